What follows belongs to an exercise in optimizing a design on an open flow for small area; a production flow would make more cautious choices. Where RTL was checked, it was by simulation tests only, not by an equivalence proof against the original. Order is by start time. A run may have started before the one above it ended, and the first run may already hold edits. The series may have gaps, and a smaller design here may also do less where the tests do not look. The RTL of run 13 was laid out without a check of its function. Power is estimated from default activity; no workload was simulated.

===== flow/run.sh =====
#!/bin/bash
# synth_recipe.tcl (not shown) runs the flow's synth.tcl, then flattens the netlist and writes it again
# the make line also repeats each setting of config.mk as NAME=value (left out here)
make -C /OpenROAD-flow-scripts/flow DESIGN_CONFIG=/design/flow/config.mk WORK_HOME=/design/flow/orfs CLKGATE_MAP_FILE= SYNTH_SCRIPT=/design/flow/synth_recipe.tcl finish

===== flow/design.v =====
module register_bank #(
    parameter int unsigned DATA_W   = 32,
    parameter int unsigned ADDR_W   = 5,
    parameter int unsigned NUM_READ = 2
) (
    input  logic                         clk,
    input  logic                         resetN,
    input  logic [NUM_READ*ADDR_W-1:0]   readAddr,
    output logic [NUM_READ*DATA_W-1:0]   readData,
    output logic [NUM_READ-1:0]          readBusy,
    input  logic                         writeEnable,
    input  logic [ADDR_W-1:0]            writeReg,
    input  logic [DATA_W-1:0]            writeData,
    input  logic                         reserveEnable,
    input  logic [ADDR_W-1:0]            reserveReg,
    input  logic                         flush
);
    localparam int unsigned DEPTH = 2 ** ADDR_W;
    logic [DATA_W-1:0] regs_q [DEPTH];
    logic [DEPTH-1:0]  busy_q;
    logic [DEPTH-1:0]  busy_d;
    logic              write_hit;
    logic              reserve_hit;
    assign write_hit   = writeEnable && (writeReg != '0);
    assign reserve_hit = reserveEnable && (reserveReg != '0);
    always_ff @(posedge clk or negedge resetN) begin
        if (!resetN) begin
            for (int i = 0; i < int'(DEPTH); i++) begin
                regs_q[i] <= '0;
            end
        end else if (write_hit) begin
            regs_q[writeReg] <= writeData;
        end
    end
    always_comb begin
        busy_d = busy_q;
        if (write_hit) begin
            busy_d[writeReg] = 1'b0;
        end
        if (flush) begin
            busy_d = '0;
        end
        if (reserve_hit) begin
            busy_d[reserveReg] = 1'b1;
        end
    end
    always_ff @(posedge clk or negedge resetN) begin
        if (!resetN) begin
            busy_q <= '0;
        end else begin
            busy_q <= busy_d;
        end
    end
    for (genvar p = 0; p < NUM_READ; p++) begin : g_read
        logic [ADDR_W-1:0] addr;
        logic [DATA_W-1:0] data;
        logic              busy;
        assign addr = readAddr[p*ADDR_W +: ADDR_W];
        always_comb begin
            data = regs_q[addr];
            busy = busy_q[addr];
            if (addr == '0) begin
                data = '0;
                busy = 1'b0;
            end
        end
        assign readData[p*DATA_W +: DATA_W] = data;
        assign readBusy[p]                  = busy;
    end
endmodule

===== flow/config.mk =====
export PLATFORM = sky130hd
export DESIGN_NAME = register_bank
export DESIGN_NICKNAME = register_bank
export VERILOG_FILES = /design/flow/design.v
export SDC_FILE = /design/flow/constraint.sdc
export NUM_CORES = 4
export LEC_CHECK = 0
export CAP_MARGIN = 20
export CORE_MARGIN = 2
export CORE_UTILIZATION = 30
export SETUP_SLACK_MARGIN = 0.2
export SLEW_MARGIN = 20

===== flow/constraint.sdc =====
create_clock -name core_clock -period 7.0 [get_ports {clk}]
set_input_delay 1.4000 -clock core_clock [delete_from_list [all_inputs] [get_ports {clk}]]
set_output_delay 1.4000 -clock core_clock [all_outputs]
set_load 0.01 [all_outputs]

==> flow_metrics.py, run 1 <==
metrics = {
    "run_status": {
        "outcome": "no timing/DRC/antenna violations",
    },
    "clock_tree": {
        "cts_resized": 0,
        "root_buffer": "clkbuf_16",
        "htreeDepth": 3,
        "cts_tree": "built",
        "postCtsSetupBuffers": 0,
        "cts_sinks": 1024,
        "clkSlewWorstSetupHoldPaths_ns": 0.06,
        "clock_latency_ns": 0.75,
        "numCtsBuffers": 107,
        "clockBufferDepth": 3,
        "ctsHoldBuffers": 0,
    },
    "setup_path": {
        "start_kind": "input pin",
        "crit_chain": "clkdlybuf4s50_1 > nand2b_1 > buf_4 > nor2_4 > buf_4 > a22oi_1 > nand4_1 > a2111oi_0 > a21oi_1 > clkdlybuf4s50_1",
        "reg2reg_depth": 1,
        "worst-path-max-fanout": 9,
        "worst_setup_path_end_kind": "output pin",
        "r2r_start": "regs_q[26][7]",
        "r2r-end": "regs_q[26][7]",
        "path_class": "in -> out",
        "critPathMaxStageDelay_ns": 0.85,
        "cp_slowest_cell": "clkdlybuf4s50_1",
        "r2r_slack_ns": 6.07,
        "required_ns": 5.60,
        "cp.arrival_ns": 5.45,
    },
    "grt": {
        "grtUsageTotal_pct": 29.0,
        "grt_max_degree": 162,
        "grt_first_pass_wirelength_um": 359000,
        "grt-ovfl-total": 0,
        "grt_pass1_vias": 44800,
        "antenna_found_initial": 17,
    },
    "sta": {
        "setup_violations": 0,
        "fin_crit_sh_pct": 97.9,
        "fin_skew_ns": 0,
        "tns_ns": 0,
        "layout_setup_ws_ns": 0.148,
        "fin_crit_ns": 6.85,
        "worst_slew_pin_slew_ns": 1.21,
        "finalMaxSlewViolations": 0,
        "rsz0062_at_grt": "no",
        "whs_ns": 0.525,
        "hold_viol": 0,
        "relSlewSlack_pct": 19.4,
        "clock.fmax_mhz": 146,
    },
    "finish": {
        "layout-drive-gt1-share_pct": 33.2,
        "fin_nets": 4526,
        "fill_cells": 16600,
        "final_area_sq_um": 60400,
        "syn2layout_area_growth_pct": 17.7,
    },
    "floorplan": {
        "die_w_um": 418,
        "die_area_sq_um": 174000,
        "die_h_um": 418,
        "io_pins": 123,
        "core_sq_um": 170000,
        "start_util_pct": 30.3,
        "fp-row-count": 151,
    },
    "synthesis": {
        "synthCells": 4384,
        "synthTopCellsByArea": "dfrtp_1 50%, mux2_2 20%, a22oi_1 12%, buf_2 2.0%, clkbuf_1 1.5%",
        "ys_seq_area_share_pct": 49.9,
        "synth_seq_cells": 1024,
        "synthDominantCellAreaShare_pct": 49.9,
        "netlist_area_sq_um": 51300,
        "async_flop_share_pct": 100,
        "yosysTopAreaCell": "dfrtp_1",
        "yosys_warnings": 2,
        "synthDistinctLibCells": 59,
        "syn_avg_cell_area_sq_um": 11.7,
        "syn-num-nets": 4451,
        "synth_edf_count": 0,
        "synth_flop_cell": "dfrtp_1",
    },
    "min_path": {
        "hold_start": "regs_q[22][4]",
        "min_path_cells": 1,
        "min_to": "regs_q[22][4]",
        "hp-class": "reg -> reg",
    },
    "routing": {
        "wl_um": 260000,
        "dr.first_iter.drc_count": 9207,
        "viasPerCell": 6.85,
        "routed-via-count": 46400,
        "dr.pass1.iters": 13,
        "routedWlPerCell_um": 38.4,
        "ant_nets": 0,
        "route.detailed.drc": 0,
    },
    "placed_design": {
        "io_buffer_count": 122,
        "dp_hpwl_um": 158000,
        "gp_congestion": 1.00,
        "placed_area_sq_um": 56800,
        "place_ws_ns": 0.480,
    },
    "power": {
        "power.density_nw_per_um2": 278,
        "p_total_mw": 16.8,
        "power.leakage_nw": 25.4,
        "vdd_drop_max_mv": 0.198,
    },
    "run": {
        "cap_viol_max_count": 0,
    },
}
layout make-up:
cell class	instances	area (sq um)	share of cell area [%]
Tap cell	2218	2780	4.59
Antenna cell	19	47.5	0.0787
Inverter	19	71.3	0.118
Clock inverter	53	711	1.18
Clock buffer	140	2950	4.89
Timing Repair Buffer	399	3850	6.36
Multi-Input combinational cell	2908	24400	40.4
Sequential cell	1024	25600	42.4
flip-flops by register name, indices dropped and copies added (netlist names):
| register | cells |
|---|---|
| regs_q | 992 |
| busy_q | 32 |
through the flow:
stage	cells	util [%]
4_1_cts	6761	35.6
3_3_place_gp	6567	33.4
6_report	6780	35.6
2_1_floorplan	4384	-
5_1_grt	6768	35.6
3_5_place_dp	6568	33.5
metal layers:
metal	vias to the layer above	routed length [um]	GRT usage, %
li1	17000	-	-
met1	23100	91200	34.6
met2	4638	106000	41.2
met3	1700	37500	12.0
met4	16	25500	22.4
met5	-	104	0.194
cell usage after synthesis (20+ instances only):
cell type and number:
nor4_1 23, mux2_1 65, a222oi_1 39, mux2_2 928, buf_1 20, clkbuf_1 205
o21ai_0 69, nand2_1 179, nor2_1 151, a21oi_1 146, nor3_1 60, nand3_1 77
dfrtp_1 1024, nand4_1 119, a22oi_1 824, buf_2 201
worst max-delay path by stage:
stage | startpoint | slack [ns] | end | cells past startpoint
finish | readAddr[1] | 0.15 | readData[13] | 10
global route | readAddr[9] | 0.23 | readData[53] | 10
CTS | readAddr[9] | 0.46 | readData[32] | 9
detailed placement | readAddr[2] | 0.48 | readData[13] | 9
global placement | readAddr[2] | 0.48 | readData[13] | 9
floorplan | readAddr[0] | 2.60 | readBusy[0] | 7
critical path: cells and delay by family:
kind	cells	cell delay [ns]
and+or+nand+nor	3	1.01
buffers and inverters	4	2.21
AOI/OAI and AO/OA	3	0.82
report_power, final:
part / switching [mW] / internal, mW / leakage [nW] / total, mW
Combinational: 1.21 / 1.22 / 10.5 / 2.43
Clock: 2.64 / 3.46 / 1.80 / 6.10
Sequential: 1.21 / 7.05 / 13.2 / 8.26
Total: 5.07 / 11.7 / 25.4 / 16.8
cell usage in the layout, fill, tap and decap left out, types with 86 or more instances in the layout:
cell             netlist  layout
clkdlybuf4s50_1        0     107
dfrtp_1             1024    1024
nand2_1              179     174
nand4_1              119     119
buf_4                  7     229
clkbuf_16              0     108
a21oi_1              146     146
nor2_1               151      86
a22oi_1              824     824
mux2_2               928     928
cells by family after synthesis:
kind of cell    share of synthesized area [%]
flops                                    49.9
compound gates                           16.4
mux                                      22.7
simple gates                             6.72
xor+xnor                                0.102
buf+inv                                  3.85
fa+ha+maj                               0.244
==> run 2, diff against run 1 <==
==> flow/design.v (replaced) <==
module register_bank #(
    parameter int unsigned DATA_W   = 32,
    parameter int unsigned ADDR_W   = 5,
    parameter int unsigned NUM_READ = 2
) (
    input  logic                         clk,
    input  logic                         resetN,
    input  logic [NUM_READ*ADDR_W-1:0]   readAddr,
    output logic [NUM_READ*DATA_W-1:0]   readData,
    output logic [NUM_READ-1:0]          readBusy,
    input  logic                         writeEnable,
    input  logic [ADDR_W-1:0]            writeReg,
    input  logic [DATA_W-1:0]            writeData,
    input  logic                         reserveEnable,
    input  logic [ADDR_W-1:0]            reserveReg,
    input  logic                         flush
);
    localparam int unsigned DEPTH = 2 ** ADDR_W;
    logic [DATA_W-1:0] regs_q [DEPTH];
    logic [DEPTH-1:0]  valid_q;
    logic [DEPTH-1:0]  busy_q;
    logic [DEPTH-1:0]  wsel;
    logic [DEPTH-1:0]  rsel;
    always_comb begin
        wsel = '0;
        rsel = '0;
        if (writeEnable) wsel[writeReg] = 1'b1;
        if (reserveEnable) rsel[reserveReg] = 1'b1;
    end
    for (genvar i = 1; i < DEPTH; i++) begin : g_reg
        always_ff @(posedge clk) begin
            if (wsel[i]) regs_q[i] <= writeData;
        end
        always_ff @(posedge clk or negedge resetN) begin
            if (!resetN) begin
                valid_q[i] <= 1'b0;
                busy_q[i]  <= 1'b0;
            end else begin
                if (wsel[i]) valid_q[i] <= 1'b1;
                busy_q[i] <= rsel[i] | (busy_q[i] & ~flush & ~wsel[i]);
            end
        end
    end
    assign regs_q[0]  = '0;
    assign valid_q[0] = 1'b0;
    assign busy_q[0]  = 1'b0;
    localparam int unsigned NGRP = DEPTH / 3;    
    for (genvar p = 0; p < NUM_READ; p++) begin : g_read
        logic [ADDR_W-1:0] addr;
        logic [DEPTH-1:0]  dec;
        logic [DEPTH-1:0]  dsel;
        logic [DATA_W-1:0] data;
        logic              busy;
        assign addr = readAddr[p*ADDR_W +: ADDR_W];
        always_comb begin
            for (int i = 0; i < int'(DEPTH); i++) begin
                dec[i]  = (addr == ADDR_W'(i)) && (i != 0);
                dsel[i] = dec[i] & valid_q[i];
            end
        end
        for (genvar b = 0; b < DATA_W; b++) begin : g_bit
            logic [DEPTH/3:0] t;    
            for (genvar g = 0; g < int'(NGRP); g++) begin : g_grp
                rb_aoi222 u_aoi (
                    .a0(dsel[3*g+1]), .b0(regs_q[3*g+1][b]),
                    .a1(dsel[3*g+2]), .b1(regs_q[3*g+2][b]),
                    .a2(dsel[3*g+3]), .b2(regs_q[3*g+3][b]),
                    .y (t[g])
                );
            end
            for (genvar k = 3*NGRP+1; k < int'(DEPTH); k++) begin : g_rest
                rb_nand2 u_nand (.a(dsel[k]), .b(regs_q[k][b]), .y(t[NGRP + k - 3*NGRP - 1]));
            end
            rb_nand_wide #(.N(DEPTH/3 + 1)) u_or (.t(t), .y(data[b]));
        end
        assign busy = |(dec & busy_q);
        assign readData[p*DATA_W +: DATA_W] = data;
        assign readBusy[p]                  = busy;
    end
endmodule
module rb_aoi222 (
    input  logic a0, b0, a1, b1, a2, b2,
    output logic y
);
    assign y = ~((a0 & b0) | (a1 & b1) | (a2 & b2));
endmodule
module rb_nand2 (
    input  logic a, b,
    output logic y
);
    assign y = ~(a & b);
endmodule
module rb_nand_wide #(
    parameter int unsigned N = 11
) (
    input  logic [N-1:0] t,
    output logic         y
);
    assign y = ~&t;
endmodule
--- a/flow/config.mk
+++ b/flow/config.mk
@@ -10,3 +10,4 @@
 export CORE_UTILIZATION = 30
 export SETUP_SLACK_MARGIN = 0.2
 export SLEW_MARGIN = 20
+export SYNTH_HIERARCHICAL = 1
==> run 2 against run 1 <==
Compared with the run above: still clean on timing, DRC and antenna; register-to-register slack gained 0.04 ns; combinational power shrank 57%; flip-flop and latch count grew 30; synthesized cell count shrank 45%; sequential share of layout area grew 20 points; critical path type unchanged; largest cell class unchanged; largest power group unchanged.
==> flow_metrics.py, run 2 <==
metrics = {
    "setup_path": {
        "worst_setup_path_end_kind": "output pin",
        "critical_path_depth": 8,
        "required_ns": 5.60,
        "cp_slowest_cell": "and3_2",
        "crit_chain": "clkdlybuf4s50_1 > inv_1 > nor2_1 > and3_2 > a222oi_1 > nand3_1 > or3_1 > clkdlybuf4s50_1",
        "r2r_slack_ns": 6.11,
        "cp.arrival_ns": 5.25,
        "cp_common_cell": "clkdlybuf4s50_1",
        "path_class": "in -> out",
        "crit_start": "readAddr[3]",
        "start_kind": "input pin",
        "r2r-end": "busy_q[29]",
        "reg2reg_depth": 2,
        "crit_buf_inv": 3,
        "endpoint": "readData[21]",
        "critPathMaxStageDelay_ns": 0.93,
        "crit_family": "simple AND/OR/NAND/NOR gates",
        "worst-path-max-fanout": 32,
        "r2r_start": "busy_q[29]",
    },
    "routing": {
        "routed-via-count": 30900,
        "routedWlPerCell_um": 32.9,
        "dr.first_iter.drc_count": 7902,
        "ant_nets": 0,
        "viasPerCell": 6.59,
        "wl_um": 154000,
        "dr.pass1.iters": 13,
        "route.detailed.drc": 0,
    },
    "run": {
        "cap_viol_max_count": 0,
    },
    "placed_design": {
        "dp_hpwl_um": 93100,
        "io_buffer_count": 122,
        "placed_area_sq_um": 46900,
        "place_ws_ns": 0.576,
        "gp_congestion": 0.920,
    },
    "synthesis": {
        "synthTopCellsByArea": "edfxtp_1 71%, a222oi_1 15%, dfrtp_1 3.7%, nand4_1 1.9%, nand3_1 1.0%",
        "syn-num-nets": 2474,
        "netlist_area_sq_um": 42000,
        "async_flop_share_pct": 5.88,
        "synth_flop_cell": "edfxtp_1",
        "synth.most_common_cell": "edfxtp_1",
        "synthCells": 2409,
        "synthDistinctLibCells": 58,
        "syn_avg_cell_area_sq_um": 17.4,
        "yosys_warnings": 15,
        "synth_edf_count": 992,
        "yosysTopAreaCell": "edfxtp_1",
        "synth_commonest_cells": "992 x edfxtp_1, 640 x a222oi_1, 129 x nand4_1",
        "ys_seq_area_share_pct": 74.7,
        "synthDominantCellAreaShare_pct": 71.0,
        "synth_seq_cells": 1054,
    },
    "sta": {
        "fin_crit_ns": 6.65,
        "finalMaxSlewViolations": 0,
        "layout_setup_ws_ns": 0.345,
        "fin_crit_sh_pct": 95.1,
        "tns_ns": 0,
        "setup_violations": 0,
        "hold_viol": 0,
        "clock.fmax_mhz": 150,
        "relSlewSlack_pct": 18.1,
        "rsz0062_at_grt": "no",
        "worst_slew_pin_slew_ns": 1.23,
        "fin_skew_ns": 0,
    },
    "floorplan": {
        "start_util_pct": 30.2,
        "core_sq_um": 139000,
        "die_w_um": 378,
        "die_h_um": 378,
        "fp-row-count": 137,
        "io_pins": 123,
        "die_area_sq_um": 143000,
    },
    "power": {
        "power.leakage_nw": 15.7,
        "p_total_mw": 13.8,
        "power.density_nw_per_um2": 275,
        "vdd_drop_max_mv": 0.202,
    },
    "grt": {
        "grt_pass1_vias": 29100,
        "grtUsageTotal_pct": 20.8,
        "antenna_found_initial": 3,
        "grt-ovfl-total": 0,
        "grt_max_degree": 63,
        "grt_first_pass_wirelength_um": 215000,
    },
    "clock_tree": {
        "ctsHoldBuffers": 0,
        "htreeDepth": 3,
        "root_buffer": "clkbuf_16",
        "clockBufferDepth": 3,
        "cts_resized": 0,
        "clock_latency_ns": 0.70,
        "numCtsBuffers": 100,
        "cts_sinks": 1054,
        "clkSlewWorstSetupHoldPaths_ns": 0.06,
        "postCtsSetupBuffers": 0,
        "cts_tree": "built",
    },
    "finish": {
        "fin_nets": 2789,
        "largest_register_ffs": 992,
        "post-route-util_pct": 36.1,
        "final_area_sq_um": 50200,
        "syn2layout_area_growth_pct": 19.7,
        "top_register": "regs_q",
        "layout-drive-gt1-share_pct": 13.7,
        "final_common_cell": "edfxtp_1",
        "largestRegisters": "regs_q x992, busy_q x31, valid_q x31",
        "final_cell_mix": "992 x edfxtp_1, 640 x a222oi_1, 129 x nand4_1",
    },
    "min_path": {
        "hp-class": "reg -> reg",
    },
    "run_status": {
        "outcome": "no timing/DRC/antenna violations",
    },
}
-- run 2: worst reg2reg max path: stages, from the launching register on --
cell	delay, ns
dfrtp_1	0.47
inv_1	0.06
o32ai_1	0.27
-- run 2: metal layers --
metal  vias to the layer above  GRT usage [%]  routed length [um]
li1                      12200              -                   -
met1                     15600           29.2               58100
met2                      2721           30.9               67500
met3                       325           5.25               22400
met4                         2           7.98                6280
met5                         -              0                  13
-- run 2: logic make-up after synthesis --
family | share of synthesized area (%)
flops | 74.7
buf+inv | 0.641
mux | 0.101
simple gates | 7.48
compound gates | 16.7
fa+ha+maj | 0.238
xor+xnor | 0.167
-- run 2: cell type report --
class	count	area [sq um]
antenna	1	2.50
clock buffer	114	2580
clock inverter	72	785
fill	13100	88900
inverter	37	139
multi-input combinational	1290	10700
sequential	1054	31300
tap	1876	2350
timing repair buffer	241	2380
-- run 2: per-module statistics from Yosys (local to each module, per instance), excerpt --
module | cells | flip-flops and latches | cell area [sq um] | copies in the design
rb_nand2 | 1 | 0 | 3.75 | 64
register_bank | 1449 | 1054 | 33800 | 1
rb_aoi222 | 1 | 0 | 10.0 | 640
-- run 2: how the worst min path moves through the flow --
stage           startpoint     endpoint  slack, ns  depth (start not counted)
3_5_place_dp   valid_q[11]  valid_q[11]       0.46                          1
2_1_floorplan  valid_q[16]  valid_q[16]       0.44                          1
6_report       valid_q[12]  valid_q[12]       0.47                          1
3_3_place_gp   valid_q[24]  valid_q[24]       0.45                          1
5_1_grt        valid_q[13]  valid_q[13]       0.49                          1
4_1_cts        valid_q[11]  valid_q[11]       0.47                          1
-- run 2: stage by stage --
| stage | hold WS [ns] | instances |
|---|---|---|
| 3_5_place_dp | 0.457 | 4496 |
| 4_1_cts | 0.473 | 4682 |
| 3_3_place_gp | 0.452 | 4494 |
| 5_1_grt | 0.485 | 4685 |
| 6_report | 0.475 | 4685 |
| 2_1_floorplan | 0.439 | 2409 |
-- run 2: report_power, final --
part	switching (mW)	internal (mW)	leakage (nW)
combinational	0.688	0.364	4.37
clock	2.44	3.18	1.63
sequential	0.0826	7.06	9.72
==> run 3, diff against run 2 <==
--- a/flow/config.mk
+++ b/flow/config.mk
@@ -8,6 +8,7 @@
 export CAP_MARGIN = 20
 export CORE_MARGIN = 2
 export CORE_UTILIZATION = 30
+export CTS_BUF_LIST = sky130_fd_sc_hd__clkbuf_2 sky130_fd_sc_hd__clkbuf_4 sky130_fd_sc_hd__clkbuf_8
 export SETUP_SLACK_MARGIN = 0.2
 export SLEW_MARGIN = 20
 export SYNTH_HIERARCHICAL = 1
==> run 3 against run 2 <==
Compared with the run above: first-iteration DRC count shrank 2.1%; non-clock buffer count is the same; maximum frequency grew 0.67%; flip-flop and latch count is the same; clock skew is the same; cell area shrank 0.45%; worst setup slack gained 0.044 ns; still clean on timing, DRC and antenna; die area is the same; count of clock-buffer cells in the layout grew 105; clock power shrank about 10%.
==> flow_metrics.py, run 3 <==
metrics = {
    "sta": {
        "fin_crit_sh_pct": 94.4,
        "fin_skew_ns": 0,
        "worst_slew_pin_slew_ns": 1.18,
        "whs_ns": 0.473,
        "setup_violations": 0,
        "tns_ns": 0,
        "rsz0062_at_grt": "no",
        "layout_setup_ws_ns": 0.390,
        "finalMaxSlewViolations": 0,
        "clock.fmax_mhz": 151,
        "hold_viol": 0,
        "fin_crit_ns": 6.61,
        "relSlewSlack_pct": 21.4,
    },
    "setup_path": {
        "r2r-end": "busy_q[29]",
        "r2r_slack_ns": 6.09,
        "cp_slowest_cell": "and3_2",
        "worst_setup_path_end_kind": "output pin",
        "worst-path-max-fanout": 32,
        "critPathMaxStageDelay_ns": 0.91,
        "start_kind": "input pin",
        "required_ns": 5.60,
        "reg2reg_depth": 2,
        "cp.arrival_ns": 5.21,
        "cp_common_cell": "clkdlybuf4s50_1",
        "crit_chain": "clkdlybuf4s50_1 > inv_1 > nor2_1 > and3_2 > a222oi_1 > nand3_1 > or3_1 > clkdlybuf4s50_1",
        "r2r_start": "busy_q[29]",
        "path_class": "in -> out",
    },
    "placed_design": {
        "dp_hpwl_um": 93100,
        "place_ws_ns": 0.576,
        "placedCellCount": 4496,
        "gp_congestion": 0.920,
        "io_buffer_count": 122,
        "placed_area_sq_um": 46900,
    },
    "synthesis": {
        "synth_edf_count": 992,
        "synth_xor_area_share_pct": 0.167,
        "synth_commonest_cells": "992 x edfxtp_1, 640 x a222oi_1, 129 x nand4_1",
        "yosys_warnings": 15,
        "synth_comb_area_leader": "compound AO/OA/AOI/OAI gates",
        "async_flop_share_pct": 5.88,
        "synth.most_common_cell": "edfxtp_1",
        "synth_compound_area_share_pct": 16.7,
        "synth_flop_cell": "edfxtp_1",
        "ys_seq_area_share_pct": 74.7,
        "synth_fa_ha_area_share_pct": 0.238,
        "netlist_area_sq_um": 42000,
        "synth.area.mux_share_pct": 0.101,
        "yosys.area_share.simple_pct": 7.48,
        "synthDistinctLibCells": 58,
        "synthDominantCellAreaShare_pct": 71.0,
        "synthTopCellsByArea": "edfxtp_1 71%, a222oi_1 15%, dfrtp_1 3.7%, nand4_1 1.9%, nand3_1 1.0%",
        "syn_avg_cell_area_sq_um": 17.4,
        "synthCells": 2409,
        "synth_seq_cells": 1054,
        "yosysTopAreaCell": "edfxtp_1",
        "syn-num-nets": 2474,
    },
    "routing": {
        "wl_um": 156000,
        "viasPerCell": 6.55,
        "dr.pass1.iters": 13,
        "routed-via-count": 31400,
        "routedWlPerCell_um": 32.5,
        "dr.first_iter.drc_count": 7733,
        "ant_nets": 0,
        "route.detailed.drc": 0,
    },
    "clock_tree": {
        "numCtsBuffers": 161,
        "clkSlewWorstSetupHoldPaths_ns": 0.06,
        "cts_resized": 0,
        "root_buffer": "clkbuf_8",
        "htreeDepth": 4,
        "clock_latency_ns": 0.87,
        "cts_sinks": 1054,
        "postCtsSetupBuffers": 0,
        "clockBufferDepth": 3,
        "cts_tree": "built",
        "ctsHoldBuffers": 0,
    },
    "finish": {
        "multiInputGateArea_sq_um": 10700,
        "largest_register_ffs": 992,
        "syn2layout_area_growth_pct": 19.2,
        "largestRegisters": "regs_q x992, busy_q x31, valid_q x31",
        "layout-drive-gt1-share_pct": 16.5,
        "ff_latch_area_sq_um": 31300,
        "top_register": "regs_q",
        "final_area_sq_um": 50000,
        "fill_cells": 13200,
        "final_common_cell": "edfxtp_1",
        "fin_nets": 2850,
        "post-route-util_pct": 35.9,
        "final_cell_mix": "992 x edfxtp_1, 640 x a222oi_1, 173 x clkbuf_8",
        "instances_no_fill": 4795,
    },
    "min_path": {
        "min_to": "valid_q[12]",
        "hold_start": "valid_q[12]",
        "min_path_cells": 1,
        "hp-class": "reg -> reg",
    },
    "floorplan": {
        "core_sq_um": 139000,
        "die_w_um": 378,
        "die_h_um": 378,
        "io_pins": 123,
        "die_area_sq_um": 143000,
        "start_util_pct": 30.2,
        "fp-row-count": 137,
    },
    "power": {
        "vdd_drop_max_mv": 0.136,
        "power.leakage_nw": 15.7,
        "power.density_nw_per_um2": 265,
        "p_total_mw": 13.3,
    },
    "grt": {
        "antenna_found_initial": 5,
        "grt_max_degree": 63,
        "grt-ovfl-total": 0,
        "grt_pass1_vias": 29800,
        "grtUsageTotal_pct": 21.1,
        "grt_first_pass_wirelength_um": 217000,
    },
    "run_status": {
        "outcome": "no timing/DRC/antenna violations",
    },
    "run": {
        "cap_viol_max_count": 0,
    },
}
[run 3: cell count changes in the layout (fill, tap and decap cells not counted), sizes merged, moves of 4 or more]
cell | before | now
diode | 1 | 6
clkinvlp | 7 | 3
bufinv | 14 | 2
clkbuf | 114 | 219
clkinv | 45 | 60
[run 3: how the worst max path moves through the flow]
| stage | startpoint | to | slack, ns | depth (start not counted) |
|---|---|---|---|---|
| floorplan | readAddr[4] | readData[0] | 2.17 | 7 |
| global placement | readAddr[7] | readData[52] | 0.59 | 7 |
| detailed placement | readAddr[3] | readData[18] | 0.58 | 8 |
| CTS | readAddr[3] | readData[21] | 0.55 | 8 |
| global route | readAddr[3] | readData[21] | 0.35 | 8 |
| finish | readAddr[3] | readData[21] | 0.39 | 8 |
[run 3: cell type report]
class / count / share of cell area, %
antenna: 6 / 0.0300
clock buffer: 219 / 5.45
sequential: 1054 / 62.7
inverter: 37 / 0.278
timing repair buffer: 241 / 4.75
tap: 1876 / 4.69
clock inverter: 72 / 0.793
multi-input combinational: 1290 / 21.4
[run 3: power by group]
group | internal (mW) | switching, mW | total, mW | leakage [nW]
logic | 0.364 | 0.690 | 1.05 | 4.37
registers | 7.06 | 0.0840 | 7.14 | 9.72
clock network | 2.60 | 2.45 | 5.06 | 1.65
[run 3: cell families (layout without fill, tap and decap cells)]
group           after synthesis  after routing
mux                           4              4
fa+ha+maj                     8              8
compound gates              718            718
xor+xnor                      8              8
buf+inv                      65            569
simple gates                552            552
flops                      1054           1054
other cells                   0              6
[run 3: worst max-delay path: cells and delay by family]
| family | cells | cell delay, ns |
|---|---|---|
| and+or+nand+nor | 4 | 1.91 |
| buffers and inverters | 3 | 1.58 |
| AOI/OAI and AO/OA | 1 | 0.27 |
[run 3: per-layer routing]
layer  up-vias  routed length [um]  global-route usage [%]
li1      12400                   -                       -
met1     15800               57900                    28.9
met2      2842               66800                    30.7
met3       438               23500                    5.92
met4         2                7520                    9.87
met5         -                  13                       0
[run 3: Yosys stat by module, one instance, submodules excluded, excerpt]
module | flip-flops and latches | cells inside | area (sq um) | times used
register_bank | 1054 | 1449 | 33800 | 1
rb_aoi222 | 0 | 1 | 10.0 | 640
rb_nand2 | 0 | 1 | 3.75 | 64
==> run 4, diff against run 3 <==
--- a/flow/config.mk
+++ b/flow/config.mk
@@ -7,8 +7,9 @@
 export LEC_CHECK = 0
 export CAP_MARGIN = 20
 export CORE_MARGIN = 2
-export CORE_UTILIZATION = 30
+export CORE_UTILIZATION = 50
 export CTS_BUF_LIST = sky130_fd_sc_hd__clkbuf_2 sky130_fd_sc_hd__clkbuf_4 sky130_fd_sc_hd__clkbuf_8
+export GPL_TIMING_DRIVEN = 0
 export SETUP_SLACK_MARGIN = 0.2
 export SLEW_MARGIN = 20
 export SYNTH_HIERARCHICAL = 1
==> run 4 against run 3 <==
Compared with the run above: maximum frequency is 4.1% lower; cell count is 16% lower; sequential power hardly changed; wire length is 2.7% higher; synthesized cell count stayed put; critical path type unchanged; non-clock buffer count is 19 higher; largest power group unchanged; clock skew stayed put; first-iteration DRC count is 4.8% higher.
==> flow_metrics.py, run 4 <==
metrics = {
    "clock_tree": {
        "clkSlewWorstSetupHoldPaths_ns": 0.06,
        "clockBufferDepth": 3,
        "htreeDepth": 4,
        "ctsHoldBuffers": 0,
        "postCtsSetupBuffers": 0,
        "numCtsBuffers": 169,
        "cts_tree": "built",
        "clock_latency_ns": 0.86,
        "root_buffer": "clkbuf_8",
        "cts_sinks": 1054,
    },
    "finish": {
        "top_register": "regs_q",
        "syn2layout_area_growth_pct": 20.7,
        "layout-drive-gt1-share_pct": 17.7,
        "largestRegisters": "regs_q x992, busy_q x31, valid_q x31",
        "final_cell_mix": "992 x edfxtp_1, 640 x a222oi_1, 173 x clkbuf_8",
        "largest_register_ffs": 992,
        "post-route-util_pct": 60.7,
        "final_common_cell": "edfxtp_1",
        "fin_nets": 2877,
        "fill_cells": 6079,
    },
    "power": {
        "power.density_nw_per_um2": 263,
        "internal_power_mw": 10.1,
        "p_sw_mw": 3.20,
        "swShare_pct": 24.0,
        "sequentialPowerShare_pct": 53.6,
        "vdd_drop_max_mv": 0.209,
        "power.leakage_nw": 16.3,
        "p_total_mw": 13.3,
        "pwr-share-clk_pct": 38.3,
        "pwr-share-comb_pct": 8.1,
    },
    "synthesis": {
        "synth_xor_area_share_pct": 0.167,
        "syn_avg_cell_area_sq_um": 17.4,
        "syn-num-nets": 2474,
        "synthCells": 2409,
        "synthTopCellsByArea": "edfxtp_1 71%, a222oi_1 15%, dfrtp_1 3.7%, nand4_1 1.9%, nand3_1 1.0%",
        "synth_seq_cells": 1054,
        "yosys.area_share.simple_pct": 7.48,
        "yosysTopAreaCell": "edfxtp_1",
        "netlist_area_sq_um": 42000,
        "synth_flop_cell": "edfxtp_1",
        "yosys_warnings": 15,
        "ys_seq_area_share_pct": 74.7,
        "synth_comb_area_leader": "compound AO/OA/AOI/OAI gates",
        "async_flop_share_pct": 5.88,
        "synth_edf_count": 992,
        "synth.most_common_cell": "edfxtp_1",
        "synth_compound_area_share_pct": 16.7,
        "synthDistinctLibCells": 58,
        "synth_commonest_cells": "992 x edfxtp_1, 640 x a222oi_1, 129 x nand4_1",
        "synth_fa_ha_area_share_pct": 0.238,
        "synth.area.mux_share_pct": 0.101,
        "synthDominantCellAreaShare_pct": 71.0,
    },
    "grt": {
        "grtUsageTotal_pct": 36.7,
        "antenna_found_initial": 4,
        "grt-ovfl-total": 0,
        "grt_pass1_vias": 31400,
        "grt_first_pass_wirelength_um": 223000,
        "grt_max_degree": 51,
    },
    "setup_path": {
        "r2r-end": "busy_q[5]",
        "required_ns": 5.60,
        "cp.arrival_ns": 5.49,
        "r2r_start": "busy_q[5]",
        "path_class": "in -> out",
        "start_kind": "input pin",
        "worst-path-max-fanout": 17,
        "reg2reg_depth": 2,
        "r2r_slack_ns": 5.96,
        "worst_setup_path_end_kind": "output pin",
    },
    "floorplan": {
        "fp-row-count": 106,
        "io_pins": 123,
        "die_w_um": 294,
        "start_util_pct": 50.3,
        "core_sq_um": 83400,
        "die_area_sq_um": 86300,
        "die_h_um": 294,
    },
    "min_path": {
        "hp-class": "in -> async",
    },
    "routing": {
        "dr.pass1.iters": 11,
        "routed-via-count": 31700,
        "dr.first_iter.drc_count": 8105,
        "ant_nets": 0,
        "routedWlPerCell_um": 39.7,
        "route.detailed.drc": 0,
        "wl_um": 160000,
        "viasPerCell": 7.87,
    },
    "sta": {
        "fin_crit_ns": 6.89,
        "relSlewSlack_pct": 24.0,
        "worst_slew_pin_slew_ns": 1.14,
        "fin_skew_ns": 0,
        "hold_viol": 0,
        "whs_ns": 0.415,
        "finalMaxSlewViolations": 0,
        "fin_crit_sh_pct": 98.5,
        "setup_violations": 0,
        "clock.fmax_mhz": 145,
        "rsz0062_at_grt": "yes",
    },
    "placed_design": {
        "gp_congestion": 0.953,
        "io_buffer_count": 119,
        "dp_hpwl_um": 103000,
    },
    "run": {
        "cap_viol_max_count": 0,
    },
    "run_status": {
        "outcome": "no timing/DRC/antenna violations",
    },
}
run 4: changes by cell type in the layout (fill, tap and decap cells not counted), sizes merged:
cell           change
buf               +21
clkbuf            +29
clkdlybuf4s50     -17
clkinv             -9
clkinvlp           +4
diode              -2
inv                -1
run 4: layer usage:
layer	routed length, um	track usage (%)	vias up
li1	-	-	12500
met1	54500	48.2	15700
met2	70700	54.8	2997
met3	23900	10.1	540
met4	10900	22.3	0
met5	0	0	-
run 4: per-module statistics from Yosys (local to each module, per instance), a selection:
module | flops+latches | area (sq um) | copies in the design
register_bank | 1054 | 33800 | 1
rb_aoi222 | 0 | 10.0 | 640
rb_nand2 | 0 | 3.75 | 64
run 4: logic make-up after synthesis:
group | after synthesis
fa+ha+maj | 8
xor+xnor | 8
simple gates | 552
compound gates | 718
buf+inv | 65
flops | 1054
mux | 4
run 4: area by class of cell:
| cell class | count | area (sq um) | share of cell area, % |
|---|---|---|---|
| antenna | 4 | 10.0 | 0.0198 |
| buffer | 28 | 135 | 0.267 |
| clock buffer | 233 | 2830 | 5.59 |
| clock inverter | 66 | 390 | 0.770 |
| inverter | 37 | 139 | 0.274 |
| multi-input combinational | 1290 | 10700 | 21.2 |
| sequential | 1054 | 31300 | 61.9 |
| tap | 1080 | 1350 | 2.67 |
| timing repair buffer | 232 | 3750 | 7.40 |
run 4: metrics by stage:
step                      TNS, ns  instance area (sq um)  setup slack [ns]  instances
after global routing            0                  50700             0.212       4021
after floorplan                 0                  42000              2.17       2409
final                           0                  50700             0.105       4024
after global placement     -80.85                  44500            -0.929       3608
after CTS                       0                  50700             0.231       4018
after detailed placement        0                  47500            0.0204       3719
run 4: power by group through the flow:
stage / combinational, mW / sequential (mW) / clock (mW)
after floorplan: 0.386 / 7.24 / 0
after global placement: 0.962 / 7.27 / 0
after detailed placement: 1.05 / 7.27 / 0
after CTS: 1.06 / 7.15 / 5.16
after global routing: 1.11 / 7.16 / 5.42
final: 1.08 / 7.15 / 5.11
run 4: worst max path at each step:
stage / endpoint / from / cells after the start
after floorplan: readData[0] / readAddr[4] / 7
after global routing: readData[17] / readAddr[0] / 10
final: readData[58] / readAddr[9] / 9
after global placement: readData[26] / readAddr[1] / 10
after detailed placement: readData[49] / readAddr[5] / 8
after CTS: readData[17] / readAddr[1] / 10
run 4: worst max-delay path: stages:
cell	delay, ns
clkdlybuf4s50_1	0.57
buf_2	0.27
nor3b_1	0.89
and3_2	0.83
buf_16	0.26
a222oi_1	0.09
nand4_1	0.24
or3_1	0.33
clkdlybuf4s50_1	0.60
run 4: timing repair:
action / in CTS / in global routing
gates resized for setup: 3 / 13
pin swaps: 1 / 1
endpoints found under the setup margin: 41 / 25
==> run 5, diff against run 4 <==
==> flow/flow/run.sh (new file) <==
#!/bin/bash
# Own layout flow: the standard ORFS flow, with three changes to how the
# layout is made (the design, clock period and constraints are untouched):
#  - ports are buffered with the smallest buffer (repair may upsize it),
#  - the clock tree uses clkbuf_8 in sink clusters of up to 16 and no
#    dummy loads,
#  - non-critical gates are downsized after global routing.
# Each ORFS step writes its full log under orfs/logs; make's own output goes
# to standard.log in this folder.
set -euo pipefail
export BUFFER_PORTS_ARGS="-buffer_cell sky130_fd_sc_hd__buf_1"
export CTS_ARGS="-sink_clustering_enable -repair_clock_nets -buf_list {sky130_fd_sc_hd__clkbuf_8} -sink_clustering_size 16 -sink_clustering_max_diameter 50 -dont_use_dummy_load"
export RECOVER_POWER=100
bash standard.sh > standard.log 2>&1
==> flow/standard.sh (new file) <==
#!/bin/bash
# synth_recipe.tcl (not shown) runs the flow's synth.tcl, then flattens the netlist and writes it again
# the make line also repeats each setting of config.mk as NAME=value (left out here)
make -C /OpenROAD-flow-scripts/flow DESIGN_CONFIG=/design/flow/config.mk WORK_HOME=/design/flow/orfs CLKGATE_MAP_FILE= SYNTH_SCRIPT=/design/flow/synth_recipe.tcl "${@:-finish}"
==> flow/config.mk (replaced) <==
export PLATFORM = sky130hd
export DESIGN_NAME = register_bank
export DESIGN_NICKNAME = register_bank
export VERILOG_FILES = /design/flow/design.v
export SDC_FILE = /design/flow/constraint.sdc
export NUM_CORES = 4
export LEC_CHECK = 0
export CAP_MARGIN = 20
export CORE_MARGIN = 2
export CORE_UTILIZATION = 30
export SETUP_SLACK_MARGIN = 0.2
export SLEW_MARGIN = 20
export SYNTH_HIERARCHICAL = 1
removed: flow/run.sh
==> run 5 against run 4 <==
Compared with the run above: utilization decreased by 27 points; first-iteration DRC count increased by 0.88%; the layout now fails its checks (max-capacitance violations, max-slew violations); critical endpoint is now readData[60]; worst hold slack improved by 0.067 ns; combinational power decreased by 14%; cell area decreased by 7.3%; register-to-register slack improved by 0.11 ns; synthesized cell count unchanged.
==> flow_metrics.py, run 5 <==
metrics = {
    "synthesis": {
        "synth_flop_cell": "edfxtp_1",
        "synthDistinctLibCells": 58,
        "ys_seq_area_share_pct": 74.7,
        "synth_seq_cells": 1054,
        "synth_edf_count": 992,
        "yosys_warnings": 15,
        "yosysTopAreaCell": "edfxtp_1",
        "async_flop_share_pct": 5.88,
        "syn-num-nets": 2474,
        "synth_commonest_cells": "992 x edfxtp_1, 640 x a222oi_1, 129 x nand4_1",
        "synthDominantCellAreaShare_pct": 71.0,
        "syn_avg_cell_area_sq_um": 17.4,
        "synthCells": 2409,
        "netlist_area_sq_um": 42000,
        "synthTopCellsByArea": "edfxtp_1 71%, a222oi_1 15%, dfrtp_1 3.7%, nand4_1 1.9%, nand3_1 1.0%",
        "synth.most_common_cell": "edfxtp_1",
    },
    "clock_tree": {
        "clock_latency_ns": 0.72,
        "cts_tree": "built",
        "ctsHoldBuffers": 0,
        "clkSlewWorstSetupHoldPaths_ns": 0.06,
        "cts_resized": 0,
        "clockBufferDepth": 3,
        "cts_sinks": 1054,
        "numCtsBuffers": 98,
        "postCtsSetupBuffers": 0,
        "htreeDepth": 3,
        "root_buffer": "clkbuf_8",
    },
    "finish": {
        "largest_register_ffs": 992,
        "final_area_sq_um": 47000,
        "largestRegisters": "regs_q x992, busy_q x31, valid_q x31",
        "final_cell_mix": "992 x edfxtp_1, 640 x a222oi_1, 129 x nand4_1",
        "top_register": "regs_q",
        "syn2layout_area_growth_pct": 11.9,
        "fin_nets": 2787,
        "fill_cells": 13500,
        "final_common_cell": "edfxtp_1",
        "layout-drive-gt1-share_pct": 8.82,
    },
    "floorplan": {
        "start_util_pct": 30.2,
        "io_pins": 123,
        "core_sq_um": 139000,
        "die_area_sq_um": 143000,
        "fp-row-count": 137,
        "die_h_um": 378,
        "die_w_um": 378,
    },
    "setup_path": {
        "start_kind": "input pin",
        "r2r-end": "busy_q[29]",
        "r2r_start": "busy_q[29]",
        "reg2reg_depth": 2,
        "path_class": "in -> out",
        "required_ns": 5.60,
        "cp.arrival_ns": 5.20,
        "worst_setup_path_end_kind": "output pin",
        "worst-path-max-fanout": 22,
        "r2r_slack_ns": 6.07,
    },
    "routing": {
        "ant_nets": 0,
        "route.detailed.drc": 0,
        "dr_wl_met3_um": 23200,
        "dr.first_iter.drc_count": 8176,
        "routedWlPerCell_um": 33.5,
        "dr.pass1.iters": 14,
        "met1_length_um": 57800,
        "wl_met2_um": 66200,
        "viasPerCell": 6.71,
        "routed-via-count": 30900,
        "routed.top_layer": "met5",
        "wl_um": 154000,
    },
    "grt": {
        "grt_first_pass_wirelength_um": 215000,
        "grt_max_degree": 63,
        "grt-ovfl-total": 0,
        "grt_pass1_vias": 29200,
        "antenna_found_initial": 5,
        "grtUsageTotal_pct": 20.8,
    },
    "sta": {
        "finalMaxSlewViolations": 1380,
        "fin_crit_sh_pct": 94.3,
        "hold_viol": 0,
        "worst_slew_pin_slew_ns": 3.61,
        "tns_ns": 0,
        "rsz0062_at_grt": "no",
        "setup_violations": 0,
        "fin_crit_ns": 6.60,
        "relSlewSlack_pct": -141,
        "clock.fmax_mhz": 151,
        "fin_skew_ns": 0,
    },
    "power": {
        "power.density_nw_per_um2": 241,
        "power.leakage_nw": 14.2,
        "vdd_drop_max_mv": 0.134,
    },
    "run_status": {
        "outcome": "finished with violations",
        "so.violations": "max-capacitance violations, max-slew violations",
    },
    "placed_design": {
        "io_buffer_count": 122,
        "placed_area_sq_um": 45900,
        "gp_congestion": 0.928,
        "dp_hpwl_um": 92100,
    },
    "min_path": {
        "hp-class": "reg -> reg",
        "min_to": "valid_q[29]",
        "min_path_cells": 1,
        "hold_start": "valid_q[29]",
    },
    "run": {
        "cap_viol_max_count": 47,
    },
}
## run 5: worst max-delay path, cell delays in order
cell and delay [ns]:
clkbuf_1 0.24, nor3b_1 0.88, and3_1 1.40, a222oi_1 0.38
nand4_1 0.36, or3_1 0.32, buf_1 0.19
## run 5: logic make-up (layout without fill, tap and decap cells)
| group | Yosys count | after routing | synth area share, % |
|---|---|---|---|
| adders and majority gates | 8 | 8 | 0.238 |
| AOI/OAI and AO/OA | 718 | 718 | 16.7 |
| xor gates and xnor gates | 8 | 8 | 0.167 |
| and+or+nand+nor | 552 | 552 | 7.48 |
| buffers and inverters | 65 | 376 | 0.641 |
| other | 0 | 7 | 0 |
| DFF | 1054 | 1054 | 74.7 |
| muxes | 4 | 4 | 0.101 |
## run 5: stage by stage
stage                     power [mW]  hold WS [ns]  setup WS, ns  std cells  util [%]
final                           11.3         0.482         0.398       4603      33.7
after global routing            11.6         0.512         0.409       4597      33.7
after CTS                       11.3         0.477         0.923       4596      34.0
after detailed placement        8.19         0.457         0.926       4498      33.0
after global placement          8.17         0.455          1.04       4498      33.0
after floorplan                 7.63         0.439          2.17       2409         -
## run 5: modules after synthesis (local to each module, per instance), a selection
| module | flip-flops and latches | area [sq um] | copies in the design |
|---|---|---|---|
| rb_nand2 | 0 | 3.75 | 64 |
| register_bank | 1054 | 33800 | 1 |
| rb_aoi222 | 0 | 10.0 | 640 |
## run 5: worst max path at each step
stage | start | cells past startpoint | to | slack, ns
3_3_place_gp | readAddr[1] | 8 | readData[17] | 1.04
2_1_floorplan | readAddr[4] | 7 | readData[0] | 2.17
5_1_grt | readAddr[6] | 7 | readData[60] | 0.41
3_5_place_dp | readAddr[1] | 7 | readData[4] | 0.93
4_1_cts | readAddr[1] | 7 | readData[4] | 0.92
6_report | readAddr[6] | 7 | readData[60] | 0.40
## run 5: cell type report
type,count,area (sq um),area share [%]
Antenna cell,7,17.5,0.0373
Multi-Input combinational cell,1290,10600,22.6
Clock buffer,98,1350,2.87
Timing Repair Buffer,241,1180,2.52
Tap cell,1876,2350,5.00
Sequential cell,1054,31300,66.7
Inverter,37,139,0.296
## run 5: report_power, final
part	total (mW)	switching, mW	internal [mW]
Clock	3.23	1.99	1.24
Combinational	0.929	0.689	0.239
Sequential	7.15	0.0887	7.06
## run 5: per-layer routing
layer	global-route usage, %	vias to the layer above
met5	0	-
met1	29.2	15600
met3	5.68	361
li1	-	12100
met2	30.1	2811
met4	8.86	4
==> run 6, diff against run 5 <==
==> flow/flow/run.sh (replaced) <==
#!/bin/bash
# Own layout flow: the standard ORFS flow, with three changes to how the
# layout is made (the design, clock period and constraints are untouched):
#  - ports are buffered with the smallest buffer (repair may upsize it),
#  - the clock tree uses clkbuf_16 in sink clusters of up to 25 and no
#    dummy loads,
#  - non-critical gates are downsized after global routing.
# Each ORFS step writes its full log under orfs/logs; make's own output goes
# to standard.log in this folder.
set -euo pipefail
export BUFFER_PORTS_ARGS="-buffer_cell sky130_fd_sc_hd__buf_1"
export CTS_ARGS="-sink_clustering_enable -repair_clock_nets -buf_list {sky130_fd_sc_hd__clkbuf_16} -sink_clustering_size 25 -sink_clustering_max_diameter 60 -dont_use_dummy_load"
export RECOVER_POWER=100
bash standard.sh > standard.log 2>&1
==> run 6 against run 5 <==
Compared with the run above: the layout still fails its checks (max-capacitance violations, max-slew violations); clock skew unchanged; synthesized cell count did not move; combinational power up 0.8%; register-to-register slack barely moved; first-iteration DRC count decreased by 2.8%; cell area rose by 0.74%; sequential power about the same; critical endpoint unchanged; largest cell class unchanged.
==> flow_metrics.py, run 6 <==
metrics = {
    "min_path": {
        "min_to": "valid_q[31]",
        "hold_start": "valid_q[31]",
        "hp-class": "reg -> reg",
        "min_path_cells": 1,
    },
    "sta": {
        "worst_slew_pin_slew_ns": 3.65,
        "whs_ns": 0.480,
        "tns_ns": 0,
        "layout_setup_ws_ns": 0.355,
        "relSlewSlack_pct": -143,
        "finalMaxSlewViolations": 1473,
        "fin_crit_sh_pct": 94.9,
        "fin_crit_ns": 6.65,
        "clock.fmax_mhz": 150,
        "hold_viol": 0,
        "setup_violations": 0,
        "fin_skew_ns": 0,
        "rsz0062_at_grt": "no",
    },
    "setup_path": {
        "r2r_start": "busy_q[29]",
        "required_ns": 5.60,
        "path_class": "in -> out",
        "r2r_slack_ns": 6.07,
        "worst_setup_path_end_kind": "output pin",
        "cp.arrival_ns": 5.25,
        "worst-path-max-fanout": 22,
        "start_kind": "input pin",
        "reg2reg_depth": 2,
        "r2r-end": "busy_q[29]",
    },
    "synthesis": {
        "synth.most_common_cell": "edfxtp_1",
        "synth_comb_area_leader": "compound AO/OA/AOI/OAI gates",
        "yosysTopAreaCell": "edfxtp_1",
        "syn-num-nets": 2474,
        "async_flop_share_pct": 5.88,
        "netlist_area_sq_um": 42000,
        "synth_fa_ha_area_share_pct": 0.238,
        "synth_commonest_cells": "992 x edfxtp_1, 640 x a222oi_1, 129 x nand4_1",
        "synthCells": 2409,
        "synthTopCellsByArea": "edfxtp_1 71%, a222oi_1 15%, dfrtp_1 3.7%, nand4_1 1.9%, nand3_1 1.0%",
        "yosys_warnings": 15,
        "synth_edf_count": 992,
        "synth_compound_area_share_pct": 16.7,
        "synthDominantCellAreaShare_pct": 71.0,
        "synthDistinctLibCells": 58,
        "synth_flop_cell": "edfxtp_1",
        "synth_seq_cells": 1054,
        "ys_seq_area_share_pct": 74.7,
        "syn_avg_cell_area_sq_um": 17.4,
        "synth.area.mux_share_pct": 0.101,
        "synth_xor_area_share_pct": 0.167,
        "yosys.area_share.simple_pct": 7.48,
    },
    "run_status": {
        "outcome": "finished with violations",
        "so.violations": "max-capacitance violations, max-slew violations",
    },
    "routing": {
        "viasPerCell": 6.73,
        "dr.first_iter.drc_count": 7945,
        "routed-via-count": 30800,
        "route.detailed.drc": 0,
        "ant_nets": 0,
        "wl_um": 154000,
        "routedWlPerCell_um": 33.6,
        "dr.pass1.iters": 10,
    },
    "finish": {
        "multiInputGateArea_sq_um": 10600,
        "fill_cells": 13500,
        "final_area_sq_um": 47300,
        "post-route-util_pct": 34.0,
        "syn2layout_area_growth_pct": 12.7,
        "fin_nets": 2757,
        "instances_no_fill": 4571,
        "largestRegisters": "regs_q x992, busy_q x31, valid_q x31",
        "ff_latch_area_sq_um": 31300,
        "top_register": "regs_q",
        "final_common_cell": "edfxtp_1",
        "layout-drive-gt1-share_pct": 7.84,
        "final_cell_mix": "992 x edfxtp_1, 640 x a222oi_1, 129 x nand4_1",
        "largest_register_ffs": 992,
    },
    "clock_tree": {
        "postCtsSetupBuffers": 0,
        "clkSlewWorstSetupHoldPaths_ns": 0.08,
        "ctsHoldBuffers": 0,
        "cts_sinks": 1054,
        "cts_tree": "built",
        "clock_latency_ns": 0.62,
        "htreeDepth": 3,
        "root_buffer": "clkbuf_16",
        "cts_resized": 0,
        "clockBufferDepth": 3,
        "numCtsBuffers": 68,
    },
    "floorplan": {
        "die_h_um": 378,
        "start_util_pct": 30.2,
        "fp-row-count": 137,
        "core_sq_um": 139000,
        "die_w_um": 378,
        "io_pins": 123,
        "die_area_sq_um": 143000,
    },
    "grt": {
        "antenna_found_initial": 6,
        "grt_first_pass_wirelength_um": 214000,
        "grt_max_degree": 63,
        "grt-ovfl-total": 0,
        "grt_pass1_vias": 29000,
        "grtUsageTotal_pct": 20.7,
    },
    "placed_design": {
        "io_buffer_count": 122,
        "gp_congestion": 0.928,
        "placedCellCount": 4498,
        "placed_area_sq_um": 45900,
        "dp_hpwl_um": 92100,
        "place_ws_ns": 0.926,
    },
    "power": {
        "vdd_drop_max_mv": 0.151,
        "power.leakage_nw": 14.3,
        "p_total_mw": 11.8,
        "power.density_nw_per_um2": 250,
    },
    "run": {
        "cap_viol_max_count": 51,
    },
}
-- run 6: layout make-up --
cell class              instances  area share (%)
multi-input cells            1290            22.4
diodes                          5          0.0264
inverters                      37           0.294
clock buffers                  68            3.60
flip-flops and latches       1054            66.2
repair buffers                241            2.50
well taps                    1876            4.96
-- run 6: modules after synthesis (local to each module, per instance), excerpt --
module	flops+latches	cell area (sq um)	cells inside	copies in the design
rb_nand2	0	3.75	1	64
register_bank	1054	33800	1449	1
rb_aoi222	0	10.0	1	640
-- run 6: critical path, cell delays in order --
cell	delay (ns)
clkbuf_1	0.24
nor3b_1	0.94
and3_1	1.40
a222oi_1	0.39
nand4_1	0.34
or3_1	0.31
buf_1	0.19
-- run 6: kinds of logic after synthesis --
kind of cell,after synthesis
flip-flops,1054
AO/OA/AOI/OAI,718
AND/OR/NAND/NOR,552
buffers and inverters,65
XOR/XNOR,8
adder cells (fa/ha/maj),8
multiplexers,4
-- run 6: how the worst max path moves through the flow --
stage                      startpoint           end  slack [ns]  cells after the start
after floorplan           readAddr[4]   readData[0]        2.17                      7
after global placement    readAddr[1]  readData[17]        1.04                      8
after detailed placement  readAddr[1]   readData[4]        0.93                      7
after CTS                 readAddr[1]   readData[4]        0.93                      7
after global routing      readAddr[6]  readData[34]        0.42                      7
final                     readAddr[6]  readData[60]        0.35                      7
-- run 6: where the power goes --
group / total [mW] / internal (mW) / leakage [nW] / switching, mW
combinational: 0.936 / 0.239 / 3.74 / 0.697
sequential: 7.15 / 7.06 / 9.72 / 0.0869
clock: 3.72 / 1.73 / 0.838 / 2.00
-- run 6: metal layers --
metal / wire length (um) / track usage [%] / vias to the layer above / share of wire [%]
met5: 13 / 0 / - / 0.0085
met3: 23900 / 5.67 / 356 / 16
met4: 7450 / 8.19 / 2 / 4.8
li1: - / - / 12100 / -
met2: 65300 / 30.1 / 2815 / 42
met1: 57100 / 29.1 / 15500 / 37
==> run 7, diff against run 6 <==
--- a/flow/design.v
+++ b/flow/design.v
@@ -16,18 +16,31 @@
     input  logic                         flush
 );
     localparam int unsigned DEPTH = 2 ** ADDR_W;
+    localparam int unsigned LO_W  = 2;
+    localparam int unsigned HI_W  = ADDR_W - LO_W;
+    localparam int unsigned NLO   = 2 ** LO_W;
+    localparam int unsigned NHI   = 2 ** HI_W;
+    localparam int unsigned NGRP  = (DEPTH - 1) / 3;    
     logic [DATA_W-1:0] regs_q [DEPTH];
     logic [DEPTH-1:0]  valid_q;
     logic [DEPTH-1:0]  busy_q;
     logic [DEPTH-1:0]  wsel;
     logic [DEPTH-1:0]  rsel;
-    always_comb begin
-        wsel = '0;
-        rsel = '0;
-        if (writeEnable) wsel[writeReg] = 1'b1;
-        if (reserveEnable) rsel[reserveReg] = 1'b1;
-    end
+    function automatic logic [NLO-1:0] dec_lo_n(input logic [ADDR_W-1:0] a);
+        for (int j = 0; j < int'(NLO); j++) dec_lo_n[j] = (a[LO_W-1:0] != LO_W'(j));
+    endfunction
+    function automatic logic [NHI-1:0] dec_hi_n(input logic [ADDR_W-1:0] a, input logic en);
+        for (int k = 0; k < int'(NHI); k++) dec_hi_n[k] = !(en && (a[ADDR_W-1:LO_W] == HI_W'(k)));
+    endfunction
+    logic [NLO-1:0] wlo_n, rlo_n;
+    logic [NHI-1:0] whi_n, rhi_n;
+    assign wlo_n = dec_lo_n(writeReg);
+    assign whi_n = dec_hi_n(writeReg, writeEnable);
+    assign rlo_n = dec_lo_n(reserveReg);
+    assign rhi_n = dec_hi_n(reserveReg, reserveEnable);
     for (genvar i = 1; i < DEPTH; i++) begin : g_reg
+        rb_nor2 u_wsel (.a(wlo_n[i % NLO]), .b(whi_n[i / NLO]), .y(wsel[i]));
+        rb_nor2 u_rsel (.a(rlo_n[i % NLO]), .b(rhi_n[i / NLO]), .y(rsel[i]));
         always_ff @(posedge clk) begin
             if (wsel[i]) regs_q[i] <= writeData;
         end
@@ -44,22 +57,26 @@
     assign regs_q[0]  = '0;
     assign valid_q[0] = 1'b0;
     assign busy_q[0]  = 1'b0;
-    localparam int unsigned NGRP = DEPTH / 3;    
+    assign wsel[0]    = 1'b0;
+    assign rsel[0]    = 1'b0;
     for (genvar p = 0; p < NUM_READ; p++) begin : g_read
         logic [ADDR_W-1:0] addr;
+        logic [NLO-1:0]    lo_n;
+        logic [NHI-1:0]    hi_n;
         logic [DEPTH-1:0]  dec;
         logic [DEPTH-1:0]  dsel;
         logic [DATA_W-1:0] data;
-        logic              busy;
         assign addr = readAddr[p*ADDR_W +: ADDR_W];
-        always_comb begin
-            for (int i = 0; i < int'(DEPTH); i++) begin
-                dec[i]  = (addr == ADDR_W'(i)) && (i != 0);
-                dsel[i] = dec[i] & valid_q[i];
-            end
+        assign lo_n = dec_lo_n(addr);
+        assign hi_n = dec_hi_n(addr, 1'b1);
+        assign dec[0]  = 1'b0;
+        assign dsel[0] = 1'b0;
+        for (genvar i = 1; i < DEPTH; i++) begin : g_sel
+            assign dec[i] = ~(lo_n[i % NLO] | hi_n[i / NLO]);
+            rb_and3 u_dsel (.a(~lo_n[i % NLO]), .b(~hi_n[i / NLO]), .c(valid_q[i]), .y(dsel[i]));
         end
         for (genvar b = 0; b < DATA_W; b++) begin : g_bit
-            logic [DEPTH/3:0] t;    
+            logic [NGRP:0] t;    
             for (genvar g = 0; g < int'(NGRP); g++) begin : g_grp
                 rb_aoi222 u_aoi (
                     .a0(dsel[3*g+1]), .b0(regs_q[3*g+1][b]),
@@ -68,14 +85,11 @@
                     .y (t[g])
                 );
             end
-            for (genvar k = 3*NGRP+1; k < int'(DEPTH); k++) begin : g_rest
-                rb_nand2 u_nand (.a(dsel[k]), .b(regs_q[k][b]), .y(t[NGRP + k - 3*NGRP - 1]));
-            end
-            rb_nand_wide #(.N(DEPTH/3 + 1)) u_or (.t(t), .y(data[b]));
+            rb_nand2 u_last (.a(dsel[DEPTH-1]), .b(regs_q[DEPTH-1][b]), .y(t[NGRP]));
+            rb_nand_wide #(.N(NGRP + 1)) u_or (.t(t), .y(data[b]));
         end
-        assign busy = |(dec & busy_q);
         assign readData[p*DATA_W +: DATA_W] = data;
-        assign readBusy[p]                  = busy;
+        assign readBusy[p]                  = |(dec & busy_q);
     end
 endmodule
 module rb_aoi222 (
@@ -90,6 +104,18 @@
 );
     assign y = ~(a & b);
 endmodule
+module rb_nor2 (
+    input  logic a, b,
+    output logic y
+);
+    assign y = ~(a | b);
+endmodule
+module rb_and3 (
+    input  logic a, b, c,
+    output logic y
+);
+    assign y = a & b & c;
+endmodule
 module rb_nand_wide #(
     parameter int unsigned N = 11
 ) (
==> flow/flow/run.sh (replaced) <==
#!/bin/bash
# Own layout flow: the standard ORFS flow (standard.sh), with two changes
# to how the layout is made; the design, clock period and constraints are
# untouched:
#  - ports are buffered with the smallest buffer (repair may upsize it),
#  - the clock tree uses clkbuf_8 in sink clusters of up to 16 and no dummy
#    loads.
# Each ORFS step writes its full log under orfs/logs; make's own output goes
# to standard.log in this folder.
set -euo pipefail
export BUFFER_PORTS_ARGS="-buffer_cell sky130_fd_sc_hd__buf_1"
export CTS_ARGS="-sink_clustering_enable -repair_clock_nets -buf_list {sky130_fd_sc_hd__clkbuf_8} -sink_clustering_size 16 -sink_clustering_max_diameter 50 -dont_use_dummy_load"
bash standard.sh > standard.log 2>&1
==> run 7 against run 6 <==
Compared with the run above: clock skew is the same; highest routed layer unchanged; now clean on timing, DRC and antenna; flip-flop and latch count is the same; critical path type unchanged; first-iteration DRC count grew 14%; global-route usage grew 2.1 points; count of clock-buffer cells in the layout grew 20; synthesized cell count shrank 1.1%; wire length grew 10%.
==> flow_metrics.py, run 7 <==
metrics = {
    "setup_path": {
        "crit_buf_inv": 3,
        "critPathMaxStageDelay_ns": 1.13,
        "r2r-end": "busy_q[12]",
        "path_class": "in -> out",
        "start_kind": "input pin",
        "cp.arrival_ns": 4.81,
        "critical_path_depth": 8,
        "cp_common_cell": "buf_1",
        "cp_slowest_cell": "and3_2",
        "required_ns": 5.60,
        "reg2reg_depth": 2,
        "worst-path-max-fanout": 32,
        "crit_family": "simple AND/OR/NAND/NOR gates",
        "r2r_slack_ns": 6.01,
        "crit_chain": "buf_1 > inv_1 > nor3_1 > and3_2 > a222oi_1 > nand4_1 > or3_1 > buf_1",
        "endpoint": "readData[21]",
        "crit_start": "readAddr[4]",
        "r2r_start": "busy_q[12]",
        "worst_setup_path_end_kind": "output pin",
    },
    "routing": {
        "routedWlPerCell_um": 37.4,
        "dr.pass1.iters": 13,
        "wl_um": 169000,
        "dr.first_iter.drc_count": 9080,
        "ant_nets": 0,
        "routed-via-count": 31700,
        "viasPerCell": 7.01,
        "route.detailed.drc": 0,
    },
    "power": {
        "internal_power_mw": 8.35,
        "pwr-share-clk_pct": 28.2,
        "sequentialPowerShare_pct": 64.3,
        "power.leakage_nw": 14.7,
        "swShare_pct": 24.0,
        "p_sw_mw": 2.63,
        "power.density_nw_per_um2": 233,
        "vdd_drop_max_mv": 0.134,
        "p_total_mw": 11.0,
        "pwr-share-comb_pct": 7.5,
    },
    "synthesis": {
        "syn_avg_cell_area_sq_um": 17.5,
        "syn-num-nets": 2440,
        "netlist_area_sq_um": 41800,
        "synth_edf_count": 992,
        "synth_flop_cell": "edfxtp_1",
        "synthDominantCellAreaShare_pct": 71.3,
        "synthCells": 2383,
        "synthDistinctLibCells": 44,
        "synth.most_common_cell": "edfxtp_1",
        "synthTopCellsByArea": "edfxtp_1 71%, a222oi_1 15%, dfrtp_1 3.7%, nand4_1 1.9%, and3_1 0.97%",
        "ys_seq_area_share_pct": 75.1,
        "yosysTopAreaCell": "edfxtp_1",
        "synth_commonest_cells": "992 x edfxtp_1, 640 x a222oi_1, 130 x nand4_1",
        "yosys_warnings": 15,
        "async_flop_share_pct": 5.88,
        "synth_seq_cells": 1054,
    },
    "clock_tree": {
        "numCtsBuffers": 88,
        "cts_resized": 0,
        "cts_sinks": 1054,
        "clockBufferDepth": 3,
        "root_buffer": "clkbuf_8",
        "clock_latency_ns": 0.75,
        "htreeDepth": 3,
        "cts_tree": "built",
        "postCtsSetupBuffers": 0,
        "ctsHoldBuffers": 0,
        "clkSlewWorstSetupHoldPaths_ns": 0.08,
    },
    "finish": {
        "final_cell_mix": "992 x edfxtp_1, 640 x a222oi_1, 130 x nand4_1",
        "largestRegisters": "regs_q x992, busy_q x31, valid_q x31",
        "largest_register_ffs": 992,
        "instances_no_fill": 4517,
        "fin_nets": 2776,
        "final_area_sq_um": 47100,
        "layout-drive-gt1-share_pct": 15.1,
        "final_common_cell": "edfxtp_1",
        "top_register": "regs_q",
        "fill_cells": 13100,
        "syn2layout_area_growth_pct": 12.9,
    },
    "min_path": {
        "hp-class": "reg -> reg",
    },
    "run": {
        "cap_viol_max_count": 0,
    },
    "floorplan": {
        "die_w_um": 377,
        "start_util_pct": 30.3,
        "die_h_um": 377,
        "die_area_sq_um": 142000,
        "io_pins": 123,
        "fp-row-count": 136,
        "core_sq_um": 138000,
    },
    "sta": {
        "tns_ns": 0,
        "fin_crit_ns": 6.21,
        "finalMaxSlewViolations": 0,
        "clock.fmax_mhz": 161,
        "fin_crit_sh_pct": 88.7,
        "relSlewSlack_pct": 17.9,
        "worst_slew_pin_slew_ns": 1.23,
        "rsz0062_at_grt": "no",
        "hold_viol": 0,
        "fin_skew_ns": 0,
        "setup_violations": 0,
    },
    "grt": {
        "grtUsageTotal_pct": 22.8,
        "grt_max_degree": 63,
        "grt-ovfl-total": 0,
        "grt_pass1_vias": 30100,
        "grt_first_pass_wirelength_um": 229000,
        "antenna_found_initial": 12,
    },
    "placed_design": {
        "gp_congestion": 0.934,
        "io_buffer_count": 122,
        "placedCellCount": 4423,
        "dp_hpwl_um": 103000,
        "placed_area_sq_um": 45900,
    },
    "run_status": {
        "outcome": "no timing/DRC/antenna violations",
    },
}
run 7: changes by cell type after synthesis, sizes merged, moves of 8 or more:
cell and delta:
clkbuf -12, or2 +31, nor2b +8, nor2 +38, o32ai -33, ha -8
inv -34, mux2 +15, nor3b +25
run 7: area by class of cell:
class	instances	area (sq um)	area share [%]
inverters	3	11.3	0.0239
flip-flops and latches	1054	31300	66.5
clock buffers	88	1210	2.57
multi-input cells	1312	10600	22.6
diodes	6	15.0	0.0319
repair buffers	260	1670	3.55
well taps	1794	2240	4.76
run 7: modules after synthesis, one instance, submodules excluded, a selection:
| module | flip-flops and latches | area, sq um | copies in the design | cells inside |
|---|---|---|---|---|
| rb_aoi222 | 0 | 10.0 | 640 | 1 |
| rb_and3 | 0 | 6.26 | 62 | 1 |
| register_bank | 1054 | 33000 | 1 | 1299 |
| rb_nand2 | 0 | 3.75 | 64 | 1 |
| rb_nor2 | 0 | 3.75 | 62 | 1 |
run 7: metal layers:
layer | vias up | track usage (%) | part of all wire [%]
met5 | - | 0.206 | 0.020
met4 | 6 | 9.71 | 4.4
met3 | 476 | 8.31 | 18
met2 | 3375 | 32.7 | 42
met1 | 15800 | 30.9 | 36
li1 | 12000 | - | -
run 7: cells by family (layout without fill, tap and decap cells):
group                  Yosys count  count (layout)  share of synthesized area [%]
other                            0               6                              0
AND/OR/NAND/NOR                623             623                           8.27
multiplexers                    25              25                          0.668
buffers and inverters           17             351                          0.231
AO/OA/AOI/OAI                  664             664                           15.8
flip-flops                    1054            1054                           75.1
run 7: worst reg2reg max path, delay by kind of cell, from the launching register on:
kind / cells / cell delay (ns)
AND/OR/NAND/NOR: 2 / 0.46
flip-flops: 1 / 0.41
run 7: how the worst min path moves through the flow:
stage	start	endpoint	slack, ns	cells after the start
floorplan	valid_q[10]	valid_q[10]	0.45	1
global placement	valid_q[24]	valid_q[24]	0.46	1
detailed placement	valid_q[1]	valid_q[1]	0.46	1
CTS	valid_q[5]	valid_q[5]	0.49	1
global route	valid_q[10]	valid_q[10]	0.50	1
finish	valid_q[4]	valid_q[4]	0.49	1
run 7: power by group through the flow:
stage	sequential, mW	clock, mW	combinational (mW)
2_1_floorplan	7.19	0	0.331
4_1_cts	7.06	3.09	0.798
6_report	7.06	3.10	0.826
3_5_place_dp	7.20	0	0.797
5_1_grt	7.08	3.30	0.849
3_3_place_gp	7.20	0	0.790
run 7: through the flow:
step | hold WS, ns | setup WS, ns | util [%]
4_1_cts | 0.488 | 1.03 | 34.2
2_1_floorplan | 0.445 | 2.39 | -
5_1_grt | 0.503 | 0.800 | 34.2
6_report | 0.485 | 0.792 | 34.2
3_5_place_dp | 0.464 | 1.04 | 33.3
3_3_place_gp | 0.460 | 1.14 | 33.3
==> run 8, diff against run 7 <==
--- a/flow/config.mk
+++ b/flow/config.mk
@@ -7,7 +7,7 @@
 export LEC_CHECK = 0
 export CAP_MARGIN = 20
 export CORE_MARGIN = 2
-export CORE_UTILIZATION = 30
+export CORE_UTILIZATION = 45
 export SETUP_SLACK_MARGIN = 0.2
 export SLEW_MARGIN = 20
 export SYNTH_HIERARCHICAL = 1
==> run 8 against run 7 <==
Compared with the run above: via count decreased by 3.3%; worst hold slack improved by 0.0027 ns; total power up 1.7%; combinational power fell by 1%; wire length fell by 8.3%; global-route usage is 9.1 points higher; critical endpoint is now readData[7].
==> flow_metrics.py, run 8 <==
metrics = {
    "sta": {
        "hold_viol": 0,
        "finalMaxSlewViolations": 0,
        "fin_crit_ns": 6.37,
        "layout_setup_ws_ns": 0.625,
        "fin_crit_sh_pct": 91.1,
        "setup_violations": 0,
        "tns_ns": 0,
        "clock.fmax_mhz": 157,
        "relSlewSlack_pct": 16.3,
        "worst_slew_pin_slew_ns": 1.26,
        "fin_skew_ns": 0,
        "rsz0062_at_grt": "no",
    },
    "synthesis": {
        "synth_comb_area_leader": "compound AO/OA/AOI/OAI gates",
        "async_flop_share_pct": 5.88,
        "synth_xor_area_share_pct": 0,
        "syn_avg_cell_area_sq_um": 17.5,
        "yosys.area_share.simple_pct": 8.27,
        "synth.most_common_cell": "edfxtp_1",
        "synth.area.mux_share_pct": 0.668,
        "yosys_warnings": 15,
        "synthTopCellsByArea": "edfxtp_1 71%, a222oi_1 15%, dfrtp_1 3.7%, nand4_1 1.9%, and3_1 0.97%",
        "synthDominantCellAreaShare_pct": 71.3,
        "synth_fa_ha_area_share_pct": 0,
        "ys_seq_area_share_pct": 75.1,
        "synthDistinctLibCells": 44,
        "syn-num-nets": 2440,
        "synth_compound_area_share_pct": 15.8,
        "synth_seq_cells": 1054,
        "synth_edf_count": 992,
        "synth_commonest_cells": "992 x edfxtp_1, 640 x a222oi_1, 130 x nand4_1",
        "synthCells": 2383,
        "netlist_area_sq_um": 41800,
        "yosysTopAreaCell": "edfxtp_1",
        "synth_flop_cell": "edfxtp_1",
    },
    "setup_path": {
        "worst_setup_path_end_kind": "output pin",
        "crit_buf_inv": 3,
        "r2r_start": "busy_q[9]",
        "required_ns": 5.60,
        "crit_chain": "buf_1 > inv_1 > nor3_1 > and3_2 > a222oi_1 > nand4_1 > or3_1 > buf_1",
        "critPathMaxStageDelay_ns": 1.08,
        "path_class": "in -> out",
        "crit_start": "readAddr[4]",
        "cp_slowest_cell": "and3_2",
        "cp.arrival_ns": 4.97,
        "start_kind": "input pin",
        "worst-path-max-fanout": 29,
        "r2r-end": "busy_q[9]",
        "cp_common_cell": "buf_1",
        "reg2reg_depth": 2,
        "crit_family": "simple AND/OR/NAND/NOR gates",
        "r2r_slack_ns": 5.98,
    },
    "power": {
        "power.leakage_nw": 14.7,
        "swShare_pct": 23.4,
        "vdd_drop_max_mv": 0.164,
        "pwr-share-comb_pct": 7.3,
        "power.density_nw_per_um2": 241,
        "p_sw_mw": 2.61,
        "pwr-share-clk_pct": 29.4,
        "sequentialPowerShare_pct": 63.3,
        "p_total_mw": 11.2,
        "internal_power_mw": 8.56,
    },
    "routing": {
        "dr.first_iter.drc_count": 7756,
        "route.detailed.drc": 0,
        "viasPerCell": 7.74,
        "routed-via-count": 30600,
        "wl_um": 155000,
        "dr.pass1.iters": 15,
        "ant_nets": 0,
        "routedWlPerCell_um": 39.2,
    },
    "clock_tree": {
        "ctsHoldBuffers": 0,
        "cts_tree": "built",
        "cts_sinks": 1054,
        "clockBufferDepth": 3,
        "postCtsSetupBuffers": 0,
        "clock_latency_ns": 0.69,
        "htreeDepth": 3,
        "clkSlewWorstSetupHoldPaths_ns": 0.05,
        "root_buffer": "clkbuf_8",
        "cts_resized": 0,
        "numCtsBuffers": 106,
    },
    "grt": {
        "antenna_found_initial": 7,
        "grt-ovfl-total": 0,
        "grt_first_pass_wirelength_um": 216000,
        "grtUsageTotal_pct": 31.9,
        "grt_max_degree": 63,
        "grt_pass1_vias": 30200,
    },
    "floorplan": {
        "core_sq_um": 91800,
        "die_area_sq_um": 95200,
        "die_h_um": 309,
        "die_w_um": 309,
        "fp-row-count": 111,
        "io_pins": 123,
        "start_util_pct": 45.5,
    },
    "placed_design": {
        "place_ws_ns": 0.877,
        "io_buffer_count": 122,
        "placed_area_sq_um": 44800,
        "gp_congestion": 1.00,
        "dp_hpwl_um": 86900,
    },
    "finish": {
        "fin_nets": 2767,
        "final_common_cell": "edfxtp_1",
        "fill_cells": 7486,
        "largestRegisters": "regs_q x992, busy_q x31, valid_q x31",
        "largest_register_ffs": 992,
        "final_area_sq_um": 46300,
        "layout-drive-gt1-share_pct": 14.0,
        "multiInputGateArea_sq_um": 10600,
        "syn2layout_area_growth_pct": 10.9,
        "final_cell_mix": "992 x edfxtp_1, 640 x a222oi_1, 130 x nand4_1",
        "post-route-util_pct": 50.4,
        "top_register": "regs_q",
        "ff_latch_area_sq_um": 31300,
    },
    "run_status": {
        "outcome": "no timing/DRC/antenna violations",
    },
    "min_path": {
        "min_to": "valid_q[25]",
        "hp-class": "reg -> reg",
        "hold_start": "valid_q[25]",
        "min_path_cells": 1,
    },
    "run": {
        "cap_viol_max_count": 0,
    },
}
==> run 8: cells by family after synthesis <==
family	Yosys count
AO/OA/AOI/OAI	664
multiplexers	25
AND/OR/NAND/NOR	623
buffers and inverters	17
flip-flops	1054
==> run 8: worst max-delay path by stage <==
stage | to | slack, ns | cells after the start
2_1_floorplan | readData[32] | 2.39 | 7
3_3_place_gp | readData[3] | 0.96 | 8
3_5_place_dp | readData[3] | 0.88 | 8
4_1_cts | readData[3] | 0.87 | 8
5_1_grt | readData[7] | 0.54 | 8
6_report | readData[7] | 0.63 | 8
==> run 8: layer usage <==
layer	share of wire [%]	GRT usage, %
met5	0.021	0
met4	6.4	17.3
met3	15	7.93
met2	44	48.5
met1	35	42.4
==> run 8: layout make-up <==
type	count	area share [%]
Multi-Input combinational cell	1312	22.9
Tap cell	1243	3.36
Timing Repair Buffer	233	2.84
Clock buffer	106	3.15
Sequential cell	1054	67.7
Inverter	3	0.0243
Antenna cell	4	0.0216
==> run 8: per-stage QoR <==
stage	hold slack (ns)	cells
floorplan	0.445	2383
global placement	0.462	3843
detailed placement	0.463	3845
CTS	0.482	3951
global route	0.504	3952
finish	0.488	3955
==> run 8: modules after synthesis (local to each module, per instance), a selection <==
module / flops+latches / copies in the design / area, sq um / cells inside
rb_nand2: 0 / 64 / 3.75 / 1
rb_aoi222: 0 / 640 / 10.0 / 1
register_bank: 1054 / 1 / 33000 / 1299
rb_and3: 0 / 62 / 6.26 / 1
rb_nor2: 0 / 62 / 3.75 / 1
==> run 8: power by group through the flow <==
stage	sequential [mW]	clock (mW)	combinational [mW]
detailed placement	7.20	0	0.789
finish	7.07	3.29	0.816
CTS	7.07	3.32	0.789
floorplan	7.19	0	0.331
global route	7.08	3.54	0.841
global placement	7.20	0	0.775
==> run 9, diff against run 8 <==
==> flow/flow/run.sh (replaced) <==
#!/bin/bash
# Own layout flow: the standard ORFS flow (standard.sh), with two changes
# to how the layout is made; the design, clock period and constraints are
# untouched:
#  - ports are buffered with the smallest buffer (repair may upsize it),
#  - the clock tree uses clkbuf_8 in sink clusters of up to 19 and no dummy
#    loads.
# Each ORFS step writes its full log under orfs/logs; make's own output goes
# to standard.log in this folder.
set -euo pipefail
export BUFFER_PORTS_ARGS="-buffer_cell sky130_fd_sc_hd__buf_1"
export CTS_ARGS="-sink_clustering_enable -repair_clock_nets -buf_list {sky130_fd_sc_hd__clkbuf_8} -sink_clustering_size 19 -sink_clustering_max_diameter 50 -dont_use_dummy_load"
bash standard.sh > standard.log 2>&1
==> run 9 against run 8 <==
Compared with the run above: largest cell class unchanged; synthesized area unchanged; via count grew 0.73%; first-iteration DRC count decreased by 2.1%; sequential power hardly changed.
==> flow_metrics.py, run 9 <==
metrics = {
    "run_status": {
        "outcome": "no timing/DRC/antenna violations",
    },
    "routing": {
        "routedWlPerCell_um": 39.2,
        "viasPerCell": 7.80,
        "wl_um": 155000,
        "dr.pass1.iters": 12,
        "ant_nets": 0,
        "route.detailed.drc": 0,
        "dr.first_iter.drc_count": 7596,
        "routed-via-count": 30800,
    },
    "sta": {
        "relSlewSlack_pct": 19.9,
        "fin_crit_ns": 6.32,
        "worst_slew_pin_slew_ns": 1.20,
        "fin_skew_ns": 0,
        "setup_violations": 0,
        "clock.fmax_mhz": 158,
        "finalMaxSlewViolations": 0,
        "fin_crit_sh_pct": 90.3,
        "tns_ns": 0,
        "rsz0062_at_grt": "no",
        "hold_viol": 0,
    },
    "setup_path": {
        "critPathMaxStageDelay_ns": 1.07,
        "cp_common_cell": "buf_1",
        "cp.arrival_ns": 4.92,
        "required_ns": 5.60,
        "worst_setup_path_end_kind": "output pin",
        "crit_chain": "buf_1 > inv_1 > nor3_1 > and3_2 > a222oi_1 > nand4_1 > or3_1 > buf_1",
        "worst-path-max-fanout": 29,
        "crit_buf_inv": 3,
        "reg2reg_depth": 2,
        "crit_family": "simple AND/OR/NAND/NOR gates",
        "cp_slowest_cell": "and3_2",
        "start_kind": "input pin",
        "critical_path_depth": 8,
        "path_class": "in -> out",
    },
    "run": {
        "cap_viol_max_count": 0,
    },
    "synthesis": {
        "synthDistinctLibCells": 44,
        "synthCells": 2383,
        "synth_edf_count": 992,
        "synthTopCellsByArea": "edfxtp_1 71%, a222oi_1 15%, dfrtp_1 3.7%, nand4_1 1.9%, and3_1 0.97%",
        "yosysTopAreaCell": "edfxtp_1",
        "synth_seq_cells": 1054,
        "syn_avg_cell_area_sq_um": 17.5,
        "syn-num-nets": 2440,
        "synthDominantCellAreaShare_pct": 71.3,
        "netlist_area_sq_um": 41800,
        "synth_commonest_cells": "992 x edfxtp_1, 640 x a222oi_1, 130 x nand4_1",
        "ys_seq_area_share_pct": 75.1,
        "synth.most_common_cell": "edfxtp_1",
        "async_flop_share_pct": 5.88,
        "synth_flop_cell": "edfxtp_1",
        "yosys_warnings": 15,
    },
    "power": {
        "pwr-share-clk_pct": 29.3,
        "swShare_pct": 23.3,
        "pwr-share-comb_pct": 7.3,
        "vdd_drop_max_mv": 0.141,
        "power.density_nw_per_um2": 241,
        "p_sw_mw": 2.60,
        "sequentialPowerShare_pct": 63.4,
        "power.leakage_nw": 14.7,
        "internal_power_mw": 8.55,
    },
    "finish": {
        "syn2layout_area_growth_pct": 10.8,
        "post-route-util_pct": 50.4,
        "layout-drive-gt1-share_pct": 14.0,
        "largest_register_ffs": 992,
        "ff_latch_area_sq_um": 31300,
        "final_cell_mix": "992 x edfxtp_1, 640 x a222oi_1, 130 x nand4_1",
        "multiInputGateArea_sq_um": 10600,
        "largestRegisters": "regs_q x992, busy_q x31, valid_q x31",
        "fill_cells": 7491,
        "top_register": "regs_q",
        "final_common_cell": "edfxtp_1",
        "fin_nets": 2766,
    },
    "clock_tree": {
        "clockBufferDepth": 3,
        "numCtsBuffers": 105,
        "cts_tree": "built",
        "cts_sinks": 1054,
        "postCtsSetupBuffers": 0,
        "root_buffer": "clkbuf_8",
        "clock_latency_ns": 0.68,
        "cts_resized": 0,
        "htreeDepth": 3,
        "ctsHoldBuffers": 0,
        "clkSlewWorstSetupHoldPaths_ns": 0.06,
    },
    "grt": {
        "grtUsageTotal_pct": 31.9,
        "antenna_found_initial": 5,
        "grt-ovfl-total": 0,
        "grt_max_degree": 63,
        "grt_pass1_vias": 30100,
        "grt_first_pass_wirelength_um": 216000,
    },
    "placed_design": {
        "io_buffer_count": 122,
        "dp_hpwl_um": 86900,
        "gp_congestion": 1.00,
    },
    "floorplan": {
        "io_pins": 123,
        "start_util_pct": 45.5,
        "fp-row-count": 111,
        "die_h_um": 309,
        "die_w_um": 309,
        "die_area_sq_um": 95200,
        "core_sq_um": 91800,
    },
    "min_path": {
        "hp-class": "reg -> reg",
        "min_path_cells": 1,
    },
}
[run 9: cells by family after synthesis]
family	count (synthesis)	synth area share, %
DFF	1054	75.1
buffers and inverters	17	0.231
muxes	25	0.668
AOI/OAI and AO/OA	664	15.8
and+or+nand+nor	623	8.27
[run 9: through the flow]
step | std cells | total power [mW] | setup slack (ns) | area (sq um) | hold WS, ns
after floorplan | 2383 | 7.52 | 2.39 | 41800 | 0.445
after global placement | 3843 | 7.97 | 0.957 | 44800 | 0.462
after detailed placement | 3845 | 7.99 | 0.877 | 44800 | 0.463
after CTS | 3950 | 11.2 | 0.872 | 46300 | 0.482
after global routing | 3951 | 11.4 | 0.555 | 46300 | 0.505
final | 3952 | 11.2 | 0.681 | 46300 | 0.488
[run 9: cell type report]
cell class,instances,area share (%)
Clock buffer,105,3.12
Sequential cell,1054,67.7
Tap cell,1243,3.36
Timing Repair Buffer,233,2.84
Antenna cell,2,0.0108
Inverter,3,0.0243
Multi-Input combinational cell,1312,22.9
[run 9: per-layer routing]
layer | routed length, um | global-route usage (%)
met5 | 8 | 0
met2 | 68300 | 48.3
met3 | 23300 | 7.63
met4 | 9780 | 17.4
met1 | 53500 | 42.8
[run 9: final timing paths]
check	from	slack, ns	endpoint
setup / recovery	readAddr[4]	0.68	readData[17]
hold / removal	valid_q[25]	0.49	valid_q[25]
setup reg to reg	busy_q[9]	5.99	busy_q[9]
hold reg to reg	valid_q[25]	0.49	valid_q[25]
max in group asynchronous	resetN	5.53	busy_q[5]
min in group asynchronous	resetN	0.82	valid_q[10]
[run 9: power by group through the flow]
stage | registers [mW] | clock network [mW] | logic, mW
detailed placement | 7.20 | 0 | 0.789
floorplan | 7.19 | 0 | 0.331
CTS | 7.07 | 3.30 | 0.789
finish | 7.07 | 3.27 | 0.816
global placement | 7.20 | 0 | 0.775
global route | 7.08 | 3.52 | 0.841
[run 9: Yosys stat by module, one instance, submodules excluded, excerpt]
module,flip-flops and latches,cell area [sq um],copies in the design,cells inside
rb_aoi222,0,10.0,640,1
rb_nand2,0,3.75,64,1
rb_nor2,0,3.75,62,1
register_bank,1054,33000,1,1299
rb_and3,0,6.26,62,1
[run 9: worst register-to-register path, delay by kind of cell, from the launching register on]
kind,cells,cell delay (ns)
simple gates,2,0.45
flops,1,0.44
==> run 10, diff against run 9 <==
==> flow/flow/run.sh (replaced) <==
#!/bin/bash
# Own layout flow: the standard ORFS flow (standard.sh), with two changes
# to how the layout is made; the design, clock period and constraints are
# untouched:
#  - ports are buffered with the smallest buffer (repair may upsize it),
#  - the clock tree uses clkbuf_8 in sink clusters of up to 16 and no dummy
#    loads.
# Each ORFS step writes its full log under orfs/logs; make's own output goes
# to standard.log in this folder.
set -euo pipefail
export BUFFER_PORTS_ARGS="-buffer_cell sky130_fd_sc_hd__buf_1"
export CTS_ARGS="-sink_clustering_enable -repair_clock_nets -buf_list {sky130_fd_sc_hd__clkbuf_8} -sink_clustering_size 16 -sink_clustering_max_diameter 50 -dont_use_dummy_load"
bash standard.sh > standard.log 2>&1
--- a/flow/config.mk
+++ b/flow/config.mk
@@ -5,9 +5,9 @@
 export SDC_FILE = /design/flow/constraint.sdc
 export NUM_CORES = 4
 export LEC_CHECK = 0
-export CAP_MARGIN = 20
+export CAP_MARGIN = 5
 export CORE_MARGIN = 2
 export CORE_UTILIZATION = 45
 export SETUP_SLACK_MARGIN = 0.2
-export SLEW_MARGIN = 20
+export SLEW_MARGIN = 5
 export SYNTH_HIERARCHICAL = 1
==> run 10 against run 9 <==
Compared with the run above: non-clock buffer count decreased by 1; count of clock-buffer cells in the layout increased by 6; synthesized cell count unchanged; flip-flop and latch count unchanged; register-to-register slack got worse by 0.03 ns; clock skew unchanged; die area unchanged; largest cell class unchanged; highest routed layer unchanged.
==> flow_metrics.py, run 10 <==
metrics = {
    "setup_path": {
        "crit_family": "simple AND/OR/NAND/NOR gates",
        "critPathMaxStageDelay_ns": 1.03,
        "worst-path-max-fanout": 29,
        "crit_chain": "buf_1 > inv_1 > nor3_1 > and3_2 > a222oi_1 > nand4_1 > or3_1 > buf_1",
        "cp_slowest_cell": "and3_2",
        "path_class": "in -> out",
        "required_ns": 5.60,
        "start_kind": "input pin",
        "crit_buf_inv": 3,
        "cp_common_cell": "buf_1",
        "cp.arrival_ns": 4.88,
        "worst_setup_path_end_kind": "output pin",
    },
    "sta": {
        "whs_ns": 0.480,
        "layout_setup_ws_ns": 0.721,
        "tns_ns": 0,
        "fin_crit_ns": 6.28,
        "finalMaxSlewViolations": 0,
        "fin_skew_ns": 0,
        "clock.fmax_mhz": 159,
        "relSlewSlack_pct": 9.48,
        "setup_violations": 0,
        "worst_slew_pin_slew_ns": 1.36,
        "hold_viol": 0,
        "fin_crit_sh_pct": 89.7,
        "rsz0062_at_grt": "no",
    },
    "finish": {
        "layout-drive-gt1-share_pct": 13.8,
        "final_area_sq_um": 46300,
        "fin_nets": 2771,
        "final_common_cell": "edfxtp_1",
        "syn2layout_area_growth_pct": 11.0,
        "top_register": "regs_q",
        "final_cell_mix": "992 x edfxtp_1, 640 x a222oi_1, 130 x nand4_1",
        "post-route-util_pct": 50.5,
        "largestRegisters": "regs_q x992, busy_q x31, valid_q x31",
        "largest_register_ffs": 992,
    },
    "floorplan": {
        "start_util_pct": 45.5,
        "io_pins": 123,
        "die_area_sq_um": 95200,
        "die_w_um": 309,
        "fp-row-count": 111,
        "core_sq_um": 91800,
        "die_h_um": 309,
    },
    "synthesis": {
        "synth_flop_cell": "edfxtp_1",
        "synth_commonest_cells": "992 x edfxtp_1, 640 x a222oi_1, 130 x nand4_1",
        "synth_seq_cells": 1054,
        "synthCells": 2383,
        "syn-num-nets": 2440,
        "syn_avg_cell_area_sq_um": 17.5,
        "yosys_warnings": 15,
        "async_flop_share_pct": 5.88,
        "synthDistinctLibCells": 44,
        "synthDominantCellAreaShare_pct": 71.3,
        "netlist_area_sq_um": 41800,
        "synth.most_common_cell": "edfxtp_1",
        "yosysTopAreaCell": "edfxtp_1",
        "ys_seq_area_share_pct": 75.1,
        "synth_edf_count": 992,
        "synthTopCellsByArea": "edfxtp_1 71%, a222oi_1 15%, dfrtp_1 3.7%, nand4_1 1.9%, and3_1 0.97%",
    },
    "clock_tree": {
        "cts_tree": "built",
        "ctsHoldBuffers": 0,
        "clockBufferDepth": 3,
        "postCtsSetupBuffers": 0,
        "clock_latency_ns": 0.71,
        "clkSlewWorstSetupHoldPaths_ns": 0.05,
        "root_buffer": "clkbuf_8",
        "cts_resized": 0,
        "numCtsBuffers": 111,
        "cts_sinks": 1054,
        "htreeDepth": 3,
    },
    "routing": {
        "dr.pass1.iters": 11,
        "viasPerCell": 7.78,
        "routed-via-count": 30800,
        "dr.first_iter.drc_count": 8043,
        "ant_nets": 0,
        "route.detailed.drc": 0,
        "routedWlPerCell_um": 39.1,
        "wl_um": 155000,
    },
    "power": {
        "power.density_nw_per_um2": 243,
        "vdd_drop_max_mv": 0.142,
        "power.leakage_nw": 14.7,
    },
    "placed_design": {
        "io_buffer_count": 122,
        "dp_hpwl_um": 86900,
        "place_ws_ns": 0.933,
        "placed_area_sq_um": 44800,
        "gp_congestion": 1.00,
    },
    "run": {
        "cap_viol_max_count": 0,
    },
    "grt": {
        "antenna_found_initial": 5,
        "grt_max_degree": 63,
        "grt-ovfl-total": 0,
        "grtUsageTotal_pct": 31.9,
        "grt_first_pass_wirelength_um": 216000,
        "grt_pass1_vias": 30300,
    },
    "min_path": {
        "hp-class": "reg -> reg",
    },
    "run_status": {
        "outcome": "no timing/DRC/antenna violations",
    },
}
[run 10: layout make-up]
class	count	area [sq um]
fill	7473	45500
multi-input combinational	1312	10600
inverter	3	11.3
tap	1243	1560
sequential	1054	31300
timing repair buffer	232	1290
clock buffer	111	1530
antenna	2	5.00
[run 10: logic make-up after synthesis]
logic type / Yosys count / synth area share, %
flops: 1054 / 75.1
compound gates: 664 / 15.8
simple gates: 623 / 8.27
mux: 25 / 0.668
buf+inv: 17 / 0.231
[run 10: final timing paths]
check	start	endpoint	slack, ns	cells after the start
setup / recovery	readAddr[4]	readData[7]	0.72	8
hold / removal	valid_q[13]	valid_q[13]	0.48	1
setup reg to reg	busy_q[9]	busy_q[9]	5.96	2
hold reg to reg	valid_q[13]	valid_q[13]	0.48	1
max in group asynchronous	resetN	busy_q[26]	5.48	2
min in group asynchronous	resetN	valid_q[10]	0.84	2
[run 10: metal layers]
metal	share of wire (%)	global-route usage, %	up-vias
met5	0.0090	0	-
met4	6.8	18.6	2
met3	15	7.89	529
met2	44	47.6	2985
met1	35	42.6	15300
li1	-	-	12000
[run 10: modules after synthesis, one instance, submodules excluded, a selection]
module / cells inside / flops+latches / cell area [sq um] / copies in the design
rb_and3: 1 / 0 / 6.26 / 62
register_bank: 1299 / 1054 / 33000 / 1
rb_aoi222: 1 / 0 / 10.0 / 640
rb_nand2: 1 / 0 / 3.75 / 64
rb_nor2: 1 / 0 / 3.75 / 62
[run 10: power breakdown]
group	total [mW]	switching (mW)	internal, mW	leakage, nW
Clock	3.37	1.98	1.40	0.798
Sequential	7.07	0.0630	7.01	9.72
Combinational	0.813	0.594	0.220	4.16
Total	11.3	2.63	8.62	14.7
[run 10: per-stage QoR]
step / cells / total power, mW
after CTS: 3954 / 11.3
final: 3957 / 11.3
after global placement: 3843 / 7.97
after floorplan: 2383 / 7.52
after global routing: 3956 / 11.5
after detailed placement: 3843 / 7.99
[run 10: worst register-to-register path, stage by stage, from the launching register on]
cell and delay [ns]:
dfrtp_1 0.46, nor3b_1 0.17, or2_2 0.29
==> run 11, diff against run 10 <==
--- a/flow/flow/run.sh
+++ b/flow/flow/run.sh
@@ -9,5 +9,5 @@
 # to standard.log in this folder.
 set -euo pipefail
 export BUFFER_PORTS_ARGS="-buffer_cell sky130_fd_sc_hd__buf_1"
-export CTS_ARGS="-sink_clustering_enable -repair_clock_nets -buf_list {sky130_fd_sc_hd__clkbuf_8} -sink_clustering_size 16 -sink_clustering_max_diameter 50 -dont_use_dummy_load"
+export CTS_ARGS="-sink_clustering_enable -repair_clock_nets -buf_list {sky130_fd_sc_hd__clkbuf_8} -sink_clustering_size 16 -sink_clustering_max_diameter 75 -dont_use_dummy_load"
 bash standard.sh > standard.log 2>&1
--- a/flow/config.mk
+++ b/flow/config.mk
@@ -5,9 +5,9 @@
 export SDC_FILE = /design/flow/constraint.sdc
 export NUM_CORES = 4
 export LEC_CHECK = 0
-export CAP_MARGIN = 5
+export CAP_MARGIN = 20
 export CORE_MARGIN = 2
 export CORE_UTILIZATION = 45
 export SETUP_SLACK_MARGIN = 0.2
-export SLEW_MARGIN = 5
+export SLEW_MARGIN = 20
 export SYNTH_HIERARCHICAL = 1
==> run 11 against run 10 <==
Compared with the run above: still clean on timing, DRC and antenna; maximum frequency decreased by 0.30%; non-clock buffer count grew 1; clock power is 15% lower; register-to-register slack better by 0.03 ns; wire length hardly changed; sequential power about the same; die area unchanged; worst hold slack better by 0.015 ns; total power shrank 4.5%; highest routed layer unchanged.
==> flow_metrics.py, run 11 <==
metrics = {
    "synthesis": {
        "yosys_warnings": 15,
        "netlist_area_sq_um": 41800,
        "synthDistinctLibCells": 44,
        "ys_seq_area_share_pct": 75.1,
        "synthTopCellsByArea": "edfxtp_1 71%, a222oi_1 15%, dfrtp_1 3.7%, nand4_1 1.9%, and3_1 0.97%",
        "synth_edf_count": 992,
        "synthDominantCellAreaShare_pct": 71.3,
        "synth_commonest_cells": "992 x edfxtp_1, 640 x a222oi_1, 130 x nand4_1",
        "yosysTopAreaCell": "edfxtp_1",
        "synth_seq_cells": 1054,
        "synth.most_common_cell": "edfxtp_1",
        "synth_flop_cell": "edfxtp_1",
        "synthCells": 2383,
        "async_flop_share_pct": 5.88,
        "syn_avg_cell_area_sq_um": 17.5,
        "syn-num-nets": 2440,
    },
    "setup_path": {
        "reg2reg_depth": 2,
        "path_class": "in -> out",
        "cp.arrival_ns": 4.90,
        "worst_setup_path_end_kind": "output pin",
        "r2r_start": "busy_q[9]",
        "cp_common_cell": "buf_1",
        "r2r_slack_ns": 5.99,
        "crit_chain": "buf_1 > inv_1 > nor3_1 > and3_2 > a222oi_1 > nand4_1 > or3_1 > buf_1",
        "start_kind": "input pin",
        "critPathMaxStageDelay_ns": 1.06,
        "r2r-end": "busy_q[9]",
        "worst-path-max-fanout": 29,
        "required_ns": 5.60,
        "cp_slowest_cell": "and3_2",
    },
    "finish": {
        "final_area_sq_um": 45900,
        "final_cell_mix": "992 x edfxtp_1, 640 x a222oi_1, 130 x nand4_1",
        "syn2layout_area_growth_pct": 9.91,
        "top_register": "regs_q",
        "fin_nets": 2738,
        "largest_register_ffs": 992,
        "post-route-util_pct": 50.0,
        "instances_no_fill": 3929,
        "largestRegisters": "regs_q x992, busy_q x31, valid_q x31",
        "final_common_cell": "edfxtp_1",
        "layout-drive-gt1-share_pct": 13.1,
    },
    "sta": {
        "finalMaxSlewViolations": 0,
        "fin_skew_ns": 0,
        "fin_crit_ns": 6.30,
        "hold_viol": 0,
        "relSlewSlack_pct": 17.4,
        "tns_ns": 0,
        "setup_violations": 0,
        "rsz0062_at_grt": "no",
        "clock.fmax_mhz": 159,
        "fin_crit_sh_pct": 90.0,
        "worst_slew_pin_slew_ns": 1.24,
    },
    "routing": {
        "wl_um": 155000,
        "dr.first_iter.drc_count": 7717,
        "met1_length_um": 54200,
        "dr.pass1.iters": 14,
        "viasPerCell": 7.80,
        "dr_wl_met3_um": 22700,
        "routed-via-count": 30600,
        "ant_nets": 0,
        "routed.top_layer": "met5",
        "route.detailed.drc": 0,
        "wl_met2_um": 67700,
        "routedWlPerCell_um": 39.4,
    },
    "clock_tree": {
        "numCtsBuffers": 77,
        "htreeDepth": 3,
        "ctsHoldBuffers": 0,
        "cts_tree": "built",
        "root_buffer": "clkbuf_8",
        "clkSlewWorstSetupHoldPaths_ns": 0.10,
        "cts_resized": 0,
        "cts_sinks": 1054,
        "postCtsSetupBuffers": 0,
        "clockBufferDepth": 3,
        "clock_latency_ns": 0.69,
    },
    "power": {
        "power.density_nw_per_um2": 234,
        "power.leakage_nw": 14.5,
        "vdd_drop_max_mv": 0.140,
        "swShare_pct": 23.6,
        "p_sw_mw": 2.54,
        "pwr-share-comb_pct": 7.6,
        "pwr-share-clk_pct": 26.7,
        "internal_power_mw": 8.21,
        "sequentialPowerShare_pct": 65.7,
    },
    "grt": {
        "antenna_found_initial": 6,
        "grt_pass1_vias": 29900,
        "grt_first_pass_wirelength_um": 216000,
        "grtUsageTotal_pct": 31.9,
        "grt-ovfl-total": 0,
        "grt_max_degree": 63,
    },
    "min_path": {
        "hold_start": "valid_q[20]",
        "hp-class": "reg -> reg",
        "min_path_cells": 1,
        "min_to": "valid_q[20]",
    },
    "run_status": {
        "outcome": "no timing/DRC/antenna violations",
    },
    "placed_design": {
        "gp_congestion": 1.00,
        "placed_area_sq_um": 44800,
        "dp_hpwl_um": 86900,
        "placedCellCount": 3845,
        "io_buffer_count": 122,
    },
    "floorplan": {
        "io_pins": 123,
        "start_util_pct": 45.5,
        "die_w_um": 309,
        "core_sq_um": 91800,
        "die_area_sq_um": 95200,
        "fp-row-count": 111,
        "die_h_um": 309,
    },
    "run": {
        "cap_viol_max_count": 0,
    },
}
## run 11: cell types whose count changed in the layout (fill, tap and decap cells not counted)
cell and delta:
clkbuf_8 -34, buf_6 +2, and3_1 -1, clkbuf_2 +4, and3_2 +1, buf_1 -8
buf_8 -1, diode_2 +5, buf_2 +4
## run 11: Yosys stat by module (local to each module, per instance), excerpt
module         cells inside  area (sq um)  flops+latches
rb_aoi222                 1          10.0              0
rb_nand2                  1          3.75              0
rb_and3                   1          6.26              0
rb_nor2                   1          3.75              0
register_bank          1299         33000           1054
## run 11: cell families after synthesis
family	synth area share (%)
flops	75.1
compound gates	15.8
simple gates	8.27
mux	0.668
buf+inv	0.231
## run 11: through the flow
step | power [mW] | worst slack (ns) | hold slack [ns]
floorplan | 7.52 | 2.39 | 0.445
global placement | 7.97 | 0.957 | 0.462
detailed placement | 7.99 | 0.877 | 0.463
CTS | 10.8 | 0.877 | 0.489
global route | 11.0 | 0.563 | 0.504
finish | 10.8 | 0.702 | 0.495
## run 11: worst max-delay path by stage
stage	end	slack [ns]	cells past startpoint	startpoint
2_1_floorplan	readData[32]	2.39	7	readAddr[5]
3_3_place_gp	readData[3]	0.96	8	readAddr[4]
3_5_place_dp	readData[3]	0.88	8	readAddr[4]
4_1_cts	readData[3]	0.88	8	readAddr[4]
5_1_grt	readData[7]	0.56	8	readAddr[4]
6_report	readData[7]	0.70	8	readAddr[4]
## run 11: layout make-up
| cell class | count | area [sq um] |
|---|---|---|
| Inverter | 3 | 11.3 |
| Sequential cell | 1054 | 31300 |
| Clock buffer | 77 | 1060 |
| Multi-Input combinational cell | 1312 | 10600 |
| Timing Repair Buffer | 233 | 1310 |
| Tap cell | 1243 | 1560 |
| Fill cell | 7505 | 45900 |
| Antenna cell | 7 | 17.5 |
## run 11: power by group through the flow
stage / combinational (mW) / sequential (mW) / clock [mW]
floorplan: 0.331 / 7.19 / 0
global placement: 0.775 / 7.20 / 0
detailed placement: 0.789 / 7.20 / 0
CTS: 0.789 / 7.06 / 2.90
global route: 0.841 / 7.08 / 3.10
finish: 0.815 / 7.07 / 2.87
## run 11: critical path, delay by kind of cell
| kind | cells | cell delay (ns) |
|---|---|---|
| and+or+nand+nor | 4 | 2.27 |
| buffers and inverters | 3 | 0.84 |
| AOI/OAI and AO/OA | 1 | 0.30 |
## run 11: layer usage
metal	track usage (%)	up-vias
li1	-	11900
met1	42.8	15300
met2	48.2	2897
met3	7.32	538
met4	17.5	2
met5	0	-
==> run 12, diff against run 11 <==
--- a/flow/config.mk
+++ b/flow/config.mk
@@ -7,7 +7,7 @@
 export LEC_CHECK = 0
 export CAP_MARGIN = 20
 export CORE_MARGIN = 2
-export CORE_UTILIZATION = 45
+export CORE_UTILIZATION = 55
 export SETUP_SLACK_MARGIN = 0.2
 export SLEW_MARGIN = 20
 export SYNTH_HIERARCHICAL = 1
==> run 12 against run 11 <==
Compared with the run above: via count shrank 1.3%; sequential share of layout area grew 0.24 points; critical endpoint is now readData[13]; sequential power is essentially flat; non-clock buffer count grew 16; maximum frequency grew 3.8%; clock power is essentially flat; critical path depth grew 1; flip-flop and latch count is the same; worst setup slack gained 0.23 ns; global-route usage grew 5.6 points.
==> flow_metrics.py, run 12 <==
metrics = {
    "finish": {
        "final_area_sq_um": 45700,
        "final_common_cell": "edfxtp_1",
        "top_register": "regs_q",
        "largest_register_ffs": 992,
        "post-route-util_pct": 60.5,
        "final_cell_mix": "992 x edfxtp_1, 640 x a222oi_1, 130 x nand4_1",
        "fin_nets": 2753,
        "layout-drive-gt1-share_pct": 13.6,
        "fill_cells": 5735,
        "largestRegisters": "regs_q x992, busy_q x31, valid_q x31",
        "syn2layout_area_growth_pct": 9.52,
        "instances_no_fill": 3678,
    },
    "placed_design": {
        "placedCellCount": 3594,
        "dp_hpwl_um": 88600,
        "gp_congestion": 0.940,
        "place_ws_ns": 1.11,
        "placed_area_sq_um": 44600,
        "io_buffer_count": 122,
    },
    "synthesis": {
        "synth_flop_cell": "edfxtp_1",
        "syn-num-nets": 2440,
        "synth_seq_cells": 1054,
        "synthTopCellsByArea": "edfxtp_1 71%, a222oi_1 15%, dfrtp_1 3.7%, nand4_1 1.9%, and3_1 0.97%",
        "synth_commonest_cells": "992 x edfxtp_1, 640 x a222oi_1, 130 x nand4_1",
        "synthDistinctLibCells": 44,
        "yosysTopAreaCell": "edfxtp_1",
        "syn_avg_cell_area_sq_um": 17.5,
        "netlist_area_sq_um": 41800,
        "synthDominantCellAreaShare_pct": 71.3,
        "async_flop_share_pct": 5.88,
        "ys_seq_area_share_pct": 75.1,
        "yosys_warnings": 15,
        "synth_edf_count": 992,
        "synthCells": 2383,
        "synth.most_common_cell": "edfxtp_1",
    },
    "setup_path": {
        "worst_setup_path_end_kind": "output pin",
        "critPathMaxStageDelay_ns": 0.88,
        "crit_family": "simple AND/OR/NAND/NOR gates",
        "cp_common_cell": "buf_1",
        "cp.arrival_ns": 4.67,
        "path_class": "in -> out",
        "crit_chain": "buf_1 > inv_1 > nor2_1 > and3_2 > buf_4 > a222oi_1 > nand4_1 > or3_1 > buf_1",
        "crit_buf_inv": 4,
        "worst-path-max-fanout": 23,
        "required_ns": 5.60,
        "start_kind": "input pin",
        "cp_slowest_cell": "and3_2",
    },
    "sta": {
        "worst_slew_pin_slew_ns": 1.19,
        "setup_violations": 0,
        "hold_viol": 0,
        "whs_ns": 0.488,
        "finalMaxSlewViolations": 0,
        "fin_crit_ns": 6.07,
        "relSlewSlack_pct": 20.5,
        "layout_setup_ws_ns": 0.932,
        "tns_ns": 0,
        "clock.fmax_mhz": 165,
        "fin_skew_ns": 0,
        "fin_crit_sh_pct": 86.7,
        "rsz0062_at_grt": "no",
    },
    "grt": {
        "grt_pass1_vias": 28900,
        "grt_first_pass_wirelength_um": 207000,
        "antenna_found_initial": 1,
        "grtUsageTotal_pct": 37.4,
        "grt-ovfl-total": 0,
        "grt_max_degree": 63,
    },
    "clock_tree": {
        "htreeDepth": 3,
        "ctsHoldBuffers": 0,
        "clock_latency_ns": 0.70,
        "cts_tree": "built",
        "clockBufferDepth": 3,
        "cts_resized": 0,
        "postCtsSetupBuffers": 0,
        "clkSlewWorstSetupHoldPaths_ns": 0.09,
        "numCtsBuffers": 76,
        "root_buffer": "clkbuf_8",
        "cts_sinks": 1054,
    },
    "routing": {
        "routed-via-count": 30200,
        "routedWlPerCell_um": 40.5,
        "wl_um": 149000,
        "dr.pass1.iters": 11,
        "ant_nets": 0,
        "route.detailed.drc": 0,
        "viasPerCell": 8.22,
        "dr.first_iter.drc_count": 7959,
    },
    "power": {
        "p_sw_mw": 2.52,
        "p_total_mw": 10.7,
        "vdd_drop_max_mv": 0.161,
        "swShare_pct": 23.5,
        "pwr-share-comb_pct": 7.4,
        "power.leakage_nw": 14.6,
        "power.density_nw_per_um2": 234,
        "pwr-share-clk_pct": 26.7,
        "sequentialPowerShare_pct": 65.9,
        "internal_power_mw": 8.20,
    },
    "run": {
        "cap_viol_max_count": 0,
    },
    "floorplan": {
        "start_util_pct": 55.3,
        "die_area_sq_um": 78100,
        "io_pins": 123,
        "core_sq_um": 75600,
        "die_h_um": 280,
        "fp-row-count": 101,
        "die_w_um": 280,
    },
    "run_status": {
        "outcome": "no timing/DRC/antenna violations",
    },
    "min_path": {
        "hp-class": "reg -> reg",
    },
}
run 12: cell types whose count changed in the layout (fill, tap and decap cells not counted), sizes merged:
cell    change
clkbuf      -1
buf        +16
diode       -1
run 12: modules after synthesis, one instance, submodules excluded, excerpt:
| module | copies in the design | flip-flops and latches | area (sq um) |
|---|---|---|---|
| rb_nand2 | 64 | 0 | 3.75 |
| rb_aoi222 | 640 | 0 | 10.0 |
| rb_and3 | 62 | 0 | 6.26 |
| register_bank | 1 | 1054 | 33000 |
| rb_nor2 | 62 | 0 | 3.75 |
run 12: path summary, 6_finish.rpt:
| path | start | end | slack [ns] | depth (start not counted) |
|---|---|---|---|---|
| worst max-delay path | readAddr[4] | readData[13] | 0.93 | 9 |
| worst min-delay path | valid_q[7] | valid_q[7] | 0.49 | 1 |
| worst max register to register | busy_q[29] | busy_q[29] | 5.97 | 2 |
| worst min register to register | valid_q[7] | valid_q[7] | 0.49 | 1 |
| max in group asynchronous | resetN | busy_q[7] | 5.52 | 2 |
| min in group asynchronous | resetN | busy_q[30] | 0.86 | 2 |
run 12: layout make-up:
type                    instances  area (sq um)  share of cell area [%]
inverters                       3          11.3                  0.0246
repair buffers                249          1490                    3.26
well taps                     978          1220                    2.68
multi-input cells            1312         10600                    23.2
clock buffers                  76          1050                    2.29
flip-flops and latches       1054         31300                    68.5
diodes                          6          15.0                  0.0328
run 12: kinds of logic (layout without fill, tap and decap cells):
| kind of cell | after synthesis | in the layout | synth area share, % |
|---|---|---|---|
| buffers and inverters | 17 | 328 | 0.231 |
| AO/OA/AOI/OAI | 664 | 664 | 15.8 |
| multiplexers | 25 | 25 | 0.668 |
| flip-flops | 1054 | 1054 | 75.1 |
| AND/OR/NAND/NOR | 623 | 623 | 8.27 |
| other | 0 | 6 | 0 |
run 12: metal layers:
| layer | global-route usage, % | vias to the layer above | wire length [um] |
|---|---|---|---|
| met5 | 0 | - | 0 |
| met4 | 21.1 | 0 | 9720 |
| met3 | 8.07 | 433 | 20900 |
| met2 | 55.7 | 2715 | 66000 |
| met1 | 51.7 | 15200 | 52400 |
| li1 | - | 11900 | - |
run 12: power groups by stage:
stage                     logic [mW]  registers [mW]  clock network [mW]
after CTS                      0.772            7.06                2.89
after detailed placement       0.770            7.20                   0
after floorplan                0.331            7.19                   0
final                          0.794            7.06                2.87
after global placement         0.757            7.20                   0
after global routing           0.820            7.08                3.10
==> run 13, diff against run 12 <==
--- a/flow/design.v
+++ b/flow/design.v
@@ -21,10 +21,12 @@
     localparam int unsigned NLO   = 2 ** LO_W;
     localparam int unsigned NHI   = 2 ** HI_W;
     localparam int unsigned NGRP  = (DEPTH - 1) / 3;    
+    localparam int unsigned HALF  = DATA_W / 2;
     logic [DATA_W-1:0] regs_q [DEPTH];
     logic [DEPTH-1:0]  valid_q;
     logic [DEPTH-1:0]  busy_q;
-    logic [DEPTH-1:0]  wsel;
+    logic [DEPTH-1:0]  wsel;       
+    logic [DEPTH-1:0]  wsel_h;     
     logic [DEPTH-1:0]  rsel;
     function automatic logic [NLO-1:0] dec_lo_n(input logic [ADDR_W-1:0] a);
         for (int j = 0; j < int'(NLO); j++) dec_lo_n[j] = (a[LO_W-1:0] != LO_W'(j));
@@ -39,10 +41,14 @@
     assign rlo_n = dec_lo_n(reserveReg);
     assign rhi_n = dec_hi_n(reserveReg, reserveEnable);
     for (genvar i = 1; i < DEPTH; i++) begin : g_reg
-        rb_nor2 u_wsel (.a(wlo_n[i % NLO]), .b(whi_n[i / NLO]), .y(wsel[i]));
+        rb_nor2 u_wsel   (.a(wlo_n[i % NLO]), .b(whi_n[i / NLO]), .y(wsel[i]));
+        rb_nor2 u_wsel_h (.a(wlo_n[i % NLO]), .b(whi_n[i / NLO]), .y(wsel_h[i]));
         rb_nor2 u_rsel (.a(rlo_n[i % NLO]), .b(rhi_n[i / NLO]), .y(rsel[i]));
         always_ff @(posedge clk) begin
-            if (wsel[i]) regs_q[i] <= writeData;
+            if (wsel[i]) regs_q[i][HALF-1:0] <= writeData[HALF-1:0];
+        end
+        always_ff @(posedge clk) begin
+            if (wsel_h[i]) regs_q[i][DATA_W-1:HALF] <= writeData[DATA_W-1:HALF];
         end
         always_ff @(posedge clk or negedge resetN) begin
             if (!resetN) begin
@@ -58,34 +64,40 @@
     assign valid_q[0] = 1'b0;
     assign busy_q[0]  = 1'b0;
     assign wsel[0]    = 1'b0;
+    assign wsel_h[0]  = 1'b0;
     assign rsel[0]    = 1'b0;
     for (genvar p = 0; p < NUM_READ; p++) begin : g_read
         logic [ADDR_W-1:0] addr;
         logic [NLO-1:0]    lo_n;
         logic [NHI-1:0]    hi_n;
         logic [DEPTH-1:0]  dec;
-        logic [DEPTH-1:0]  dsel;
+        logic [DEPTH-1:0]  dsel;      
+        logic [DEPTH-1:0]  dsel_h;    
         logic [DATA_W-1:0] data;
         assign addr = readAddr[p*ADDR_W +: ADDR_W];
         assign lo_n = dec_lo_n(addr);
         assign hi_n = dec_hi_n(addr, 1'b1);
         assign dec[0]  = 1'b0;
-        assign dsel[0] = 1'b0;
+        assign dsel[0]   = 1'b0;
+        assign dsel_h[0] = 1'b0;
         for (genvar i = 1; i < DEPTH; i++) begin : g_sel
             assign dec[i] = ~(lo_n[i % NLO] | hi_n[i / NLO]);
-            rb_and3 u_dsel (.a(~lo_n[i % NLO]), .b(~hi_n[i / NLO]), .c(valid_q[i]), .y(dsel[i]));
+            rb_and3 u_dsel   (.a(~lo_n[i % NLO]), .b(~hi_n[i / NLO]), .c(valid_q[i]), .y(dsel[i]));
+            rb_and3 u_dsel_h (.a(~lo_n[i % NLO]), .b(~hi_n[i / NLO]), .c(valid_q[i]), .y(dsel_h[i]));
         end
         for (genvar b = 0; b < DATA_W; b++) begin : g_bit
-            logic [NGRP:0] t;    
+            logic [NGRP:0]    t;    
+            logic [DEPTH-1:0] s;
+            assign s = (b < int'(HALF)) ? dsel : dsel_h;
             for (genvar g = 0; g < int'(NGRP); g++) begin : g_grp
                 rb_aoi222 u_aoi (
-                    .a0(dsel[3*g+1]), .b0(regs_q[3*g+1][b]),
-                    .a1(dsel[3*g+2]), .b1(regs_q[3*g+2][b]),
-                    .a2(dsel[3*g+3]), .b2(regs_q[3*g+3][b]),
+                    .a0(s[3*g+1]), .b0(regs_q[3*g+1][b]),
+                    .a1(s[3*g+2]), .b1(regs_q[3*g+2][b]),
+                    .a2(s[3*g+3]), .b2(regs_q[3*g+3][b]),
                     .y (t[g])
                 );
             end
-            rb_nand2 u_last (.a(dsel[DEPTH-1]), .b(regs_q[DEPTH-1][b]), .y(t[NGRP]));
+            rb_nand2 u_last (.a(s[DEPTH-1]), .b(regs_q[DEPTH-1][b]), .y(t[NGRP]));
             rb_nand_wide #(.N(NGRP + 1)) u_or (.t(t), .y(data[b]));
         end
         assign readData[p*DATA_W +: DATA_W] = data;
--- a/flow/config.mk
+++ b/flow/config.mk
@@ -7,7 +7,7 @@
 export LEC_CHECK = 0
 export CAP_MARGIN = 20
 export CORE_MARGIN = 2
-export CORE_UTILIZATION = 55
+export CORE_UTILIZATION = 45
 export SETUP_SLACK_MARGIN = 0.2
 export SLEW_MARGIN = 20
 export SYNTH_HIERARCHICAL = 1
==> run 13 against run 12 <==
Compared with the run above: register-to-register slack barely moved; worst hold slack better by 0.065 ns; wire length up 6.4%; clock power is essentially flat; clock skew is the same; largest power group unchanged; critical path type unchanged; die area rose by 23%; total power rose by 0.62%; first-iteration DRC count rose by 1.6%; largest cell class unchanged; still clean.
==> flow_metrics.py, run 13 <==
metrics = {
    "clock_tree": {
        "root_buffer": "clkbuf_8",
        "cts_resized": 0,
        "ctsHoldBuffers": 0,
        "htreeDepth": 3,
        "cts_sinks": 1054,
        "clockBufferDepth": 3,
        "clock_latency_ns": 0.73,
        "numCtsBuffers": 76,
        "postCtsSetupBuffers": 0,
        "cts_tree": "built",
        "clkSlewWorstSetupHoldPaths_ns": 0.09,
    },
    "power": {
        "pwr-share-clk_pct": 26.6,
        "pwr-share-comb_pct": 7.6,
        "swShare_pct": 23.9,
        "p_total_mw": 10.8,
        "power.leakage_nw": 15.3,
        "p_sw_mw": 2.58,
        "vdd_drop_max_mv": 0.202,
        "internal_power_mw": 8.21,
        "sequentialPowerShare_pct": 65.8,
        "power.density_nw_per_um2": 231,
    },
    "setup_path": {
        "r2r_start": "busy_q[9]",
        "crit_chain": "buf_1 > inv_1 > nor2_1 > and3_1 > a222oi_1 > nand4_1 > or3_1 > buf_1",
        "reg2reg_depth": 2,
        "worst_setup_path_end_kind": "output pin",
        "path_class": "in -> out",
        "worst-path-max-fanout": 16,
        "required_ns": 5.60,
        "endpoint": "readData[4]",
        "crit_start": "readAddr[4]",
        "r2r_slack_ns": 5.98,
        "cp_common_cell": "buf_1",
        "cp.arrival_ns": 4.67,
        "start_kind": "input pin",
        "r2r-end": "busy_q[9]",
        "cp_slowest_cell": "and3_1",
        "critPathMaxStageDelay_ns": 0.91,
    },
    "synthesis": {
        "synthDominantCellAreaShare_pct": 70.5,
        "synth.most_common_cell": "edfxtp_1",
        "synthTopCellsByArea": "edfxtp_1 70%, a222oi_1 15%, dfrtp_1 3.7%, nand4_1 1.9%, and3_1 1.9%",
        "syn_avg_cell_area_sq_um": 17.1,
        "synthCells": 2476,
        "yosysTopAreaCell": "edfxtp_1",
        "synth_flop_cell": "edfxtp_1",
        "async_flop_share_pct": 5.88,
        "synthDistinctLibCells": 44,
        "synth_edf_count": 992,
        "synth_seq_cells": 1054,
        "yosys_warnings": 15,
        "ys_seq_area_share_pct": 74.2,
        "netlist_area_sq_um": 42300,
        "synth_commonest_cells": "992 x edfxtp_1, 640 x a222oi_1, 130 x nand4_1",
        "syn-num-nets": 2533,
    },
    "sta": {
        "clock.fmax_mhz": 165,
        "relSlewSlack_pct": 15.6,
        "tns_ns": 0,
        "hold_viol": 0,
        "fin_crit_ns": 6.07,
        "finalMaxSlewViolations": 0,
        "fin_crit_sh_pct": 86.8,
        "worst_slew_pin_slew_ns": 1.27,
        "layout_setup_ws_ns": 0.926,
        "whs_ns": 0.553,
        "fin_skew_ns": 0,
        "setup_violations": 0,
        "rsz0062_at_grt": "no",
    },
    "routing": {
        "ant_nets": 0,
        "wl_um": 158000,
        "route.detailed.drc": 0,
        "routed-via-count": 31600,
        "dr.first_iter.drc_count": 8084,
        "dr.pass1.iters": 12,
        "viasPerCell": 7.67,
        "routedWlPerCell_um": 38.5,
    },
    "finish": {
        "largest_register_ffs": 992,
        "final_common_cell": "edfxtp_1",
        "fin_nets": 2910,
        "top_register": "regs_q",
        "largestRegisters": "regs_q x992, busy_q x31, valid_q x31",
        "fill_cells": 7756,
        "syn2layout_area_growth_pct": 10.7,
        "final_cell_mix": "992 x edfxtp_1, 640 x a222oi_1, 191 x buf_4",
        "final_area_sq_um": 46800,
        "post-route-util_pct": 50.2,
        "instances_no_fill": 4115,
        "layout-drive-gt1-share_pct": 13.5,
    },
    "floorplan": {
        "core_sq_um": 93200,
        "io_pins": 123,
        "fp-row-count": 112,
        "die_area_sq_um": 96400,
        "start_util_pct": 45.4,
        "die_w_um": 310,
        "die_h_um": 310,
    },
    "grt": {
        "grt_first_pass_wirelength_um": 220000,
        "antenna_found_initial": 18,
        "grt-ovfl-total": 0,
        "grt_max_degree": 63,
        "grt_pass1_vias": 30400,
        "grtUsageTotal_pct": 32.2,
    },
    "min_path": {
        "hp-class": "reg -> reg",
    },
    "run_status": {
        "outcome": "no timing/DRC/antenna violations",
    },
    "placed_design": {
        "placedCellCount": 4029,
        "gp_congestion": 0.924,
        "place_ws_ns": 1.08,
        "io_buffer_count": 122,
        "dp_hpwl_um": 99000,
        "placed_area_sq_um": 45700,
    },
    "run": {
        "cap_viol_max_count": 0,
    },
}
## run 13: how the worst min path moves through the flow
stage | start | to | slack (ns) | cells past startpoint
floorplan | busy_q[1] | busy_q[1] | 0.47 | 1
global placement | busy_q[1] | busy_q[1] | 0.52 | 1
detailed placement | valid_q[16] | valid_q[16] | 0.52 | 1
CTS | valid_q[16] | valid_q[16] | 0.54 | 1
global route | valid_q[16] | valid_q[16] | 0.57 | 1
finish | busy_q[1] | busy_q[1] | 0.55 | 1
## run 13: cell type report
class | count | area (sq um) | area share, %
Inverter | 3 | 11.3 | 0.0241
Tap cell | 1254 | 1570 | 3.35
Clock buffer | 76 | 1050 | 2.24
Timing Repair Buffer | 313 | 1890 | 4.05
Antenna cell | 10 | 25.0 | 0.0535
Multi-Input combinational cell | 1405 | 10900 | 23.3
Sequential cell | 1054 | 31300 | 67.0
## run 13: power groups by stage
stage / clock [mW] / combinational [mW] / sequential (mW)
detailed placement: 0 / 0.794 / 7.24
global placement: 0 / 0.783 / 7.23
global route: 3.10 / 0.843 / 7.11
CTS: 2.89 / 0.796 / 7.09
finish: 2.87 / 0.821 / 7.10
floorplan: 0 / 0.341 / 7.20
## run 13: Yosys stat by module, one instance, submodules excluded, a selection
module         flops+latches  area [sq um]
rb_and3                    0          6.26
rb_nand2                   0          3.75
register_bank           1054         33000
rb_nor2                    0          3.75
rb_aoi222                  0          10.0
## run 13: logic make-up after synthesis
logic type      after synthesis  synth area share, %
mux                          25                0.660
simple gates                716                 9.36
buf+inv                      17                0.228
flops                      1054                 74.2
compound gates              664                 15.6
## run 13: critical path: cells and delay by family
family | cells | cell delay [ns]
buf+inv | 3 | 0.90
simple gates | 4 | 2.12
compound gates | 1 | 0.23
## run 13: per-layer routing
metal	share of wire [%]	up-vias	track usage, %
li1	-	12400	-
met1	34	15800	41.6
met2	45	2907	50.4
met3	14	471	8.13
met4	5.9	18	17.2
met5	0.079	-	0
==> run 14, diff against run 13 <==
==> flow/design.v: back to that of run 7 <==
--- a/flow/config.mk
+++ b/flow/config.mk
@@ -8,6 +8,7 @@
 export CAP_MARGIN = 20
 export CORE_MARGIN = 2
 export CORE_UTILIZATION = 45
+export PLACE_DENSITY = 0.68
 export SETUP_SLACK_MARGIN = 0.2
 export SLEW_MARGIN = 20
 export SYNTH_HIERARCHICAL = 1
==> run 14 against run 13 <==
Compared with the run above: still clean on timing, DRC and antenna; die area shrank 1.2%; clock power shrank 1%; combinational power shrank 3.5%; sequential power shrank 0.6%; worst hold slack lost 0.068 ns; cell count shrank 4.5%; clock skew is the same; flip-flop and latch count is the same; wire length shrank 8.9%; total power shrank 0.98%; cell area shrank 2.0%; register-to-register slack is essentially flat; highest routed layer is now met4.
==> flow_metrics.py, run 14 <==
metrics = {
    "run_status": {
        "outcome": "no timing/DRC/antenna violations",
    },
    "clock_tree": {
        "cts_resized": 0,
        "postCtsSetupBuffers": 0,
        "cts_sinks": 1054,
        "clockBufferDepth": 3,
        "clkSlewWorstSetupHoldPaths_ns": 0.09,
        "cts_tree": "built",
        "numCtsBuffers": 76,
        "root_buffer": "clkbuf_8",
        "htreeDepth": 3,
        "clock_latency_ns": 0.67,
        "ctsHoldBuffers": 0,
    },
    "sta": {
        "fin_crit_sh_pct": 84.6,
        "fin_skew_ns": 0,
        "clock.fmax_mhz": 169,
        "setup_violations": 0,
        "fin_crit_ns": 5.92,
        "rsz0062_at_grt": "no",
        "worst_slew_pin_slew_ns": 1.19,
        "whs_ns": 0.485,
        "relSlewSlack_pct": 20.8,
        "hold_viol": 0,
        "finalMaxSlewViolations": 0,
        "tns_ns": 0,
    },
    "power": {
        "pwr-share-clk_pct": 26.5,
        "power.density_nw_per_um2": 233,
        "internal_power_mw": 8.20,
        "p_sw_mw": 2.49,
        "pwr-share-comb_pct": 7.4,
        "power.leakage_nw": 14.5,
        "swShare_pct": 23.3,
        "vdd_drop_max_mv": 0.118,
        "sequentialPowerShare_pct": 66.1,
    },
    "finish": {
        "largestRegisters": "regs_q x992, busy_q x31, valid_q x31",
        "fin_nets": 2743,
        "final_common_cell": "edfxtp_1",
        "largest_register_ffs": 992,
        "syn2layout_area_growth_pct": 9.85,
        "fill_cells": 7533,
        "multiInputGateArea_sq_um": 10600,
        "layout-drive-gt1-share_pct": 12.2,
        "top_register": "regs_q",
        "final_cell_mix": "992 x edfxtp_1, 640 x a222oi_1, 130 x nand4_1",
        "ff_latch_area_sq_um": 31300,
    },
    "routing": {
        "ant_nets": 0,
        "wl_um": 144000,
        "routedWlPerCell_um": 36.8,
        "route.detailed.drc": 0,
        "viasPerCell": 7.71,
        "dr.first_iter.drc_count": 8735,
        "routed-via-count": 30300,
        "dr.pass1.iters": 14,
    },
    "floorplan": {
        "die_h_um": 309,
        "die_area_sq_um": 95200,
        "start_util_pct": 45.5,
        "core_sq_um": 91800,
        "io_pins": 123,
        "die_w_um": 309,
        "fp-row-count": 111,
    },
    "grt": {
        "grt_pass1_vias": 29800,
        "grt-ovfl-total": 0,
        "grt_max_degree": 63,
        "busiest_layer": "met2",
        "grtUsageMet2_pct": 45.1,
        "met3_usage_pct": 6.74,
        "grt_first_pass_wirelength_um": 203000,
        "gr-usage-met1_pct": 39.7,
        "grtUsageTotal_pct": 29.5,
        "antenna_found_initial": 1,
    },
    "synthesis": {
        "async_flop_share_pct": 5.88,
        "syn-num-nets": 2440,
        "synth_edf_count": 992,
        "synth_commonest_cells": "992 x edfxtp_1, 640 x a222oi_1, 130 x nand4_1",
        "synthTopCellsByArea": "edfxtp_1 71%, a222oi_1 15%, dfrtp_1 3.7%, nand4_1 1.9%, and3_1 0.97%",
        "ys_seq_area_share_pct": 75.1,
        "synth_flop_cell": "edfxtp_1",
        "synthCells": 2383,
        "yosysTopAreaCell": "edfxtp_1",
        "synthDistinctLibCells": 44,
        "synth.most_common_cell": "edfxtp_1",
        "syn_avg_cell_area_sq_um": 17.5,
        "netlist_area_sq_um": 41800,
        "yosys_warnings": 15,
        "synthDominantCellAreaShare_pct": 71.3,
        "synth_seq_cells": 1054,
    },
    "placed_design": {
        "dp_hpwl_um": 82100,
        "io_buffer_count": 122,
        "gp_congestion": 0.946,
    },
    "setup_path": {
        "crit_chain": "buf_1 > inv_1 > nor3_1 > and3_1 > buf_4 > a222oi_1 > nand4_1 > or3_1 > buf_1",
        "required_ns": 5.60,
        "worst_setup_path_end_kind": "output pin",
        "start_kind": "input pin",
        "cp.arrival_ns": 4.52,
        "r2r_slack_ns": 5.98,
        "cp_slowest_cell": "nor3_1",
        "cp_common_cell": "buf_1",
        "path_class": "in -> out",
        "worst-path-max-fanout": 32,
        "critPathMaxStageDelay_ns": 0.74,
    },
    "run": {
        "cap_viol_max_count": 0,
    },
    "min_path": {
        "hp-class": "reg -> reg",
    },
}
==> run 14: cells by family after synthesis <==
| group | after synthesis | synth area share, % |
|---|---|---|
| flip-flops | 1054 | 75.1 |
| AO/OA/AOI/OAI | 664 | 15.8 |
| AND/OR/NAND/NOR | 623 | 8.27 |
| multiplexers | 25 | 0.668 |
| buffers and inverters | 17 | 0.231 |
==> run 14: path summary, 6_finish.rpt <==
check | start | endpoint | depth (start not counted)
worst max-delay path | readAddr[4] | readData[3] | 9
worst min-delay path | valid_q[20] | valid_q[20] | 1
worst max register to register | busy_q[16] | busy_q[16] | 2
worst min register to register | valid_q[20] | valid_q[20] | 1
max in group asynchronous | resetN | busy_q[23] | 2
min in group asynchronous | resetN | busy_q[28] | 2
==> run 14: area by class of cell <==
type / count / area share [%]
antenna: 1 / 0.00546
clock buffer: 76 / 2.28
inverter: 3 / 0.0245
multi-input combinational: 1312 / 23.0
sequential: 1054 / 68.3
tap: 1243 / 3.39
timing repair buffer: 239 / 2.97
==> run 14: critical path: cells and delay by family <==
family | cells | cell delay [ns]
buf+inv | 4 | 1.33
simple gates | 4 | 1.54
compound gates | 1 | 0.24
==> run 14: power by group through the flow <==
stage / Clock, mW / Combinational, mW / Sequential, mW
6_report: 2.83 / 0.792 / 7.06
5_1_grt: 3.05 / 0.813 / 7.08
4_1_cts: 2.84 / 0.760 / 7.06
3_5_place_dp: 0 / 0.758 / 7.21
3_3_place_gp: 0 / 0.744 / 7.20
2_1_floorplan: 0 / 0.331 / 7.19
==> run 14: Yosys stat by module (local to each module, per instance), excerpt <==
module	area, sq um	flops+latches	copies in the design	cells inside
rb_nor2	3.75	0	62	1
register_bank	33000	1054	1	1299
rb_aoi222	10.0	0	640	1
rb_and3	6.26	0	62	1
rb_nand2	3.75	0	64	1
==> run 14: routing by layer <==
metal  vias up  share of wire, %
li1      11900                 -
met1     14800                34
met2      3138                44
met3       440                17
met4         0               5.8
met5         -                 0
==> run 14: metrics by stage <==
step	std cells	util, %	power [mW]	setup slack [ns]	instance area, sq um
finish	3928	50.0	10.7	1.08	45900
global route	3928	50.0	10.9	0.995	45900
CTS	3927	49.9	10.7	1.22	45900
detailed placement	3851	48.8	7.96	1.24	44800
global placement	3851	48.8	7.94	1.32	44800
floorplan	2383	-	7.52	2.39	41800
==> run 15, diff against run 14 <==
--- a/flow/config.mk
+++ b/flow/config.mk
@@ -8,7 +8,7 @@
 export CAP_MARGIN = 20
 export CORE_MARGIN = 2
 export CORE_UTILIZATION = 45
-export PLACE_DENSITY = 0.68
+export GPL_ROUTABILITY_DRIVEN = 0
 export SETUP_SLACK_MARGIN = 0.2
 export SLEW_MARGIN = 20
 export SYNTH_HIERARCHICAL = 1
==> run 15 against run 14 <==
Compared with the run above: first-iteration DRC count decreased by 6.7%; flip-flop and latch count did not move; critical path depth down 1; combinational power is 2.7% higher; synthesized cell count unchanged; critical path type unchanged; wire length rose by 7.8%; worst hold slack about the same; sequential share of layout area down 0.050 points.
==> flow_metrics.py, run 15 <==
metrics = {
    "setup_path": {
        "crit_chain": "buf_1 > inv_1 > nor3_1 > and3_2 > a222oi_1 > nand4_1 > or3_1 > buf_1",
        "r2r_slack_ns": 5.99,
        "crit_buf_inv": 3,
        "r2r-end": "busy_q[21]",
        "start_kind": "input pin",
        "r2r_start": "busy_q[21]",
        "path_class": "in -> out",
        "cp_slowest_cell": "and3_2",
        "worst-path-max-fanout": 32,
        "required_ns": 5.60,
        "crit_family": "simple AND/OR/NAND/NOR gates",
        "critPathMaxStageDelay_ns": 1.10,
        "cp.arrival_ns": 4.90,
        "worst_setup_path_end_kind": "output pin",
        "reg2reg_depth": 2,
        "cp_common_cell": "buf_1",
    },
    "clock_tree": {
        "clkSlewWorstSetupHoldPaths_ns": 0.11,
        "postCtsSetupBuffers": 0,
        "ctsHoldBuffers": 0,
        "cts_resized": 0,
        "cts_sinks": 1054,
        "clockBufferDepth": 3,
        "cts_tree": "built",
        "clock_latency_ns": 0.68,
        "root_buffer": "clkbuf_8",
        "numCtsBuffers": 77,
        "htreeDepth": 3,
    },
    "synthesis": {
        "synthDistinctLibCells": 44,
        "async_flop_share_pct": 5.88,
        "ys_seq_area_share_pct": 75.1,
        "syn_avg_cell_area_sq_um": 17.5,
        "synthCells": 2383,
        "synthDominantCellAreaShare_pct": 71.3,
        "synth_seq_cells": 1054,
        "synth_edf_count": 992,
        "yosys_warnings": 15,
        "synth_commonest_cells": "992 x edfxtp_1, 640 x a222oi_1, 130 x nand4_1",
        "synthTopCellsByArea": "edfxtp_1 71%, a222oi_1 15%, dfrtp_1 3.7%, nand4_1 1.9%, and3_1 0.97%",
        "netlist_area_sq_um": 41800,
        "synth.most_common_cell": "edfxtp_1",
        "syn-num-nets": 2440,
        "yosysTopAreaCell": "edfxtp_1",
        "synth_flop_cell": "edfxtp_1",
    },
    "routing": {
        "ant_nets": 0,
        "routed-via-count": 30800,
        "dr.first_iter.drc_count": 8152,
        "route.detailed.drc": 0,
        "wl_um": 156000,
        "dr.pass1.iters": 14,
        "viasPerCell": 7.86,
        "routedWlPerCell_um": 39.7,
    },
    "finish": {
        "instances_no_fill": 3925,
        "final_cell_mix": "992 x edfxtp_1, 640 x a222oi_1, 130 x nand4_1",
        "largestRegisters": "regs_q x992, busy_q x31, valid_q x31",
        "final_common_cell": "edfxtp_1",
        "top_register": "regs_q",
        "fin_nets": 2737,
        "syn2layout_area_growth_pct": 9.93,
        "fill_cells": 7603,
        "layout-drive-gt1-share_pct": 13.1,
        "final_area_sq_um": 45900,
        "largest_register_ffs": 992,
    },
    "power": {
        "power.leakage_nw": 14.5,
        "power.density_nw_per_um2": 235,
        "vdd_drop_max_mv": 0.125,
    },
    "floorplan": {
        "die_area_sq_um": 95200,
        "core_sq_um": 91800,
        "io_pins": 123,
        "die_h_um": 309,
        "die_w_um": 309,
        "start_util_pct": 45.5,
        "fp-row-count": 111,
    },
    "sta": {
        "setup_violations": 0,
        "clock.fmax_mhz": 159,
        "fin_skew_ns": 0,
        "relSlewSlack_pct": 14.9,
        "finalMaxSlewViolations": 0,
        "fin_crit_sh_pct": 90.0,
        "rsz0062_at_grt": "no",
        "whs_ns": 0.485,
        "layout_setup_ws_ns": 0.698,
        "hold_viol": 0,
        "fin_crit_ns": 6.30,
        "tns_ns": 0,
        "worst_slew_pin_slew_ns": 1.28,
    },
    "grt": {
        "grt_max_degree": 63,
        "grtUsageTotal_pct": 31.8,
        "grt_pass1_vias": 29900,
        "grt-ovfl-total": 0,
        "grt_first_pass_wirelength_um": 215000,
        "antenna_found_initial": 6,
    },
    "min_path": {
        "hold_start": "valid_q[7]",
        "hp-class": "reg -> reg",
        "min_path_cells": 1,
        "min_to": "valid_q[7]",
    },
    "placed_design": {
        "io_buffer_count": 122,
        "placed_area_sq_um": 44800,
        "dp_hpwl_um": 88400,
        "placedCellCount": 3844,
        "place_ws_ns": 0.917,
    },
    "run": {
        "cap_viol_max_count": 0,
    },
    "run_status": {
        "outcome": "no timing/DRC/antenna violations",
    },
}
-- run 15: how the worst max path moves through the flow --
stage / startpoint / end / cells past startpoint
CTS: readAddr[4] / readData[17] / 8
detailed placement: readAddr[4] / readData[17] / 8
finish: readAddr[4] / readData[14] / 8
global route: readAddr[4] / readData[3] / 8
global placement: readAddr[4] / readData[17] / 8
floorplan: readAddr[5] / readData[32] / 7
-- run 15: report_power, final --
| group | internal [mW] | leakage, nW | switching, mW | total, mW |
|---|---|---|---|---|
| clock | 0.990 | 0.554 | 1.92 | 2.91 |
| sequential | 7.00 | 9.72 | 0.0613 | 7.06 |
| combinational | 0.220 | 4.19 | 0.593 | 0.813 |
| total | 8.21 | 14.5 | 2.58 | 10.8 |
-- run 15: layout make-up --
| type | count | area (sq um) | area share [%] |
|---|---|---|---|
| Multi-Input combinational cell | 1312 | 10600 | 23.1 |
| Sequential cell | 1054 | 31300 | 68.3 |
| Antenna cell | 4 | 10.0 | 0.0218 |
| Clock buffer | 77 | 1060 | 2.31 |
| Inverter | 3 | 11.3 | 0.0245 |
| Tap cell | 1243 | 1560 | 3.39 |
| Timing Repair Buffer | 232 | 1330 | 2.89 |
-- run 15: logic make-up after synthesis --
group | synth area share, %
AOI/OAI and AO/OA | 15.8
buffers and inverters | 0.231
DFF | 75.1
muxes | 0.668
and+or+nand+nor | 8.27
-- run 15: per-module statistics from Yosys (local to each module, per instance), excerpt --
module,cells inside,area [sq um]
register_bank,1299,33000
rb_nand2,1,3.75
rb_and3,1,6.26
rb_aoi222,1,10.0
rb_nor2,1,3.75
-- run 15: routing by layer --
metal	share of wire, %	track usage [%]	up-vias
met5	0.013	0.253	-
met4	6.5	18.0	4
met3	16	8.58	521
met2	43	47.2	3167
met1	35	42.5	15300
li1	-	-	11900
-- run 15: stage by stage --
step | total power [mW] | util, %
6_report | 10.8 | 50.0
5_1_grt | 11.0 | 50.0
4_1_cts | 10.8 | 50.0
3_5_place_dp | 7.99 | 48.8
3_3_place_gp | 7.97 | 48.8
2_1_floorplan | 7.52 | -

## afterwards: timing with drivers on the ports
Ports are ideal in the flow. The routed layouts listed here were re-timed in OpenROAD. Step 1 sets driving cells, clkbuf_16 on the clock port and buf_2 on the other inputs (assumed; they add their load-dependent delay and slew). Step 2 also shifts input and output timing later by t, the mid clock arrival at the registers, as if the neighbouring blocks saw the same clock. Three values: no drivers, after step 1, after step 2; two values: the first two.
| run | t (ns) | slack for setup (ns) | hold slack, ns | worst data-port slew with drivers (ns) | pins driven straight from the clock port |
|---|---|---|---|---|---|
| run 1 | 0.850 | 0.148 / 0.076 / 0.076 | 0.525 / 0.525 / 0.525 | 0.21 | 1 |
| run 2 | 0.780 | 0.345 / 0.318 / 0.318 | 0.475 / 0.475 / 0.475 | 0.11 | 1 |
| run 3 | 0.935 | 0.390 / 0.364 / 0.364 | 0.473 / 0.473 / 0.473 | 0.10 | 1 |
| run 4 | 0.905 | 0.105 / 0.078 / 0.078 | 0.415 / 0.371 / 0.475 | 0.06 | 1 |
| run 5 | 0.852 | 0.398 / 0.375 / -0.149 | 0.482 / 0.482 / 0.482 | 0.10 | 1 |
| run 6 | 0.698 | 0.355 / 0.331 / -0.035 | 0.480 / 0.480 / 0.480 | 0.11 | 1 |
| run 7 | 0.837 | 0.792 / 0.759 / 0.759 | 0.485 / 0.485 / 0.485 | 0.17 | 1 |
| run 8 | 0.791 | 0.625 / 0.596 / 0.596 | 0.488 / 0.488 / 0.488 | 0.08 | 1 |
| run 9 | 0.784 | 0.681 / 0.652 / 0.652 | 0.488 / 0.488 / 0.488 | 0.08 | 1 |
| run 10 | 0.786 | 0.721 / 0.695 / 0.695 | 0.480 / 0.480 / 0.480 | 0.08 | 1 |
| run 11 | 0.770 | 0.702 / 0.673 / 0.673 | 0.495 / 0.495 / 0.495 | 0.08 | 1 |
| run 12 | 0.774 | 0.932 / 0.906 / 0.906 | 0.488 / 0.488 / 0.488 | 0.06 | 1 |
| run 13 | 0.786 | 0.926 / 0.832 / 0.832 | 0.553 / 0.553 / 0.553 | 0.16 | 1 |
| run 14 | 0.760 | 1.079 / 1.056 / 1.056 | 0.485 / 0.485 / 0.485 | 0.08 | 1 |
| run 15 | 0.782 | 0.698 / 0.670 / 0.670 | 0.485 / 0.485 / 0.485 | 0.08 | 1 |
The setup slack of run 5, which loses most, moves by -0.023 ns with the drivers and by -0.547 ns with both steps.
